This is an optimization exercise on Yosys and OpenROAD, whose aim is small area, not a production implementation.
Function was checked by simulation only, so behaviour that the tests miss may differ from the original.
The runs stand in the order in which they began. Some may have run side by side, so a run need not build on the results above it, and the first need not be the original design.
Some runs may be left out. An edit can pass the tests and still lose a function that they never use.
Power and IR drop assume default switching activity.

`flow/run.sh`:
```
#!/bin/bash
# synth_recipe.tcl (not shown) runs the flow's synth.tcl, then flattens the netlist and writes it again
# the make line also repeats each setting of config.mk as NAME=value (left out here)
make -C /OpenROAD-flow-scripts/flow DESIGN_CONFIG=/design/flow/config.mk WORK_HOME=/design/flow/orfs CLKGATE_MAP_FILE= SYNTH_SCRIPT=/design/flow/synth_recipe.tcl finish
```
`flow/config.mk`:
```
export PLATFORM = sky130hd
export DESIGN_NAME = regfile_mp
export DESIGN_NICKNAME = regfile_mp
export VERILOG_FILES = /design/flow/design.v
export SDC_FILE = /design/flow/constraint.sdc
export NUM_CORES = 4
export LEC_CHECK = 0
export CAP_MARGIN = 20
export CORE_MARGIN = 2
export CORE_UTILIZATION = 40
export SLEW_MARGIN = 20
```
`flow/constraint.sdc`:
```
create_clock -name core_clock -period 6.5 [get_ports {clk}]
set_input_delay 1.3000 -clock core_clock [delete_from_list [all_inputs] [get_ports {clk}]]
set_output_delay 1.3000 -clock core_clock [all_outputs]
set_load 0.01 [all_outputs]
```
`flow/design.v`:
```
package regfile_pkg;
  typedef enum logic [1:0] {
    RF_IDLE,
    RF_CLEAR,
    RF_DONE
  } rf_state_t;
  localparam int unsigned RF_DATA_W = 32;
  localparam int unsigned RF_ADDR_W = 5;
  function automatic int unsigned rf_depth(input int unsigned addrW);
    rf_depth = 32'd1 << addrW;
  endfunction
endpackage
import regfile_pkg::*;
module regfile_clear_fsm
#(
  parameter int unsigned ADDR_W = RF_ADDR_W
) (
  input  logic              clk,
  input  logic              rst,
  input  logic              clr_req,
  output logic              busy,
  output logic              clr_done,
  output logic              clr_we,
  output logic [ADDR_W-1:0] clr_ptr
);
  localparam logic [ADDR_W-1:0] LAST_IDX = '1;
  regfile_pkg::rf_state_t state;
  regfile_pkg::rf_state_t stateNext;
  logic [ADDR_W-1:0] ptr, ptrNext;
  always_ff @(posedge clk) begin
    if (rst) begin
      state <= RF_IDLE;
      ptr   <= '0;
    end else begin
      state <= stateNext;
      ptr   <= ptrNext;
    end
  end
  always_comb begin
    stateNext = state;
    ptrNext   = ptr;
    busy      = 1'b0;
    clr_done  = 1'b0;
    clr_we    = 1'b0;
    unique case (state)
      RF_IDLE: begin
        if (clr_req) begin
          stateNext = RF_CLEAR;
          ptrNext   = '0;
        end
      end
      RF_CLEAR: begin
        busy   = 1'b1;
        clr_we = 1'b1;
        if (ptr == LAST_IDX) begin
          stateNext = RF_DONE;
          ptrNext   = '0;
        end else begin
          ptrNext = ptr + 1'b1;
        end
      end
      RF_DONE: begin
        clr_done = 1'b1;
        if (clr_req) begin
          stateNext = RF_CLEAR;
          ptrNext   = '0;
        end else begin
          stateNext = RF_IDLE;
        end
      end
      default: stateNext = RF_IDLE;
    endcase
  end
  assign clr_ptr = ptr;
endmodule
import regfile_pkg::*;
module regfile_mp
#(
  parameter int unsigned DATA_W   = RF_DATA_W,
  parameter int unsigned ADDR_W   = RF_ADDR_W,
  parameter int unsigned NUM_RD   = 2,
  parameter int unsigned ZERO_REG = 1
) (
  input  logic                     clk,
  input  logic                     rst,
  input  logic [NUM_RD*ADDR_W-1:0] rd_addr,
  output logic [NUM_RD*DATA_W-1:0] rd_data,
  input  logic                     we,
  input  logic [ADDR_W-1:0]        wr_addr,
  input  logic [DATA_W-1:0]        wr_data,
  input  logic                     clr_req,
  output logic                     busy,
  output logic                     clr_done,
  input  logic [ADDR_W-1:0]        dbg_addr,
  output logic [DATA_W-1:0]        dbg_data
);
  localparam int unsigned DEPTH = regfile_pkg::rf_depth(ADDR_W);
  logic [DATA_W-1:0] regs [DEPTH];
  logic              busyInt;
  logic              clrWe;
  logic [ADDR_W-1:0] clrPtr;
  logic              wrZero;
  logic              wrEn;
  regfile_clear_fsm #(
    .ADDR_W(ADDR_W)
  ) uClear (
    .clk      (clk),
    .rst      (rst),
    .clr_req  (clr_req),
    .busy     (busyInt),
    .clr_done (clr_done),
    .clr_we   (clrWe),
    .clr_ptr  (clrPtr)
  );
  assign busy   = busyInt;
  assign wrZero = (ZERO_REG != 0) && (wr_addr == '0);
  assign wrEn   = we && !busyInt && !wrZero;
  always_ff @(posedge clk) begin
    if (rst) begin
      for (int unsigned i = 0; i < DEPTH; i++) begin
        regs[i] <= '0;
      end
    end else if (clrWe) begin
      regs[clrPtr] <= '0;
    end else if (wrEn) begin
      regs[wr_addr] <= wr_data;
    end
  end
  always_comb begin
    rd_data = '0;
    for (int unsigned k = 0; k < NUM_RD; k++) begin
      if ((ZERO_REG != 0) && (rd_addr[k*ADDR_W +: ADDR_W] == '0)) begin
        rd_data[k*DATA_W +: DATA_W] = '0;
      end else begin
        rd_data[k*DATA_W +: DATA_W] = regs[rd_addr[k*ADDR_W +: ADDR_W]];
      end
    end
  end
  assign dbg_data = regs[dbg_addr];
endmodule
```
==> summary.md, run 1 <==
| Metric | Value |
|---|---|
| Hold Vio Cnt, Final | `0` |
| Clock power share | `about two fifths` |
| Kind of critical path | `in2out` |
| Cell area after synthesis | `62000 um2` |
| Max Fanout on Critical Path | `17` |
| Clk pin slew, worst setup/hold paths | `60 ps` |
| Final Non-Filler Cells | `6349` |
| P_sw | `4830 uW` |
| Crit end category | `output port` |
| Max-cap viol count | `0` |
| Post-DP Area | `66800 um2` |
| DRT Pass-1 Iters | `6` |
| Vias in the first global route | `46300` |
| Most numerous cell in the Yosys netlist | `edfxtp_1` |
| Fill count | `13400` |
| Starting DRT DRC Count | `8086` |
| Seq pwr share | `approximately 45%` |
| Synth cell types | `44` |
| Synthesis Warnings | `2` |
| Design area | `70700 um2` |
| DP HPWL | `148000 um` |
| Vias | `47200` |
| Initial antenna violation count | `8` |
| Slowest stage delay, CP | `910 ps` |
| Routed WL per cell | `40.4 um` |
| Prevailing post-synth register cell | `edfxtp_1` |
| Resized cells post-CTS | `0` |
| Largest cells by area after synthesis | `edfxtp_1 (50%), mux4_2 (28%), nor3_1 (4.7%), clkbuf_1 (2.5%), mux2i_1 (2.1%)` |
| Final ANT Viol Nets | `0` |
| Achievable clock frequency | `168 MHz` |
| Synthesized flop and latch total | `between 1000 and 1500` |
| Fin crit share | `91.7%` |
| Worst slew margin | `16.1%` |
| Final net count | `~4300` |
| I/O pin total | `~150` |
| Crit-path cells | `buf_2 > or2_2 > or4_2 > o21ai_0 > a311oi_1 > clkdlybuf4s50_1` |
| Async SR Flop Fraction | `0%` |
| Clk root buf | `clkbuf_16` |
| Setup Buffers After CTS | `0` |
| DR vias/cell | `between 7 and 8` |
| Total CTS buffers | `116` |
| Total gr overflow | `0` |
| CP Data Required Time | `5200 ps` |
| CP bufs+invs | `2` |
| Clock Skews | `36.2 ps` |
| Core ar. | `154000 um2` |
| Pleak | `0.0221 uW` |
| Worst Tran Pin Value | `1260 ps` |
| Clock Latency Late Sink | `770 ps` |
| Int Pwr | `roughly 13000 uW` |
| First-pass GRT wire length | `357000 um` |
| Largest net degree at the start of global routing | `about 150` |
| Final setup viols | `0` |
| # clock sinks | `1031` |
| CTS HTree Levels | `3` |
| Die W | `around 400 um` |
| Max Slew Vio Count | `0` |
| Clock Tree Buf Depth | `3` |
| Initial Utilization | `roughly two fifths` |
| Placed Instances | `6128` |
| Reg area | `30900 um2` |
| DIE AREA | `158000 um2` |
| Hold-fix buffer count after cts | `0` |
| Drt drc | `0` |
| Area growth syn-to-layout | `14.0%` |
| Row count | `144` |
| Power Density | `246 nW/um2` |
| Synth cell count leaders | `edfxtp_1 (1024), mux4_2 (768), nor3_1 (581)` |
| Final setup TNS | `0 ps` |
| Post-synth top area share | `about half` |
| Syn Area/Cell | `between 10 and 15 um2` |
| Startpoint class of the critical path | `input port` |
| Max IR drop VDD | `between 0.2 and 0.25 mV` |
| Total track usage | `about a third` |
| CP arrival | `4660 ps` |
| Die H | `around 400 um` |
| Synth area leader | `edfxtp_1` |
| Comb power frac | `between 15 and 20%` |
| Post-layout min period | `a little under 6000 ps` |
| Syn Inst Count | `4256` |
| Min-Delay Path Class | `reg2reg` |
| Cell family with most CP delay | `buffers and inverters` |
| Fraction of layout instances using a drive strength above 1 | `roughly 31%` |
| CP max stage cell | `a311oi_1` |
| Total Wirelength | `257000 um` |
| Post-synth EDFFs | `1024` |
| Status | `no timing/DRC/antenna violations` |
| Routability congestion estimate from global placement | `between 0.9 and 1` |
| Post-synthesis sequential area ratio | `49.8%` |
| Input/output buffers | `153` |
| Final core occ | `between 40% and 50%` |
| Area of the multi-input gates | `29600 um2` |
| Sw Share | `27.8%` |
| RSZ-0062 raised after global routing | `false` |
| CTS tree | `built` |
[power groups by stage]
| stage | clock [uW] | combinational (uW) | sequential [uW] |
|---|---|---|---|
| after floorplan | 0 | 1600 | 7810 |
| after CTS | 6750 | 2830 | 7730 |
| after detailed placement | 0 | 2820 | 7870 |
| after global placement | 0 | 2820 | 7850 |
| after global routing | 7000 | 2940 | 7760 |
| final | 6750 | 2910 | 7740 |
[cells by family after synthesis]
group / after synthesis / synth area share (%)
other: 1 / 0.00605
AND/OR/NAND/NOR: 1218 / 9.77
flip-flops: 1031 / 49.8
buffers and inverters: 581 / 3.63
AO/OA/AOI/OAI: 426 / 4.95
adder cells (fa/ha/maj): 2 / 0.0404
multiplexers: 997 / 31.8
[area by class of cell]
type	instances	share of cell area [%]
Antenna cell	5	0.0177
Timing Repair Buffer	370	5.25
Tap cell	2044	3.62
Clock buffer	139	4.32
Multi-Input combinational cell	2675	42.0
Clock inverter	77	1.07
Sequential cell	1031	43.7
Inverter	8	0.0496
[state kept, by name (all words and copies together) (netlist names)]
signal        cells
uClear.state      2
uClear.ptr        5
regs           1024
[placed cells by master, fill, tap and decap left out, types with 6 or more instances in the layout]
cell,count
clkinv_1,26
nor2_1,236
o21ai_0,115
mux2i_1,128
a211oi_1,65
o2111ai_1,17
nor4_1,193
buf_4,175
a311oi_1,64
a22oi_1,66
o41ai_2,6
a221oi_1,48
mux4_2,768
edfxtp_1,1024
nor2b_1,70
mux2_2,96
clkinv_2,18
conb_1,32
bufinv_16,13
buf_12,42
dfxtp_1,7
clkdlybuf4s50_1,138
buf_8,6
clkinvlp_4,10
nor3_1,580
nand2_1,101
o31ai_4,22
clkbuf_1,20
clkbuf_16,119
[path summary, 6_finish.rpt]
kind | slack [ps] | cells after the start | end | from
worst min-delay path | 590 | 2 | uClear.ptr[3]$_SDFFE_PP0P_ | uClear.ptr[3]$_SDFFE_PP0P_
worst max register to register | 2290 | 7 | regs[11][21]$_SDFFCE_PN0P_ | uClear.state[1]$_SDFFE_PP0P_
worst min register to register | 590 | 2 | uClear.ptr[3]$_SDFFE_PP0P_ | uClear.ptr[3]$_SDFFE_PP0P_
worst max-delay path | 540 | 6 | rd_data[33] | rd_addr[9]
[layer usage]
metal / vias to the layer above / part of all wire, % / wire length [um] / track usage (%)
met2: 4343 / 44 / 113000 / 47.6
met3: 858 / 15 / 37300 / 9.43
met1: 24300 / 35 / 89200 / 41.9
li1: 17700 / - / - / -
met4: 12 / 6.5 / 16600 / 18.4
met5: - / 0.034 / 87 / 0
[worst register-to-register path, cell delays in order, from the launching register on]
cell      delay (ps)
dfxtp_1          330
nand2b_1         300
inv_1            450
o21ai_0          370
nand2_4          600
buf_4            880
buf_4            790
nor4_1           190
[metrics by stage]
step / total power (uW) / hold slack (ps) / setup WS [ps]
after floorplan: 9410 / 509 / -181
after global placement: 10700 / 565 / 659
after detailed placement: 10700 / 576 / 699
after CTS: 17300 / 588 / 676
after global routing: 17700 / 616 / 487
final: 17400 / 589 / 538
==> inputs of run 2 (changes only) <==
==> flow/design.v (replaced) <==
package regfile_pkg;
  typedef enum logic [1:0] {
    RF_IDLE,
    RF_CLEAR,
    RF_DONE
  } rf_state_t;
  localparam int unsigned RF_DATA_W = 32;
  localparam int unsigned RF_ADDR_W = 5;
  function automatic int unsigned rf_depth(input int unsigned addrW);
    rf_depth = 32'd1 << addrW;
  endfunction
endpackage
module regfile_aoi222 (
  input  logic [2:0] sel,
  input  logic [2:0] d,
  output logic       y_n
);
  assign y_n = ~|(sel & d);
endmodule
import regfile_pkg::*;
module regfile_mp
#(
  parameter int unsigned DATA_W   = RF_DATA_W,
  parameter int unsigned ADDR_W   = RF_ADDR_W,
  parameter int unsigned NUM_RD   = 2,
  parameter int unsigned ZERO_REG = 1
) (
  input  logic                     clk,
  input  logic                     rst,
  input  logic [NUM_RD*ADDR_W-1:0] rd_addr,
  output logic [NUM_RD*DATA_W-1:0] rd_data,
  input  logic                     we,
  input  logic [ADDR_W-1:0]        wr_addr,
  input  logic [DATA_W-1:0]        wr_data,
  input  logic                     clr_req,
  output logic                     busy,
  output logic                     clr_done,
  input  logic [ADDR_W-1:0]        dbg_addr,
  output logic [DATA_W-1:0]        dbg_data
);
  localparam int unsigned DEPTH  = regfile_pkg::rf_depth(ADDR_W);
  localparam int unsigned NPORT  = NUM_RD + 1;       
  localparam int unsigned NGRP   = (DEPTH - 1) / 3;  
  localparam int unsigned NTERM  = NGRP + 1;         
  regfile_pkg::rf_state_t state;
  logic [ADDR_W-1:0]      clrPtr;
  always_ff @(posedge clk) begin
    if (rst) begin
      state  <= RF_IDLE;
      clrPtr <= '0;
    end else begin
      unique case (state)
        RF_IDLE: begin
          if (clr_req) state <= RF_CLEAR;
          clrPtr <= '0;
        end
        RF_CLEAR: begin
          if (clrPtr == '1) state <= RF_DONE;
          clrPtr <= clrPtr + 1'b1;
        end
        RF_DONE: begin
          state  <= clr_req ? RF_CLEAR : RF_IDLE;
          clrPtr <= '0;
        end
        default: begin
          state  <= RF_IDLE;
          clrPtr <= '0;
        end
      endcase
    end
  end
  logic busyInt;
  assign busyInt  = (state == RF_CLEAR);
  assign busy     = busyInt;
  assign clr_done = (state == RF_DONE);
  logic [DEPTH-1:1]  valid;
  logic [DATA_W-1:0] data [DEPTH-1:1];
  logic [ADDR_W-1:0] portAddr [NPORT];
  logic [DEPTH-1:1]  sel      [NPORT];
  for (genvar k = 0; k < NUM_RD; k++) begin : gRdAddr
    assign portAddr[k] = rd_addr[k*ADDR_W +: ADDR_W];
  end
  assign portAddr[NUM_RD] = dbg_addr;
  for (genvar i = 1; i < DEPTH; i++) begin : gEntry
    logic wrHit;
    assign wrHit = we && !busyInt && (wr_addr == ADDR_W'(i));
    always_ff @(posedge clk) begin
      if (rst) begin
        valid[i] <= 1'b0;
      end else if (busyInt && (clrPtr == ADDR_W'(i))) begin
        valid[i] <= 1'b0;
      end else if (wrHit) begin
        valid[i] <= 1'b1;
      end
    end
    always_ff @(posedge clk) begin
      if (wrHit) begin
        data[i] <= wr_data;
      end
    end
    for (genvar k = 0; k < NPORT; k++) begin : gSel
      assign sel[k][i] = valid[i] && (portAddr[k] == ADDR_W'(i));
    end
  end
  logic [DATA_W-1:0] portData [NPORT];
  for (genvar k = 0; k < NPORT; k++) begin : gPort
    for (genvar b = 0; b < DATA_W; b++) begin : gBit
      logic [NTERM-1:0] termN;
      for (genvar g = 0; g < NGRP; g++) begin : gGrp
        regfile_aoi222 uAoi (
          .sel ({sel[k][3*g+3], sel[k][3*g+2], sel[k][3*g+1]}),
          .d   ({data[3*g+3][b], data[3*g+2][b], data[3*g+1][b]}),
          .y_n (termN[g])
        );
      end
      assign termN[NGRP] = ~(sel[k][DEPTH-1] & data[DEPTH-1][b]);
      assign portData[k][b] = ~&termN;
    end
  end
  for (genvar k = 0; k < NUM_RD; k++) begin : gRdOut
    assign rd_data[k*DATA_W +: DATA_W] = portData[k];
  end
  assign dbg_data = portData[NUM_RD];
endmodule
--- a/flow/config.mk
+++ b/flow/config.mk
@@ -9,3 +9,5 @@
 export CORE_MARGIN = 2
 export CORE_UTILIZATION = 40
 export SLEW_MARGIN = 20
+export SYNTH_HIERARCHICAL = 1
+export SYNTH_MINIMUM_KEEP_SIZE = 0
==> run 2 against run 1 <==
Combinational power shrank 89%. Hold slack got worse by 75 ps. First-iteration DRC count grew 60%. Area after synthesis down 27%. Non-clock buffer count is 43 lower. Setup slack got worse by 380 ps. Maximum frequency down 5.9%. Critical path depth is 1 higher. Final cell count is 26% lower. Global-route usage increased by 3.4 points.
==> summary.md, run 2 <==
| Metric | Value |
|---|---|
| Routability congestion estimate from global placement | `0.983 (+8.9%)` |
| Kind of critical path | `in2out` |
| Fraction of layout instances using a drive strength above 1 | `14.7% (-16 points)` |
| Vias in the first global route | `37100 (-20%)` |
| # clock sinks | `1030 (-0.097%)` |
| Synth cell types | `49 (+11%)` |
| Die W | `339 um (-15%)` |
| Total gr overflow | `0 (unchanged)` |
| Setup Buffers After CTS | `0 (unchanged)` |
| Post-synth EDFFs | `992 (-3.1%)` |
| Clk pin slew, worst setup/hold paths | `60 ps (about the same)` |
| CP arrival | `5040 ps (+380 ps)` |
| Design area | `53900 um2 (-24%)` |
| Post-synthesis sequential area ratio | `67.9% (+18 points)` |
| Synth area leader | `edfxtp_1` |
| Pleak | `0.0175 uW (-20%)` |
| Top Registers | `data (992), valid (31), clrPtr (5)` |
| Synth cell count leaders | `edfxtp_1 (992), a222oi_1 (960), nand4_1 (193)` |
| Final net count | `3171 (-26%)` |
| Total CTS buffers | `110 (-5.2%)` |
| CP Data Required Time | `5200 ps (about the same)` |
| Syn Area/Cell | `16.6 um2 (+14%)` |
| Cell area after synthesis | `45000 um2 (-27%)` |
| I/O pin total | `154 (unchanged)` |
| Input/output buffers | `153 (unchanged)` |
| Post-layout min period | `6340 ps (+375 ps)` |
| RSZ-0062 raised after global routing | `false` |
| Routed WL per cell | `45.5 um (+13%)` |
| Clock Latency Late Sink | `710 ps (-60 ps)` |
| Most frequent cells in the layout | `edfxtp_1 (992), a222oi_1 (960), nand4_1 (193)` |
| Crit end category | `output port` |
| Worst slew margin | `22.1% (+6.0 points)` |
| CTS HTree Levels | `3 (unchanged)` |
| Final ANT Viol Nets | `0 (unchanged)` |
| Most common library cell in the layout ignoring fill and taps | `edfxtp_1` |
| DIE AREA | `115000 um2 (-27%)` |
| Initial antenna violation count | `2 (-6)` |
| Clk root buf | `clkbuf_16` |
| Fin crit share | `97.5% (+5.8 points)` |
| Min-Delay Path Class | `reg2reg` |
| Clock Skews | `29.7 ps (-6.43 ps)` |
| CTS tree | `built` |
| Antenna cell count | `0 (-5)` |
| First-pass GRT wire length | `292000 um (-18%)` |
| Final setup TNS | `0 ps (unchanged)` |
| Largest net degree at the start of global routing | `39 (-73%)` |
| Total power draw | `13800 uW (-21%)` |
| Async SR Flop Fraction | `0% (unchanged)` |
| DP HPWL | `126000 um (-15%)` |
| Largest cells by area after synthesis | `edfxtp_1 (66%), a222oi_1 (21%), nand4_1 (2.7%), a2111o_1 (2.4%), dfxtp_1 (1.7%)` |
| Placed Instances | `4485 (-27%)` |
| Power Density | `256 nW/um2 (+4.0%)` |
| Area growth syn-to-layout | `20.0%` |
| Prevailing post-synth register cell | `edfxtp_1` |
| Synthesized flop and latch total | `1030 (-0.097%)` |
| Initial Utilization | `40.5% (+0.21 points)` |
| Starting DRT DRC Count | `12900 (+60%)` |
| Max Fanout on Critical Path | `30 (+13)` |
| Core ar. | `111000 um2 (-28%)` |
| Resized cells post-CTS | `0 (unchanged)` |
| Clock Tree Buf Depth | `3 (unchanged)` |
| Total Wirelength | `214000 um (-17%)` |
| Row count | `122 (-15%)` |
| Final Non-Filler Cells | `4688 (-26%)` |
| Synthesis Warnings | `11 (+9)` |
| Most numerous cell in the Yosys netlist | `edfxtp_1` |
| Final core occ | `48.5% (+2.7 points)` |
| Vias | `39300 (-17%)` |
| Die H | `339 um (-15%)` |
| Max-cap viol count | `0 (unchanged)` |
| DRT Pass-1 Iters | `17 (+11)` |
| Post-synth top area share | `66.3% (+17 points)` |
| Drt drc | `0 (unchanged)` |
| Total track usage | `35.4% (+3.4 points)` |
| Worst Tran Pin Value | `1170 ps (-89.9 ps)` |
| Largest register FFs | `992 (-3.1%)` |
| Hold Vio Cnt, Final | `0 (unchanged)` |
| Post-DP Area | `50600 um2 (-24%)` |
| DR vias/cell | `8.39 (+13%)` |
| Max Slew Vio Count | `0 (unchanged)` |
| Final setup viols | `0 (unchanged)` |
| Status | `no timing/DRC/antenna violations` |
| Achievable clock frequency | `158 MHz (-5.9%)` |
| Largest Register | `data` |
| Max IR drop VDD | `0.203 mV (-7.9%)` |
| Hold-fix buffer count after cts | `0 (unchanged)` |
| Startpoint class of the critical path | `input port` |
| Syn Inst Count | `2704 (-36%)` |
-- run 2: changes by cell type in the layout (fill, tap and decap cells not counted), moves of 115 or more --
cell | before | now
nor4_1 | 193 | 0
o21ai_0 | 115 | 0
nor3_1 | 580 | 7
mux2i_1 | 128 | 0
a222oi_1 | 0 | 960
nor2_1 | 236 | 11
nand4_1 | 0 | 193
mux4_2 | 768 | 0
-- run 2: final timing paths --
| path | start | endpoint | slack (ps) | cells after the start |
|---|---|---|---|---|
| hold reg to reg | valid[12]$_SDFFE_PP0P_ | valid[12]$_SDFFE_PP0P_ | 510 | 2 |
| setup reg to reg | state[1]$_SDFFE_PP0P_ | data[8][22]$_DFFE_PP_ | 3510 | 5 |
| hold / removal | valid[12]$_SDFFE_PP0P_ | valid[12]$_SDFFE_PP0P_ | 510 | 2 |
| setup / recovery | rd_addr[5] | rd_data[41] | 160 | 7 |
-- run 2: where the power goes --
part	leakage (uW)	internal (uW)	switching (uW)
logic	0.00663	72.8	247
clock network	0.00169	3470	2680
registers	0.00924	7320	28.5
total	0.0175	10900	2960
-- run 2: Yosys stat by module, one instance, submodules excluded --
module	cells inside	cell area, um2	flip-flops and latches	times used
regfile_mp	1744	35400	1030	1
regfile_aoi222	1	10.0	0	960
-- run 2: critical path, cell delays in order --
cell             delay [ps]
clkdlybuf4s50_1         520
nor3_1                  580
and3_2                 1080
a222oi_1                360
nand4_1                 350
a2111o_1                240
clkdlybuf4s50_1         570
-- run 2: logic make-up (layout without fill, tap and decap cells) --
family	Yosys count	after routing	share of synthesized area, %
buffers and inverters	46	542	0.607
adder cells (fa/ha/maj)	6	6	0.167
AND/OR/NAND/NOR	504	504	6.49
flip-flops	1030	1030	67.9
XOR/XNOR	2	2	0.0390
AO/OA/AOI/OAI	1116	1116	24.8
-- run 2: metal layers --
layer,GRT usage [%],wire [um]
met1,46.4,71300
met5,0.0408,18
met4,21.7,17200
met3,10.7,36600
met2,51.5,88500
-- run 2: through the flow --
stage	hold slack (ps)	worst slack (ps)
after floorplan	459	720
after global placement	493	368
after detailed placement	499	393
after CTS	512	380
after global routing	535	52.4
final	514	163
-- run 2: area by class of cell --
cell class                 count  area (um2)
clock buffer                 141        2910
inverter                      12        45.0
multi-input combinational   1628       14400
timing repair buffer         327        3600
sequential                  1030       30500
clock inverter                62         544
tap                         1488        1860
fill                        9418       57200
==> inputs of run 3 (changes only) <==
==> flow/flow/run.sh (new file) <==
#!/bin/bash
# Layout flow: the standard ORFS flow, with two changes:
#  - ports are buffered with a small plain buffer instead of ORFS's default pick;
#  - the clock tree uses smaller buffers and no dummy loads.
set -euo pipefail
bash standard.sh \
  BUFFER_PORTS_ARGS="-buffer_cell sky130_fd_sc_hd__buf_2" \
  CTS_ARGS="-sink_clustering_enable -repair_clock_nets -dont_use_dummy_load -buf_list sky130_fd_sc_hd__clkbuf_4 sky130_fd_sc_hd__clkbuf_8 -sink_clustering_size 20 -sink_clustering_max_diameter 60" \
  finish > standard_flow.log 2>&1
==> flow/standard.sh (new file) <==
#!/bin/bash
# synth_recipe.tcl (not shown) runs the flow's synth.tcl, then flattens the netlist and writes it again
# the make line also repeats each setting of config.mk as NAME=value (left out here)
make -C /OpenROAD-flow-scripts/flow DESIGN_CONFIG=/design/flow/config.mk WORK_HOME=/design/flow/orfs CLKGATE_MAP_FILE= SYNTH_SCRIPT=/design/flow/synth_recipe.tcl "${@:-finish}"
--- a/flow/config.mk
+++ b/flow/config.mk
@@ -7,7 +7,8 @@
 export LEC_CHECK = 0
 export CAP_MARGIN = 20
 export CORE_MARGIN = 2
-export CORE_UTILIZATION = 40
+export CORE_UTILIZATION = 35
+export PLACE_DENSITY = 0.5
 export SLEW_MARGIN = 20
 export SYNTH_HIERARCHICAL = 1
 export SYNTH_MINIMUM_KEEP_SIZE = 0
removed: flow/run.sh
==> run 3 against run 2 <==
The flow now stops in clock tree synthesis. Synthesized cell count unchanged. Area after synthesis unchanged.
==> summary.md, run 3 <==
| Metric | Value |
|---|---|
| Die W | `362 um (+6.8%)` |
| Exit stage | `clock tree synthesis` |
| Tool Error | `[ERROR STA-0564] clock_tree_synthesis positional arguments not supported.` |
| Largest cells by area after synthesis | `edfxtp_1 (66%), a222oi_1 (21%), nand4_1 (2.7%), a2111o_1 (2.4%), dfxtp_1 (1.7%)` |
| Post-synth top area share | `66.3% (unchanged)` |
| Most numerous cell in the Yosys netlist | `edfxtp_1` |
| Async SR Flop Fraction | `0% (unchanged)` |
| Post-synth EDFFs | `992 (unchanged)` |
| Die H | `362 um (+6.8%)` |
| Synth cell types | `49 (unchanged)` |
| Cell area after synthesis | `45000 um2 (unchanged)` |
| Synthesis Warnings | `11 (unchanged)` |
| Synthesized flop and latch total | `1030 (unchanged)` |
| Post-synthesis sequential area ratio | `67.9% (unchanged)` |
| I/O pin total | `154 (unchanged)` |
| DP HPWL | `136000 um (+7.5%)` |
| Synth cell count leaders | `edfxtp_1 (992), a222oi_1 (960), nand4_1 (193)` |
| Prevailing post-synth register cell | `edfxtp_1` |
| Synth area leader | `edfxtp_1` |
| Post-DP Area | `49100 um2 (-2.9%)` |
| Routability congestion estimate from global placement | `0.976 (-0.66%)` |
| Status | `stopped before the end` |
| Syn Inst Count | `2704 (unchanged)` |
| Initial Utilization | `35.3% (-5.2 points)` |
| Syn Area/Cell | `16.6 um2 (unchanged)` |
| Row count | `131 (+7.4%)` |
| Input/output buffers | `153 (unchanged)` |
==> run 3: worst max path at each step <==
stage	start	end	slack [ps]	depth (start not counted)
detailed placement	rd_addr[7]	rd_data[48]	1030	9
global placement	rd_addr[7]	rd_data[48]	1100	9
floorplan	dbg_addr[4]	dbg_data[0]	720	6
==> run 3: modules after synthesis, one instance, submodules excluded <==
module / cells inside / flip-flops and latches / area, um2
regfile_mp: 1744 / 1030 / 35400
regfile_aoi222: 1 / 0 / 10.0
==> run 3: logic make-up after synthesis <==
| group | Yosys count | synth area share, % |
|---|---|---|
| and+or+nand+nor | 504 | 6.49 |
| adders and majority gates | 6 | 0.167 |
| DFF | 1030 | 67.9 |
| AOI/OAI and AO/OA | 1116 | 24.8 |
| buffers and inverters | 46 | 0.607 |
| xor gates and xnor gates | 2 | 0.0390 |
==> run 3: power by group through the flow <==
| stage | sequential [uW] | combinational [uW] | clock [uW] |
|---|---|---|---|
| after global placement | 7480 | 276 | 0 |
| after detailed placement | 7480 | 283 | 0 |
| after floorplan | 7480 | 80.0 | 0 |
==> run 3: metrics by stage <==
stage | hold slack, ps | setup WS, ps | instances
detailed placement | 496 | 1030 | 4630
global placement | 486 | 1100 | 4630
floorplan | 459 | 720 | 2704
==> inputs of run 4 (changes only) <==
==> flow/flow/run.sh (replaced) <==
#!/bin/bash
# Layout flow: the standard ORFS flow, with two changes:
#  - ports are buffered with a small plain buffer instead of ORFS's default pick;
#  - the clock tree uses smaller buffers and no dummy loads.
set -euo pipefail
bash standard.sh \
  BUFFER_PORTS_ARGS="-buffer_cell sky130_fd_sc_hd__buf_2" \
  CTS_ARGS="-sink_clustering_enable -repair_clock_nets -dont_use_dummy_load -buf_list {sky130_fd_sc_hd__clkbuf_4 sky130_fd_sc_hd__clkbuf_8} -sink_clustering_size 20 -sink_clustering_max_diameter 60" \
  finish > standard_flow.log 2>&1
==> run 4 against run 3 <==
Synthesized cell count is the same. Area after synthesis is the same. The run now finishes clean.
==> summary.md, run 4 <==
| Metric | Value |
|---|---|
| Status | `no timing/DRC/antenna violations` |
| DIE AREA | `~130000 um2` |
| DR vias/cell | `8.22` |
| R2r endpoint | `data[24][20]$_DFFE_PP_` |
| Routed WL per cell | `46.7 um` |
| Worst Tran Pin Value | `1290 ps` |
| Setup Buffers After CTS | `0` |
| Largest family of logic cells by synthesized area | `compound AO/OA/AOI/OAI gates` |
| Synth cell types | `49 (unchanged)` |
| Post-synthesis compound-gate area fraction | `24.8% (unchanged)` |
| Area growth syn-to-layout | `12.2%` |
| Prevailing post-synth register cell | `edfxtp_1` |
| Fraction of layout instances using a drive strength above 1 | `17.2%` |
| Min-Delay Path Class | `reg2reg` |
| DRT Pass-1 Iters | `15` |
| Syn Inst Count | `2704 (unchanged)` |
| Power Density | `221 nW/um2` |
| Synthesis Warnings | `11 (unchanged)` |
| Clock Latency Late Sink | `around 890 ps` |
| Synthesized flop and latch total | `1030 (unchanged)` |
| Cell area after synthesis | `45000 um2 (unchanged)` |
| Crit end category | `output port` |
| Hold depth | `1` |
| CTS HTree Levels | `3` |
| Largest Register | `data` |
| Max Fanout on Critical Path | `26` |
| Adder-Cell Fraction of Synth Area | `0.167% (unchanged)` |
| Clock power share | `31.7%` |
| P_sw | `2480 uW` |
| Vias | `between 30000 and 40000` |
| Achievable clock frequency | `177 MHz` |
| Most frequent cells in the layout | `edfxtp_1 (992), a222oi_1 (960), nand4_1 (193)` |
| Int Pwr | `8690 uW` |
| Total CTS buffers | `98` |
| Largest cells by area after synthesis | `edfxtp_1 (66%), a222oi_1 (21%), nand4_1 (2.7%), a2111o_1 (2.4%), dfxtp_1 (1.7%)` |
| Top Registers | `data (992), valid (31), clrPtr (5)` |
| Top layer in use | `met5` |
| Total Wirelength | `221000 um` |
| DP HPWL | `136000 um (unchanged)` |
| FF-to-FF setup slack | `3520 ps` |
| Final ANT Viol Nets | `0` |
| Routed length on met2 | `around 94000 um` |
| RSZ-0062 raised after global routing | `false` |
| XOR/XNOR Fraction of Synth Area | `0.0390% (unchanged)` |
| # clock sinks | `1030` |
| Clock Tree Buf Depth | `3` |
| Largest register FFs | `about 990` |
| Max Slew Vio Count | `0` |
| Sw Share | `about 22%` |
| I/O pin total | `154 (unchanged)` |
| Resized cells post-CTS | `0` |
| Initial antenna violation count | `15` |
| Comb power frac | `2.6%` |
| Worst Slack Setup Final | `861 ps` |
| Total track usage | `between 30 and 40%` |
| CP arrival | `4340 ps` |
| Hold Vio Cnt, Final | `0` |
| Syn Area/Cell | `16.6 um2 (unchanged)` |
| First-pass GRT wire length | `~300000 um` |
| Row count | `131 (unchanged)` |
| Seq pwr share | `65.7%` |
| Mux cell area share after synthesis | `0% (unchanged)` |
| Slowest stage delay, CP | `1030 ps` |
| Post-synth EDFFs | `992 (unchanged)` |
| Die H | `362 um (unchanged)` |
| Async SR Flop Fraction | `0% (unchanged)` |
| Reg2reg path depth | `5` |
| Max IR drop VDD | `between 0.1 and 0.15 mV` |
| Hold path startpoint | `valid[3]$_SDFFE_PP0P_` |
| Most numerous cell in the Yosys netlist | `edfxtp_1` |
| CP max stage cell | `and3_2` |
| Drt drc | `0` |
| Most common library cell in the layout ignoring fill and taps | `edfxtp_1` |
| Startpoint class of the critical path | `input port` |
| Fill count | `11700` |
| CTS tree | `built` |
| Total gr overflow | `0` |
| Final core occ | `39.6%` |
| CP Data Required Time | `5200 ps` |
| Place WS | `1030 ps (unchanged)` |
| Post-synth top area share | `66.3% (unchanged)` |
| Input/output buffers | `153 (unchanged)` |
| Fin crit share | `between 80% and 90%` |
| Post-synthesis sequential area ratio | `67.9% (unchanged)` |
| Initial Utilization | `35.3% (unchanged)` |
| Clock Skews | `107 ps` |
| Core ar. | `128000 um2` |
| Routed met1 length | `77500 um` |
| Crit-path cells | `buf_2 > nor2b_1 > and3_2 > a222oi_1 > nand4_1 > a2111o_1 > buf_2` |
| Worst r2r src | `state[1]$_SDFFE_PP0P_` |
| Final setup viols | `0` |
| Crit-path most repeated cell | `buf_2` |
| Routed wl met3 | `34300 um` |
| Worst slew margin | `approximately 14%` |
| Clk pin slew, worst setup/hold paths | `60 ps` |
| Die W | `362 um (unchanged)` |
| Kind of critical path | `in2out` |
| Hold-fix buffer count after cts | `0` |
| Max-cap viol count | `0` |
| Starting DRT DRC Count | `12100` |
| Final net count | `between 3000 and 4000` |
| Clk root buf | `clkbuf_8` |
| Simple-gate portion of the synthesized area | `6.49% (unchanged)` |
| Final setup TNS | `0 ps` |
| Routability congestion estimate from global placement | `0.976 (unchanged)` |
| Pleak | `0.0165 uW` |
| Vias in the first global route | `36500` |
| Synth cell count leaders | `edfxtp_1 (992), a222oi_1 (960), nand4_1 (193)` |
| Synth area leader | `edfxtp_1` |
| Largest net degree at the start of global routing | `39` |
| Post-layout min period | `5640 ps` |
| Worst Hold End | `valid[3]$_SDFFE_PP0P_` |
[run 4: routing by layer]
| metal | vias to the layer above | global-route usage (%) |
|---|---|---|
| met1 | 19400 | 42.4 |
| met4 | 4 | 18.0 |
| met2 | 4189 | 47.9 |
| met5 | - | 0.185 |
| li1 | 14700 | - |
| met3 | 748 | 9.60 |
[run 4: worst max path at each step]
stage                start     endpoint  cells past startpoint
6_report        rd_addr[3]  rd_data[11]                      7
5_1_grt         rd_addr[7]  rd_data[48]                      9
4_1_cts         rd_addr[7]  rd_data[48]                      9
3_5_place_dp    rd_addr[7]  rd_data[48]                      9
3_3_place_gp    rd_addr[7]  rd_data[48]                      9
2_1_floorplan  dbg_addr[4]  dbg_data[0]                      6
[run 4: logic make-up (layout without fill, tap and decap cells)]
group / Yosys count / after routing
compound gates: 1116 / 1116
flops: 1030 / 1030
simple gates: 504 / 504
buf+inv: 46 / 408
fa+ha+maj: 6 / 6
xor+xnor: 2 / 2
other cells: 0 / 12
[run 4: area by class of cell]
type / instances / area, um2 / area share [%]
Antenna cell: 12 / 30.0 / 0.0595
Clock buffer: 98 / 1350 / 2.67
Inverter: 12 / 45.0 / 0.0893
Multi-Input combinational cell: 1628 / 14400 / 28.6
Sequential cell: 1030 / 30500 / 60.5
Tap cell: 1662 / 2080 / 4.12
Timing Repair Buffer: 298 / 1980 / 3.92
[run 4: modules after synthesis (local to each module, per instance)]
module | flops+latches | cells inside
regfile_mp | 1030 | 1744
regfile_aoi222 | 0 | 1
[run 4: worst max-delay path: cells and delay by family]
kind	cells	cell delay (ps)
AND/OR/NAND/NOR	3	2050
buffers and inverters	2	320
AO/OA/AOI/OAI	2	640
[run 4: power by group through the flow]
| stage | Clock (uW) | Combinational (uW) | Sequential [uW] |
|---|---|---|---|
| floorplan | 0 | 80.0 | 7480 |
| global placement | 0 | 276 | 7480 |
| detailed placement | 0 | 283 | 7480 |
| CTS | 3570 | 282 | 7340 |
| global route | 3800 | 301 | 7340 |
| finish | 3540 | 289 | 7340 |
[run 4: metrics by stage]
stage          cell area, um2  std cells  hold slack [ps]  total power [uW]
2_1_floorplan           45000       2704              459              7560
3_3_place_gp            49100       4630              486              7760
3_5_place_dp            49100       4630              496              7770
4_1_cts                 50400       4728              509             11200
5_1_grt                 50500       4736              533             11400
6_report                50500       4740              519             11200
==> inputs of run 5 (changes only) <==
==> flow/flow/run.sh (replaced) <==
#!/bin/bash
# Layout flow: the standard ORFS flow, with two changes:
#  - ports are buffered with a small plain buffer instead of ORFS's default pick;
#  - the clock tree uses smaller buffers and no dummy loads.
set -euo pipefail
bash standard.sh \
  BUFFER_PORTS_ARGS="-buffer_cell sky130_fd_sc_hd__buf_2" \
  CTS_ARGS="-sink_clustering_enable -repair_clock_nets -dont_use_dummy_load -buf_list {sky130_fd_sc_hd__clkbuf_8 sky130_fd_sc_hd__clkbuf_16} -sink_clustering_size 30 -sink_clustering_max_diameter 80" \
  finish > standard_flow.log 2>&1
--- a/flow/config.mk
+++ b/flow/config.mk
@@ -5,10 +5,10 @@
 export SDC_FILE = /design/flow/constraint.sdc
 export NUM_CORES = 4
 export LEC_CHECK = 0
-export CAP_MARGIN = 20
+export CAP_MARGIN = 0
 export CORE_MARGIN = 2
 export CORE_UTILIZATION = 35
 export PLACE_DENSITY = 0.5
-export SLEW_MARGIN = 20
+export SLEW_MARGIN = 0
 export SYNTH_HIERARCHICAL = 1
 export SYNTH_MINIMUM_KEEP_SIZE = 0
==> run 5 against run 4 <==
Still clean on timing, DRC and antenna. Synthesized cell count did not move. Maximum frequency is 0.17% lower. Area after synthesis stayed put. Non-clock buffer count did not move. Largest power group unchanged.
==> summary.md, run 5 <==
| Metric | Value |
|---|---|
| Status | `no timing/DRC/antenna violations` |
| Synth cell types | `49 (unchanged)` |
| CTS tree | `built` |
| Final setup viols | `0 (unchanged)` |
| Total gr overflow | `0 (unchanged)` |
| Async SR Flop Fraction | `0% (unchanged)` |
| Clock Tree Buf Depth | `3 (unchanged)` |
| Post-synth top area share | `66.3% (unchanged)` |
| DR vias/cell | `8.25 (+0.36%)` |
| Worst r2r src | `state[1]$_SDFFE_PP0P_` |
| Total track usage | `32.1% (-0.28 points)` |
| RSZ-0062 raised after global routing | `false` |
| Area growth syn-to-layout | `12.1% (about the same)` |
| Input/output buffers | `153 (unchanged)` |
| Core ar. | `128000 um2 (unchanged)` |
| CP Data Required Time | `5200 ps (about the same)` |
| Final core occ | `39.5% (about the same)` |
| Final net count | `3085 (-1.4%)` |
| # clock sinks | `1030 (unchanged)` |
| Final ANT Viol Nets | `0 (unchanged)` |
| DP HPWL | `136000 um (unchanged)` |
| Largest register FFs | `992 (unchanged)` |
| Place WS | `1030 ps (unchanged)` |
| Row count | `131 (unchanged)` |
| I/O pin total | `154 (unchanged)` |
| Post-synthesis sequential area ratio | `67.9% (unchanged)` |
| Worst slew margin | `15.9% (+1.8 points)` |
| Achievable clock frequency | `177 MHz (-0.17%)` |
| Max IR drop VDD | `0.195 mV (+34%)` |
| Largest cells by area after synthesis | `edfxtp_1 (66%), a222oi_1 (21%), nand4_1 (2.7%), a2111o_1 (2.4%), dfxtp_1 (1.7%)` |
| Largest Register | `data` |
| Initial Utilization | `35.3% (unchanged)` |
| Max Slew Vio Count | `0 (unchanged)` |
| Max-cap viol count | `0 (unchanged)` |
| Syn Area/Cell | `16.6 um2 (unchanged)` |
| Synthesized flop and latch total | `1030 (unchanged)` |
| DRT Pass-1 Iters | `15 (unchanged)` |
| Die H | `362 um (unchanged)` |
| Most numerous cell in the Yosys netlist | `edfxtp_1` |
| Most frequent cells in the layout | `edfxtp_1 (992), a222oi_1 (960), nand4_1 (193)` |
| Worst Slack Setup Final | `851 ps (-9.87 ps)` |
| Prevailing post-synth register cell | `edfxtp_1` |
| First-pass GRT wire length | `298000 um (-0.63%)` |
| Total CTS buffers | `53 (-46%)` |
| FF-to-FF setup slack | `3470 ps (-50 ps)` |
| Syn Inst Count | `2704 (unchanged)` |
| Largest net degree at the start of global routing | `39 (unchanged)` |
| Slowest stage delay, CP | `910 ps (-120 ps)` |
| Vias | `38700 (-0.76%)` |
| Hold-fix buffer count after cts | `0 (unchanged)` |
| Synthesis Warnings | `11 (unchanged)` |
| Most common library cell in the layout ignoring fill and taps | `edfxtp_1` |
| Fin crit share | `86.9% (+0.15 points)` |
| Power Density | `222 nW/um2 (+0.28%)` |
| Starting DRT DRC Count | `12000 (-0.033%)` |
| Routed length on met2 | `94100 um (+0.41%)` |
| Cell area after synthesis | `45000 um2 (unchanged)` |
| Hold path startpoint | `valid[3]$_SDFFE_PP0P_` |
| CTS HTree Levels | `2 (-1)` |
| Vias in the first global route | `36100 (-1.1%)` |
| Resized cells post-CTS | `0 (unchanged)` |
| Routed met1 length | `76800 um (-0.85%)` |
| Clk root buf | `clkbuf_16` |
| Worst Tran Pin Value | `1260 ps (-26.7 ps)` |
| CP max stage cell | `and3_2` |
| Hold Vio Cnt, Final | `0 (unchanged)` |
| Crit end category | `output port` |
| Placed Instances | `4630 (unchanged)` |
| Startpoint class of the critical path | `input port` |
| Clock Latency Late Sink | `720 ps (-170 ps)` |
| Min-Delay Path Class | `reg2reg` |
| CP arrival | `4350 ps (about the same)` |
| Crit path from | `rd_addr[8]` |
| Routability congestion estimate from global placement | `0.976 (unchanged)` |
| Drt drc | `0 (unchanged)` |
| Kind of critical path | `in2out` |
| Top Registers | `data (992), valid (31), clrPtr (5)` |
| Routed WL per cell | `47.0 um (+0.54%)` |
| Die W | `362 um (unchanged)` |
| Max Fanout on Critical Path | `26 (unchanged)` |
| Top layer in use | `met5` |
| DIE AREA | `131000 um2 (unchanged)` |
| Clk pin slew, worst setup/hold paths | `100 ps (+40 ps)` |
| Synth area leader | `edfxtp_1` |
| Final Non-Filler Cells | `4687 (-1.1%)` |
| Synth cell count leaders | `edfxtp_1 (992), a222oi_1 (960), nand4_1 (193)` |
| Post-layout min period | `5650 ps (+9.88 ps)` |
| Setup Buffers After CTS | `0 (unchanged)` |
| Total Wirelength | `220000 um (-0.59%)` |
| Pleak | `0.0164 uW (-0.31%)` |
| Fraction of layout instances using a drive strength above 1 | `16.0% (-1.2 points)` |
| Initial antenna violation count | `14 (-1)` |
| Crit-path cells | `buf_2 > nor2b_1 > nor2b_1 > and3_2 > a222oi_1 > nand4_1 > a2111o_1 > buf_2` |
| Clock Skews | `65.9 ps (-41.1 ps)` |
| Post-synth EDFFs | `992 (unchanged)` |
| Routed wl met3 | `34000 um (-1.1%)` |
| Final setup TNS | `0 ps (unchanged)` |
==> run 5: cell counts after synthesis <==
No cell type changed its count.
==> run 5: worst paths after layout <==
path / endpoint / cells after the start
max reg2reg: data[24][25]$_DFFE_PP_ / 5
min: valid[3]$_SDFFE_PP0P_ / 1
max: rd_data[43] / 8
min reg2reg: valid[3]$_SDFFE_PP0P_ / 1
==> run 5: modules after synthesis (local to each module, per instance) <==
module / cell area [um2] / times used / cells inside
regfile_aoi222: 10.0 / 960 / 1
regfile_mp: 35400 / 1 / 1744
==> run 5: cells by family after synthesis <==
group / synth area share, %
simple gates: 6.49
flops: 67.9
buf+inv: 0.607
fa+ha+maj: 0.167
compound gates: 24.8
xor+xnor: 0.0390
==> run 5: layout make-up <==
class	count	area, um2
Fill cell	11600	77100
Sequential cell	1030	30500
Tap cell	1662	2080
Multi-Input combinational cell	1628	14400
Inverter	12	45.0
Antenna cell	4	10.0
Clock buffer	53	1330
Timing Repair Buffer	298	1980
==> run 5: critical path: cells and delay by family <==
kind                   cells  cell delay [ps]
buffers and inverters      2              320
AOI/OAI and AO/OA          2              630
and+or+nand+nor            4             2070
==> run 5: report_power, final <==
part,internal (uW),switching (uW),total [uW]
sequential,7310,28.3,7340
clock,1450,2120,3570
combinational,46.6,242,289
==> run 5: through the flow <==
step | hold WS (ps) | total power [uW] | instance area [um2]
after global placement | 486 | 7760 | 49100
after CTS | 520 | 11200 | 50400
after detailed placement | 496 | 7770 | 49100
after floorplan | 459 | 7560 | 45000
final | 528 | 11200 | 50400
after global routing | 544 | 11400 | 50400
==> run 5: metal layers <==
layer,track usage (%),up-vias
met1,42.1,19300
met3,8.55,723
met2,48.4,4077
li1,-,14600
met5,0.185,-
met4,17.4,4
==> inputs of run 6 (changes only) <==
--- a/flow/design.v
+++ b/flow/design.v
@@ -16,6 +16,21 @@
   output logic       y_n
 );
   assign y_n = ~|(sel & d);
+endmodule
+module regfile_and3 (
+  input  logic a,
+  input  logic b,
+  input  logic c,
+  output logic y
+);
+  assign y = a & b & c;
+endmodule
+module regfile_and2 (
+  input  logic a,
+  input  logic b,
+  output logic y
+);
+  assign y = a & b;
 endmodule
 import regfile_pkg::*;
 module regfile_mp
@@ -42,6 +57,10 @@
   localparam int unsigned NPORT  = NUM_RD + 1;       
   localparam int unsigned NGRP   = (DEPTH - 1) / 3;  
   localparam int unsigned NTERM  = NGRP + 1;         
+  localparam int unsigned NSPLIT = 2;                
+  localparam int unsigned SPLIT_W = DATA_W / NSPLIT;
+  localparam int unsigned LO_W   = 2;                
+  localparam int unsigned HI_W   = ADDR_W - LO_W;
   regfile_pkg::rf_state_t state;
   logic [ADDR_W-1:0]      clrPtr;
   always_ff @(posedge clk) begin
@@ -73,47 +92,80 @@
   assign busyInt  = (state == RF_CLEAR);
   assign busy     = busyInt;
   assign clr_done = (state == RF_DONE);
-  logic [DEPTH-1:1]  valid;
-  logic [DATA_W-1:0] data [DEPTH-1:1];
-  logic [ADDR_W-1:0] portAddr [NPORT];
-  logic [DEPTH-1:1]  sel      [NPORT];
+  localparam int unsigned NADDR = NPORT + 1;
+  localparam int unsigned WPORT = NPORT;
+  logic [ADDR_W-1:0]       portAddr [NADDR];
+  logic [(1<<LO_W)-1:0]    preLo    [NADDR];
+  logic [(1<<HI_W)-1:0]    preHi    [NADDR];
   for (genvar k = 0; k < NUM_RD; k++) begin : gRdAddr
     assign portAddr[k] = rd_addr[k*ADDR_W +: ADDR_W];
   end
   assign portAddr[NUM_RD] = dbg_addr;
+  assign portAddr[WPORT]  = wr_addr;
+  for (genvar k = 0; k < NADDR; k++) begin : gPre
+    for (genvar j = 0; j < (1 << LO_W); j++) begin : gLo
+      assign preLo[k][j] = (portAddr[k][LO_W-1:0] == LO_W'(j));
+    end
+    for (genvar j = 0; j < (1 << HI_W); j++) begin : gHi
+      if (k == WPORT) begin : gWr
+        assign preHi[k][j] = (portAddr[k][ADDR_W-1:LO_W] == HI_W'(j)) && we && !busyInt;
+      end else begin : gRd
+        assign preHi[k][j] = (portAddr[k][ADDR_W-1:LO_W] == HI_W'(j));
+      end
+    end
+  end
+  logic [DEPTH-1:1]  valid;
+  logic [DATA_W-1:0] data [DEPTH-1:1];
+  logic [DEPTH-1:1]  sel [NPORT][NSPLIT];
   for (genvar i = 1; i < DEPTH; i++) begin : gEntry
-    logic wrHit;
-    assign wrHit = we && !busyInt && (wr_addr == ADDR_W'(i));
+    logic [NSPLIT-1:0] wrHit;
+    for (genvar h = 0; h < NSPLIT; h++) begin : gWrDrv
+      regfile_and2 uWrDrv (
+        .a (preHi[WPORT][i >> LO_W]),
+        .b (preLo[WPORT][i % (1 << LO_W)]),
+        .y (wrHit[h])
+      );
+    end
     always_ff @(posedge clk) begin
       if (rst) begin
         valid[i] <= 1'b0;
       end else if (busyInt && (clrPtr == ADDR_W'(i))) begin
         valid[i] <= 1'b0;
-      end else if (wrHit) begin
+      end else if (wrHit[0]) begin
         valid[i] <= 1'b1;
       end
     end
-    always_ff @(posedge clk) begin
-      if (wrHit) begin
-        data[i] <= wr_data;
+    for (genvar h = 0; h < NSPLIT; h++) begin : gWrPart
+      always_ff @(posedge clk) begin
+        if (wrHit[h]) begin
+          data[i][h*SPLIT_W +: SPLIT_W] <= wr_data[h*SPLIT_W +: SPLIT_W];
+        end
       end
     end
     for (genvar k = 0; k < NPORT; k++) begin : gSel
-      assign sel[k][i] = valid[i] && (portAddr[k] == ADDR_W'(i));
+      for (genvar h = 0; h < NSPLIT; h++) begin : gDrv
+        regfile_and3 uSelDrv (
+          .a (valid[i]),
+          .b (preHi[k][i >> LO_W]),
+          .c (preLo[k][i % (1 << LO_W)]),
+          .y (sel[k][h][i])
+        );
+      end
     end
   end
   logic [DATA_W-1:0] portData [NPORT];
   for (genvar k = 0; k < NPORT; k++) begin : gPort
     for (genvar b = 0; b < DATA_W; b++) begin : gBit
+      localparam int unsigned H = b / SPLIT_W;
       logic [NTERM-1:0] termN;
       for (genvar g = 0; g < NGRP; g++) begin : gGrp
         regfile_aoi222 uAoi (
-          .sel ({sel[k][3*g+3], sel[k][3*g+2], sel[k][3*g+1]}),
+          .sel ({sel[k][H][3*g+3], sel[k][H][3*g+2], sel[k][H][3*g+1]}),
           .d   ({data[3*g+3][b], data[3*g+2][b], data[3*g+1][b]}),
           .y_n (termN[g])
         );
       end
-      assign termN[NGRP] = ~(sel[k][DEPTH-1] & data[DEPTH-1][b]);
+      assign termN[NGRP] = ~(sel[k][H][DEPTH-1] & data[DEPTH-1][b]);
       assign portData[k][b] = ~&termN;
     end
   end
==> flow/flow/run.sh (replaced) <==
#!/bin/bash
# Layout flow: the standard ORFS flow, with three changes:
#  - ports are buffered with buf_2 instead of ORFS's default pick, and the
#    output-port buffers are then set to buf_1 (flow/ports.tcl);
#  - the clock tree uses clkbuf_8 and no dummy loads.
set -euo pipefail
bash standard.sh \
  BUFFER_PORTS_ARGS="-buffer_cell sky130_fd_sc_hd__buf_2" \
  PRE_RESIZE_TCL="$PWD/flow/ports.tcl" \
  CTS_ARGS="-sink_clustering_enable -repair_clock_nets -dont_use_dummy_load -buf_list {sky130_fd_sc_hd__clkbuf_8} -sink_clustering_size 16 -sink_clustering_max_diameter 60" \
  finish > standard_flow.log 2>&1
==> flow/flow/ports.tcl (new file) <==
# The output ports only drive the fixed output load: after port buffering,
# use buf_1 instead of buf_2 for the buffer in front of each output port.
set n_swapped 0
foreach port [get_ports -filter "direction == output"] {
  foreach pin [get_pins -of_objects [get_nets [get_full_name $port]] -filter "direction == output"] {
    set inst [get_cells -of_objects $pin]
    if {[get_property $inst ref_name] eq "sky130_fd_sc_hd__buf_2"} {
      replace_cell $inst sky130_fd_sc_hd__buf_1
      incr n_swapped
    }
  }
}
puts "ports.tcl: $n_swapped output buffers set to buf_1"
--- a/flow/config.mk
+++ b/flow/config.mk
@@ -5,10 +5,10 @@
 export SDC_FILE = /design/flow/constraint.sdc
 export NUM_CORES = 4
 export LEC_CHECK = 0
-export CAP_MARGIN = 0
+export CAP_MARGIN = 10
 export CORE_MARGIN = 2
 export CORE_UTILIZATION = 35
 export PLACE_DENSITY = 0.5
-export SLEW_MARGIN = 0
+export SLEW_MARGIN = 10
 export SYNTH_HIERARCHICAL = 1
 export SYNTH_MINIMUM_KEEP_SIZE = 0
==> run 6 against run 5 <==
Critical path type unchanged. Critical endpoint is now rd_data[0]. Clock skew increased by 55 ps. Via count increased by 5.2%. Largest cell class unchanged. Final cell count increased by 5.9%.
==> summary.md, run 6 <==
| Metric | Value |
|---|---|
| Final setup TNS | `0 ps (unchanged)` |
| Synthesized flop and latch total | `1030 (unchanged)` |
| Largest net degree at the start of global routing | `40 (+2.6%)` |
| Syn Area/Cell | `16.2 um2 (-2.4%)` |
| Slowest stage delay, CP | `1080 ps (+170 ps)` |
| Largest register FFs | `992 (unchanged)` |
| Initial Utilization | `35.2% (-0.069 points)` |
| Pleak | `0.0169 uW (+2.9%)` |
| Starting DRT DRC Count | `12900 (+7.4%)` |
| Fraction of layout instances using a drive strength above 1 | `10.6% (-5.3 points)` |
| CP bufs+invs | `2 (unchanged)` |
| Hold Vio Cnt, Final | `0 (unchanged)` |
| Routability congestion estimate from global placement | `1.04 (+6.8%)` |
| Max Fanout on Critical Path | `16 (-38%)` |
| Largest Register | `data` |
| P_sw | `2560 uW (+7.3%)` |
| Total track usage | `33.8% (+1.7 points)` |
| Most common library cell in the layout ignoring fill and taps | `edfxtp_1` |
| Total gr overflow | `0 (unchanged)` |
| Kind of critical path | `in2out` |
| Post-synthesis sequential area ratio | `67.2% (-0.73 points)` |
| RSZ-0062 raised after global routing | `false` |
| Post-synth top area share | `65.5% (-0.71 points)` |
| Post-synth EDFFs | `992 (unchanged)` |
| Final net count | `3269 (+6.0%)` |
| Min-Delay Path Class | `reg2reg` |
| Seq pwr share | `65.0% (-0.6 points)` |
| Sw Share | `22.7% (+1.3 points)` |
| Die H | `364 um (+0.53%)` |
| Setup Buffers After CTS | `0 (unchanged)` |
| Synth cell types | `32 (-35%)` |
| DR vias/cell | `8.19 (-0.68%)` |
| Power Density | `222 nW/um2 (about the same)` |
| Cell family with most CP delay | `simple AND/OR/NAND/NOR gates` |
| Resized cells post-CTS | `0 (unchanged)` |
| Most frequent cells in the layout | `edfxtp_1 (992), a222oi_1 (960), nand4_1 (192)` |
| Clk pin slew, worst setup/hold paths | `60 ps (-40 ps)` |
| Prevailing post-synth register cell | `edfxtp_1` |
| Reg2reg path depth | `6 (+1)` |
| DRT Pass-1 Iters | `17 (+2)` |
| Max Slew Vio Count | `0 (unchanged)` |
| Async SR Flop Fraction | `0% (unchanged)` |
| DIE AREA | `133000 um2 (+1.1%)` |
| Vias | `40700 (+5.2%)` |
| Startpoint class of the critical path | `input port` |
| Cell area after synthesis | `45400 um2 (+1.1%)` |
| Clock Tree Buf Depth | `3 (unchanged)` |
| Hold-fix buffer count after cts | `0 (unchanged)` |
| Clock power share | `32.1% (+0.2 points)` |
| Synth area leader | `edfxtp_1` |
| FF-to-FF setup slack | `3120 ps (-350 ps)` |
| CP max stage cell | `nor3b_2` |
| Worst path depth | `7 (-1)` |
| CP Data Required Time | `5200 ps (about the same)` |
| Fin crit share | `94.4% (+7.5 points)` |
| Most numerous cell in the Yosys netlist | `edfxtp_1` |
| Int Pwr | `8740 uW (-0.67%)` |
| Largest cells by area after synthesis | `edfxtp_1 (66%), a222oi_1 (21%), nand4_1 (2.6%), and3_1 (2.6%), a2111o_1 (2.4%)` |
| Drt drc | `0 (unchanged)` |
| Vias in the first global route | `37500 (+3.7%)` |
| Worst slew margin | `9.05% (-6.9 points)` |
| Final setup viols | `0 (unchanged)` |
| CTS tree | `built` |
| CP arrival | `4840 ps (+490 ps)` |
| Initial antenna violation count | `27 (+13)` |
| Routed WL per cell | `47.1 um (+0.37%)` |
| Row count | `132 (+0.76%)` |
| Post-layout min period | `6140 ps (+489 ps)` |
| Crit end category | `output port` |
| Final ANT Viol Nets | `0 (unchanged)` |
| Clock Skews | `121 ps (+54.7 ps)` |
| Max IR drop VDD | `0.178 mV (-8.6%)` |
| Status | `no timing/DRC/antenna violations` |
| Syn Inst Count | `2800 (+3.6%)` |
| Total Wirelength | `234000 um (+6.3%)` |
| # clock sinks | `1030 (unchanged)` |
| Top Registers | `data (992), valid (31), clrPtr (5)` |
| Clk root buf | `clkbuf_8` |
| Synth cell count leaders | `edfxtp_1 (992), a222oi_1 (960), nand4_1 (192)` |
| CTS HTree Levels | `3 (+1)` |
| Comb power frac | `2.9% (+0.3 points)` |
| Total CTS buffers | `102 (+92%)` |
| Synthesis Warnings | `18 (+7)` |
| Max-cap viol count | `0 (unchanged)` |
| Hold depth | `1 (unchanged)` |
| Clock Latency Late Sink | `920 ps (+200 ps)` |
| First-pass GRT wire length | `312000 um (+4.6%)` |
| Die W | `364 um (+0.53%)` |
| Crit-path cells | `buf_2 > nor3b_2 > and3_1 > a222oi_1 > nand4_1 > a2111o_1 > buf_1` |
| DP HPWL | `151000 um (+11%)` |
| Worst Tran Pin Value | `1360 ps (+103 ps)` |
| Area growth syn-to-layout | `12.1% (about the same)` |
| Core ar. | `129000 um2 (+1.3%)` |
| Fill count | `12000 (+3.0%)` |
| Achievable clock frequency | `163 MHz (-8.0%)` |
| Final core occ | `39.4% (-0.095 points)` |
| Input/output buffers | `153 (unchanged)` |
| I/O pin total | `154 (unchanged)` |
==> run 6: logic make-up (layout without fill, tap and decap cells) <==
family	count (synthesis)	after routing	synth area share [%]
AO/OA/AOI/OAI	1088	1088	24.1
flip-flops	1030	1030	67.2
multiplexers	1	1	0.0248
adder cells (fa/ha/maj)	6	6	0.165
AND/OR/NAND/NOR	646	646	8.25
buffers and inverters	28	433	0.259
XOR/XNOR	1	1	0.0193
other	0	18	0
==> run 6: modules after synthesis, one instance, submodules excluded <==
module | flops+latches | times used | cell area (um2) | cells inside
regfile_and2 | 0 | 62 | 6.26 | 1
regfile_aoi222 | 0 | 960 | 10.0 | 1
regfile_and3 | 0 | 186 | 6.26 | 1
regfile_mp | 1030 | 1 | 34300 | 1592
==> run 6: metal layers <==
layer / wire (um) / GRT usage (%)
met1: 79700 / 42.4
met2: 101000 / 52.1
met3: 35900 / 10.5
met4: 17300 / 18.2
met5: 147 / 0
==> run 6: metrics by stage <==
stage / setup slack [ps] / hold slack (ps) / total power [uW] / std cells / cell area (um2)
after global placement: 820 / 510 / 7790 / 4845 / 49600
after detailed placement: 763 / 539 / 7810 / 4845 / 49500
after global routing: 483 / 594 / 11600 / 4953 / 50900
after CTS: 737 / 549 / 11300 / 4947 / 50900
final: 362 / 536 / 11300 / 4965 / 50900
after floorplan: 2480 / 483 / 7550 / 2800 / 45400
==> run 6: layout make-up <==
class,count,area [um2],area share [%]
Sequential cell,1030,30500,60.0
Multi-Input combinational cell,1742,14800,29.1
Tap cell,1742,2180,4.28
Timing Repair Buffer,325,1930,3.80
Clock buffer,102,1400,2.76
Antenna cell,18,45.0,0.0884
Inverter,6,22.5,0.0442
==> run 6: final timing paths <==
kind | startpoint | to
worst max-delay path | rd_addr[4] | rd_data[0]
worst min register to register | clrPtr[0]$_SDFF_PP0_ | clrPtr[0]$_SDFF_PP0_
worst max register to register | state[1]$_SDFFE_PP0P_ | data[26][2]$_DFFE_PP_
worst min-delay path | clrPtr[0]$_SDFF_PP0_ | clrPtr[0]$_SDFF_PP0_
==> run 6: power groups by stage <==
stage	sequential, uW	clock [uW]	combinational [uW]
5_1_grt	7350	3880	332
6_report	7340	3630	332
2_1_floorplan	7480	0	71.1
3_5_place_dp	7490	0	315
3_3_place_gp	7490	0	307
4_1_cts	7340	3640	314
==> inputs of run 7 (changes only) <==
==> flow/flow/run.sh (replaced) <==
#!/bin/bash
# Layout flow: the standard ORFS flow, with three changes:
#  - ports are buffered with buf_2 instead of ORFS's default pick, and the
#    output-port buffers are then set to buf_1 (flow/ports.tcl);
#  - the clock tree uses clkbuf_8 at the leaves, clkbuf_16 above them,
#    and no dummy loads.
set -euo pipefail
bash standard.sh \
  BUFFER_PORTS_ARGS="-buffer_cell sky130_fd_sc_hd__buf_2" \
  PRE_RESIZE_TCL="$PWD/flow/ports.tcl" \
  CTS_ARGS="-sink_clustering_enable -repair_clock_nets -dont_use_dummy_load -buf_list {sky130_fd_sc_hd__clkbuf_8} -sink_clustering_size 18 -sink_clustering_max_diameter 60 -root_buf sky130_fd_sc_hd__clkbuf_16 -tree_buf sky130_fd_sc_hd__clkbuf_16" \
  finish > standard_flow.log 2>&1
==> run 7 against run 6 <==
Via count is 0.96% lower. Clock-buffer cell count shrank 1. Clock skew is 45 ps lower. Setup slack better by 120 ps. Still clean. Sequential share of layout area down 0.11 points. Largest cell class unchanged. Global-route usage about the same. Non-clock buffer count rose by 1. Sequential cell count unchanged. Core utilization up 0.072 points. Clock power grew 3%.
==> summary.md, run 7 <==
| Metric | Value |
|---|---|
| Input/output buffers | `153 (unchanged)` |
| Die H | `364 um (unchanged)` |
| Total CTS buffers | `101 (-0.98%)` |
| Largest register FFs | `992 (unchanged)` |
| Setup Buffers After CTS | `0 (unchanged)` |
| Post-synth EDFFs | `992 (unchanged)` |
| CP Data Required Time | `5200 ps (about the same)` |
| Post-layout min period | `6020 ps (-116 ps)` |
| Area growth syn-to-layout | `12.3%` |
| Clock Latency Late Sink | `730 ps (-190 ps)` |
| Prevailing post-synth register cell | `edfxtp_1` |
| Synth area leader | `edfxtp_1` |
| Most frequent cells in the layout | `edfxtp_1 (992), a222oi_1 (960), nand4_1 (192)` |
| FF-to-FF setup slack | `3110 ps (about the same)` |
| M1 GR Usage | `42.7% (+0.25 points)` |
| RSZ-0062 raised after global routing | `false` |
| Most common library cell in the layout ignoring fill and taps | `edfxtp_1` |
| CTS tree | `built` |
| Total power draw | `11400 uW (+1.0%)` |
| Max Fanout on Critical Path | `16 (unchanged)` |
| Top Registers | `data (992), valid (31), clrPtr (5)` |
| Hold depth | `1 (unchanged)` |
| Pleak | `0.0170 uW (+0.27%)` |
| Crit path from | `rd_addr[4]` |
| Crit end category | `output port` |
| Kind of critical path | `in2out` |
| Syn Inst Count | `2800 (unchanged)` |
| Async SR Flop Fraction | `0% (unchanged)` |
| Total track usage | `33.8% (+0.038 points)` |
| Largest family of logic cells by synthesized area | `compound AO/OA/AOI/OAI gates` |
| Hold-fix buffer count after cts | `0 (unchanged)` |
| DR vias/cell | `8.12 (-0.88%)` |
| R2r endpoint | `data[26][2]$_DFFE_PP_` |
| Initial antenna violation count | `26 (-3.7%)` |
| Initial Utilization | `35.2% (unchanged)` |
| Post-synthesis compound-gate area fraction | `24.1% (unchanged)` |
| Most numerous cell in the Yosys netlist | `edfxtp_1` |
| Max IR drop VDD | `0.196 mV (+10%)` |
| Vias | `40300 (-0.96%)` |
| Reg2reg path depth | `6 (unchanged)` |
| Final setup viols | `0 (unchanged)` |
| Vias in the first global route | `37500 (-0.045%)` |
| Worst Hold End | `clrPtr[0]$_SDFF_PP0_` |
| Routed WL per cell | `47.1 um (about the same)` |
| I/O pin total | `154 (unchanged)` |
| Max-cap viol count | `0 (unchanged)` |
| Achievable clock frequency | `166 MHz (+1.9%)` |
| Largest Register | `data` |
| Power Density | `224 nW/um2 (+0.84%)` |
| Hold path startpoint | `clrPtr[0]$_SDFF_PP0_` |
| Hold Vio Cnt, Final | `0 (unchanged)` |
| Die W | `364 um (unchanged)` |
| CP arrival | `4720 ps (-120 ps)` |
| DP HPWL | `151000 um (unchanged)` |
| First-pass GRT wire length | `312000 um (+0.15%)` |
| DIE AREA | `133000 um2 (unchanged)` |
| Starting DRT DRC Count | `12900 (-0.32%)` |
| Syn Area/Cell | `16.2 um2 (unchanged)` |
| Fin crit share | `92.6% (-1.8 points)` |
| Simple-gate portion of the synthesized area | `8.25% (unchanged)` |
| Synthesized flop and latch total | `1030 (unchanged)` |
| Worst slew margin | `8.41% (-0.64 points)` |
| Final ANT Viol Nets | `0 (unchanged)` |
| Worst r2r src | `state[1]$_SDFFE_PP0P_` |
| Final net count | `3269 (unchanged)` |
| Core ar. | `129000 um2 (unchanged)` |
| Worst Tran Pin Value | `1370 ps (+9.55 ps)` |
| DRT Pass-1 Iters | `17 (unchanged)` |
| Routability congestion estimate from global placement | `1.04 (unchanged)` |
| Fraction of layout instances using a drive strength above 1 | `10.6% (unchanged)` |
| # clock sinks | `1030 (unchanged)` |
| CTS HTree Levels | `3 (unchanged)` |
| Startpoint class of the critical path | `input port` |
| Drt drc | `0 (unchanged)` |
| Final setup TNS | `0 ps (unchanged)` |
| Post-synth top area share | `65.5% (unchanged)` |
| Total gr overflow | `0 (unchanged)` |
| Grt peak-use layer | `met2` |
| Min-Delay Path Class | `reg2reg` |
| Synth cell types | `32 (unchanged)` |
| GR met2 Demand/Resource | `52.2% (+0.060 points)` |
| Largest net degree at the start of global routing | `40 (unchanged)` |
| Clock Skews | `75.6 ps (-44.9 ps)` |
| Resized cells post-CTS | `0 (unchanged)` |
| Largest cells by area after synthesis | `edfxtp_1 (66%), a222oi_1 (21%), nand4_1 (2.6%), and3_1 (2.6%), a2111o_1 (2.4%)` |
| Total Wirelength | `234000 um (-0.17%)` |
| Status | `no timing/DRC/antenna violations` |
| Adder-Cell Fraction of Synth Area | `0.165% (unchanged)` |
| Max Slew Vio Count | `0 (unchanged)` |
| Row count | `132 (unchanged)` |
| Synthesis Warnings | `18 (unchanged)` |
| Clock Tree Buf Depth | `3 (unchanged)` |
| Clk root buf | `clkbuf_16` |
| Post-synthesis sequential area ratio | `67.2% (unchanged)` |
| Synth cell count leaders | `edfxtp_1 (992), a222oi_1 (960), nand4_1 (192)` |
| Mux cell area share after synthesis | `0.0248% (unchanged)` |
| Clk pin slew, worst setup/hold paths | `60 ps (about the same)` |
| Met3 Use GR | `10.4% (-0.11 points)` |
| Cell area after synthesis | `45400 um2 (unchanged)` |
| XOR/XNOR Fraction of Synth Area | `0.0193% (unchanged)` |
-- run 7: cell counts after synthesis --
Identical to the previous run, type by type.
-- run 7: cell type report --
type | instances | area (um2)
inverter | 6 | 22.5
tap | 1742 | 2180
sequential | 1030 | 30500
multi-input combinational | 1742 | 14800
fill | 12000 | 78100
timing repair buffer | 326 | 1950
clock buffer | 101 | 1490
antenna | 14 | 35.0
-- run 7: stage by stage --
| step | std cells | hold slack, ps | util, % | setup slack [ps] | area [um2] |
|---|---|---|---|---|---|
| 3_3_place_gp | 4845 | 510 | 38.4 | 820 | 49600 |
| 5_1_grt | 4951 | 594 | 39.5 | 437 | 51000 |
| 3_5_place_dp | 4845 | 539 | 38.3 | 763 | 49500 |
| 4_1_cts | 4946 | 549 | 39.5 | 737 | 51000 |
| 6_report | 4961 | 536 | 39.5 | 478 | 51000 |
| 2_1_floorplan | 2800 | 483 | - | 2480 | 45400 |
-- run 7: routing by layer --
metal	part of all wire [%]	wire (um)	vias up
li1	-	-	15100
met4	7.2	16800	16
met5	0.041	96	-
met2	43	101000	4409
met1	34	79400	19900
met3	16	36200	890
-- run 7: cell families after synthesis --
| kind of cell | count (synthesis) |
|---|---|
| AO/OA/AOI/OAI | 1088 |
| flip-flops | 1030 |
| AND/OR/NAND/NOR | 646 |
| buffers and inverters | 28 |
| adder cells (fa/ha/maj) | 6 |
| XOR/XNOR | 1 |
| multiplexers | 1 |
-- run 7: worst max-delay path, cell delays in order --
cell,delay [ps]
buf_2,150
nor3b_2,1030
and3_1,1050
a222oi_1,280
nand4_1,380
a2111o_1,320
buf_1,200
-- run 7: Yosys stat by module (local to each module, per instance) --
module | area, um2 | cells inside | flops+latches | copies in the design
regfile_mp | 34300 | 1592 | 1030 | 1
regfile_aoi222 | 10.0 | 1 | 0 | 960
regfile_and2 | 6.26 | 1 | 0 | 62
regfile_and3 | 6.26 | 1 | 0 | 186
-- run 7: worst max-delay path by stage --
stage,to,slack (ps),depth (start not counted)
2_1_floorplan,dbg_data[0],2480,5
3_3_place_gp,rd_data[0],820,7
3_5_place_dp,rd_data[0],760,7
4_1_cts,rd_data[0],740,7
5_1_grt,rd_data[18],440,8
6_report,rd_data[0],480,7
-- run 7: power by group --
part           switching [uW]  leakage [uW]  internal [uW]
clock                    2230      0.000772           1510
sequential               34.5       0.00924           7310
combinational             282       0.00695           49.4
total                    2550        0.0170           8870
==> inputs of run 8 (changes only) <==
--- a/flow/flow/run.sh
+++ b/flow/flow/run.sh
@@ -8,5 +8,5 @@
 bash standard.sh \
   BUFFER_PORTS_ARGS="-buffer_cell sky130_fd_sc_hd__buf_2" \
   PRE_RESIZE_TCL="$PWD/flow/ports.tcl" \
-  CTS_ARGS="-sink_clustering_enable -repair_clock_nets -dont_use_dummy_load -buf_list {sky130_fd_sc_hd__clkbuf_8} -sink_clustering_size 18 -sink_clustering_max_diameter 60 -root_buf sky130_fd_sc_hd__clkbuf_16 -tree_buf sky130_fd_sc_hd__clkbuf_16" \
+  CTS_ARGS="-sink_clustering_enable -repair_clock_nets -dont_use_dummy_load -buf_list {sky130_fd_sc_hd__clkbuf_8} -sink_clustering_size 14 -sink_clustering_max_diameter 60 -root_buf sky130_fd_sc_hd__clkbuf_16 -tree_buf sky130_fd_sc_hd__clkbuf_16" \
   finish > standard_flow.log 2>&1
--- a/flow/config.mk
+++ b/flow/config.mk
@@ -8,7 +8,7 @@
 export CAP_MARGIN = 10
 export CORE_MARGIN = 2
 export CORE_UTILIZATION = 35
-export PLACE_DENSITY = 0.5
+export PLACE_DENSITY = 0.65
 export SLEW_MARGIN = 10
 export SYNTH_HIERARCHICAL = 1
 export SYNTH_MINIMUM_KEEP_SIZE = 0
==> run 8 against run 7 <==
Die area unchanged. Cell area down 1.9%. Non-clock buffer count shrank 99. Setup slack improved by 210 ps. Register-to-register slack worse by 220 ps. Critical path depth is the same. Critical path type unchanged.
==> summary.md, run 8 <==
| Metric | Value |
|---|---|
| Prevailing post-synth register cell | `edfxtp_1` |
| Design area | `50000 um2 (-1.9%)` |
| Synthesized flop and latch total | `1030 (unchanged)` |
| CTS HTree Levels | `3 (unchanged)` |
| Syn Inst Count | `2800 (unchanged)` |
| Post-synth EDFFs | `992 (unchanged)` |
| Clk pin slew, worst setup/hold paths | `100 ps (+40 ps)` |
| Int Pwr | `8650 uW (-2.4%)` |
| Place WS | `1040 ps (+276 ps)` |
| P_sw | `2420 uW (-5.2%)` |
| Placed Instances | `4747 (-2.0%)` |
| Largest net degree at the start of global routing | `40 (unchanged)` |
| Worst r2r src | `state[1]$_SDFFE_PP0P_` |
| I/O pin total | `154 (unchanged)` |
| Pleak | `0.0163 uW (-3.9%)` |
| Hold-fix buffer count after cts | `0 (unchanged)` |
| CTS tree | `built` |
| # clock sinks | `1030 (unchanged)` |
| Routed length on met2 | `78900 um (-22%)` |
| Largest register FFs | `992 (unchanged)` |
| Clock Latency Late Sink | `670 ps (-60 ps)` |
| Clk root buf | `clkbuf_16` |
| Die H | `364 um (unchanged)` |
| Clock power share | `31.1% (-1.7 points)` |
| DP HPWL | `119000 um (-21%)` |
| Vias in the first global route | `35700 (-4.6%)` |
| Max Slew Vio Count | `0 (unchanged)` |
| Initial antenna violation count | `19 (-27%)` |
| Most common library cell in the layout ignoring fill and taps | `edfxtp_1` |
| Max IR drop VDD | `0.172 mV (-12%)` |
| DRT Pass-1 Iters | `17 (unchanged)` |
| Clock Skews | `44.0 ps (-31.6 ps)` |
| Routed WL per cell | `40.1 um (-15%)` |
| Largest cells by area after synthesis | `edfxtp_1 (66%), a222oi_1 (21%), nand4_1 (2.6%), and3_1 (2.6%), a2111o_1 (2.4%)` |
| Total power draw | `11100 uW (-3.1%)` |
| Comb power frac | `2.6% (-0.3 points)` |
| Most numerous cell in the Yosys netlist | `edfxtp_1` |
| Max Fanout on Critical Path | `16 (unchanged)` |
| Worst Hold End | `clrPtr[0]$_SDFF_PP0_` |
| Total Wirelength | `194000 um (-17%)` |
| Final Non-Filler Cells | `4844 (-2.4%)` |
| Reg2reg path depth | `4 (-2)` |
| First-pass GRT wire length | `265000 um (-15%)` |
| DR vias/cell | `8.10 (-0.27%)` |
| Post-layout min period | `5810 ps (-209 ps)` |
| Seq pwr share | `66.3% (+2.0 points)` |
| RSZ-0062 raised after global routing | `false` |
| Resized cells post-CTS | `0 (unchanged)` |
| Hold path startpoint | `clrPtr[0]$_SDFF_PP0_` |
| Synthesis Warnings | `18 (unchanged)` |
| Worst slew margin | `8.34% (-0.065 points)` |
| Final net count | `3154 (-3.5%)` |
| Startpoint class of the critical path | `input port` |
| Synth cell count leaders | `edfxtp_1 (992), a222oi_1 (960), nand4_1 (192)` |
| Top Registers | `data (992), valid (31), clrPtr (5)` |
| Hold Vio Cnt, Final | `0 (unchanged)` |
| Cell area after synthesis | `45400 um2 (unchanged)` |
| Kind of critical path | `in2out` |
| Routed wl met3 | `38400 um (+6.0%)` |
| Min-Delay Path Class | `reg2reg` |
| Sw Share | `21.8% (-0.50 points)` |
| Final setup TNS | `0 ps (unchanged)` |
| Routability congestion estimate from global placement | `0.985 (-5.5%)` |
| Input/output buffers | `153 (unchanged)` |
| Initial Utilization | `35.2% (unchanged)` |
| Post-synth top area share | `65.5% (unchanged)` |
| Crit end category | `output port` |
| Vias | `39200 (-2.6%)` |
| Async SR Flop Fraction | `0% (unchanged)` |
| Total CTS buffers | `85 (-16%)` |
| Starting DRT DRC Count | `13500 (+4.9%)` |
| Row count | `132 (unchanged)` |
| Final setup viols | `0 (unchanged)` |
| Routed met1 length | `64300 um (-19%)` |
| Fin crit share | `89.4% (-3.2 points)` |
| Top layer in use | `met5` |
| Setup Buffers After CTS | `0 (unchanged)` |
| Post-DP Area | `48700 um2 (-1.5%)` |
| Achievable clock frequency | `172 MHz (+3.6%)` |
| Post-synthesis sequential area ratio | `67.2% (unchanged)` |
| Synth area leader | `edfxtp_1` |
| Hold depth | `1 (unchanged)` |
| Drt drc | `0 (unchanged)` |
| Power Density | `221 nW/um2 (-1.1%)` |
| Final ANT Viol Nets | `0 (unchanged)` |
| Worst Slack Setup Final | `688 ps (+209 ps)` |
| Largest Register | `data` |
| CP Data Required Time | `5200 ps (about the same)` |
| Area growth syn-to-layout | `10.1%` |
| Total gr overflow | `0 (unchanged)` |
| Core ar. | `129000 um2 (unchanged)` |
| Max-cap viol count | `0 (unchanged)` |
| R2r endpoint | `data[3][3]$_DFFE_PP_` |
| Die W | `364 um (unchanged)` |
| Clock Tree Buf Depth | `3 (unchanged)` |
| Worst Tran Pin Value | `1370 ps (+0.971 ps)` |
| Total track usage | `27.7% (-6.1 points)` |
| FF-to-FF setup slack | `2890 ps (-220 ps)` |
| Most frequent cells in the layout | `edfxtp_1 (992), a222oi_1 (960), nand4_1 (192)` |
| Synth cell types | `32 (unchanged)` |
| CP arrival | `4510 ps (-210 ps)` |
| Syn Area/Cell | `16.2 um2 (unchanged)` |
| DIE AREA | `133000 um2 (unchanged)` |
| Fraction of layout instances using a drive strength above 1 | `7.18% (-3.5 points)` |
| Status | `no timing/DRC/antenna violations` |
[run 8: kinds of logic after synthesis]
group | Yosys count | synth area share, %
compound gates | 1088 | 24.1
fa+ha+maj | 6 | 0.165
flops | 1030 | 67.2
xor+xnor | 1 | 0.0193
mux | 1 | 0.0248
simple gates | 646 | 8.25
buf+inv | 28 | 0.259
[run 8: stage by stage]
step / utilization [%] / hold slack (ps)
CTS: 38.7 / 531
floorplan: - / 483
detailed placement: 37.7 / 519
finish: 38.8 / 531
global route: 38.7 / 590
global placement: 37.8 / 513
[run 8: cell type report]
class / count / area [um2]
repair buffers: 227 / 1200
multi-input cells: 1742 / 14800
diodes: 12 / 30.0
well taps: 1742 / 2180
flip-flops and latches: 1030 / 30500
inverters: 6 / 22.5
clock buffers: 85 / 1270
fillers: 12000 / 79100
[run 8: power by group through the flow]
stage	logic, uW	clock network [uW]	registers, uW
after detailed placement	270	0	7490
after floorplan	71.1	0	7480
after global placement	267	0	7480
after CTS	270	3420	7330
after global routing	295	3660	7340
final	290	3450	7340
[run 8: critical path, stage by stage]
cell and delay [ps]:
buf_2 140, and2_1 500, and3_1 750, a222oi_1 620, nand4_1 380, a2111o_1 600
buf_1 190
[run 8: worst max path at each step]
stage	start	slack, ps	depth (start not counted)	end
detailed placement	dbg_addr[0]	1040	7	dbg_data[16]
floorplan	dbg_addr[0]	2480	5	dbg_data[0]
finish	rd_addr[0]	690	7	rd_data[16]
global placement	rd_addr[1]	770	7	rd_data[19]
global route	rd_addr[0]	760	7	rd_data[19]
CTS	dbg_addr[0]	1040	7	dbg_data[16]
[run 8: per-module statistics from Yosys, one instance, submodules excluded]
module          cells inside  flip-flops and latches
regfile_mp              1592                    1030
regfile_aoi222             1                       0
regfile_and2               1                       0
regfile_and3               1                       0
[run 8: layer usage]
metal | vias to the layer above | track usage [%]
li1 | 14800 | -
met3 | 826 | 10.4
met5 | - | 0
met4 | 18 | 13.1
met1 | 18800 | 36.6
met2 | 4727 | 40.0
==> inputs of run 9 (changes only) <==
--- a/flow/flow/run.sh
+++ b/flow/flow/run.sh
@@ -8,5 +8,5 @@
 bash standard.sh \
   BUFFER_PORTS_ARGS="-buffer_cell sky130_fd_sc_hd__buf_2" \
   PRE_RESIZE_TCL="$PWD/flow/ports.tcl" \
-  CTS_ARGS="-sink_clustering_enable -repair_clock_nets -dont_use_dummy_load -buf_list {sky130_fd_sc_hd__clkbuf_8} -sink_clustering_size 14 -sink_clustering_max_diameter 60 -root_buf sky130_fd_sc_hd__clkbuf_16 -tree_buf sky130_fd_sc_hd__clkbuf_16" \
+  CTS_ARGS="-sink_clustering_enable -repair_clock_nets -dont_use_dummy_load -buf_list {sky130_fd_sc_hd__clkbuf_8} -sink_clustering_size 16 -sink_clustering_max_diameter 60 -root_buf sky130_fd_sc_hd__clkbuf_16 -tree_buf sky130_fd_sc_hd__clkbuf_16" \
   finish > standard_flow.log 2>&1
==> run 9 against run 8 <==
Still clean. First-iteration DRC count grew 5.0%. Maximum frequency decreased by 0.64%. Cell area is 0.26% lower. Combinational power is essentially flat. Global-route usage down 0.053 points. Clock power decreased by 5%. Setup slack lost 37 ps. Largest cell class unchanged.
==> summary.md, run 9 <==
| Metric | Value |
|---|---|
| Status | `no timing/DRC/antenna violations` |
| Post-DP Area | `48700 um2 (unchanged)` |
| DP HPWL | `119000 um (unchanged)` |
| Max Fanout on Critical Path | `16 (unchanged)` |
| Post-synthesis sequential area ratio | `67.2% (unchanged)` |
| # clock sinks | `1030 (unchanged)` |
| Area growth syn-to-layout | `9.84%` |
| Total CTS buffers | `75 (-12%)` |
| CTS HTree Levels | `3 (unchanged)` |
| Fin crit share | `90.0% (+0.57 points)` |
| Initial Utilization | `35.2% (unchanged)` |
| Initial antenna violation count | `18 (-1)` |
| Startpoint class of the critical path | `input port` |
| Simple-gate portion of the synthesized area | `8.25% (unchanged)` |
| Post-layout min period | `5850 ps (+37.2 ps)` |
| Post-synthesis compound-gate area fraction | `24.1% (unchanged)` |
| Row count | `132 (unchanged)` |
| Synth cell types | `32 (unchanged)` |
| DIE AREA | `133000 um2 (unchanged)` |
| Die H | `364 um (unchanged)` |
| Syn Area/Cell | `16.2 um2 (unchanged)` |
| Post-synth top area share | `65.5% (unchanged)` |
| Top Registers | `data (992), valid (31), clrPtr (5)` |
| Clock Tree Buf Depth | `3 (unchanged)` |
| Most frequent cells in the layout | `edfxtp_1 (992), a222oi_1 (960), nand4_1 (192)` |
| Core ar. | `129000 um2 (unchanged)` |
| Max Slew Vio Count | `0 (unchanged)` |
| Hold-fix buffer count after cts | `0 (unchanged)` |
| Kind of critical path | `in2out` |
| Largest register FFs | `992 (unchanged)` |
| Crit end category | `output port` |
| Final Non-Filler Cells | `4838 (-0.12%)` |
| Max-cap viol count | `0 (unchanged)` |
| Final ANT Viol Nets | `0 (unchanged)` |
| Resized cells post-CTS | `0 (unchanged)` |
| First-pass GRT wire length | `265000 um (-0.12%)` |
| Worst slew margin | `8.88% (+0.53 points)` |
| DR vias/cell | `8.09 (about the same)` |
| Placed Instances | `4747 (unchanged)` |
| Final net count | `3144 (-0.32%)` |
| Final setup TNS | `0 ps (unchanged)` |
| Final setup viols | `0 (unchanged)` |
| Input/output buffers | `153 (unchanged)` |
| Starting DRT DRC Count | `14200 (+5.0%)` |
| Vias in the first global route | `35400 (-0.92%)` |
| Routability congestion estimate from global placement | `0.985 (unchanged)` |
| DRT Pass-1 Iters | `17 (unchanged)` |
| I/O pin total | `154 (unchanged)` |
| Largest Register | `data` |
| Total Wirelength | `194000 um (-0.30%)` |
| CP arrival | `4550 ps (+40 ps)` |
| Hold Vio Cnt, Final | `0 (unchanged)` |
| Synthesized flop and latch total | `1030 (unchanged)` |
| Total track usage | `27.6% (-0.053 points)` |
| Max IR drop VDD | `0.169 mV (-1.9%)` |
| Cell area after synthesis | `45400 um2 (unchanged)` |
| XOR/XNOR Fraction of Synth Area | `0.0193% (unchanged)` |
| Largest net degree at the start of global routing | `40 (unchanged)` |
| Fraction of layout instances using a drive strength above 1 | `6.88% (-0.30 points)` |
| Synthesis Warnings | `18 (unchanged)` |
| CP Data Required Time | `5200 ps (about the same)` |
| Worst Slack Setup Final | `651 ps (-37.2 ps)` |
| Place WS | `1040 ps (unchanged)` |
| Worst Tran Pin Value | `1370 ps (-7.97 ps)` |
| Fill count | `12000 (+0.050%)` |
| Syn Inst Count | `2800 (unchanged)` |
| Clock Skews | `32.5 ps (-11.5 ps)` |
| Most numerous cell in the Yosys netlist | `edfxtp_1` |
| Post-synth EDFFs | `992 (unchanged)` |
| Total gr overflow | `0 (unchanged)` |
| Largest cells by area after synthesis | `edfxtp_1 (66%), a222oi_1 (21%), nand4_1 (2.6%), and3_1 (2.6%), a2111o_1 (2.4%)` |
| Mux cell area share after synthesis | `0.0248% (unchanged)` |
| Clk pin slew, worst setup/hold paths | `110 ps (about the same)` |
| Min-Delay Path Class | `reg2reg` |
| RSZ-0062 raised after global routing | `false` |
| Clock Latency Late Sink | `690 ps (+20 ps)` |
| Synth cell count leaders | `edfxtp_1 (992), a222oi_1 (960), nand4_1 (192)` |
| Largest family of logic cells by synthesized area | `compound AO/OA/AOI/OAI gates` |
| Async SR Flop Fraction | `0% (unchanged)` |
| Clk root buf | `clkbuf_16` |
| Design area | `49900 um2 (-0.26%)` |
| Vias | `39200 (-0.18%)` |
| Most common library cell in the layout ignoring fill and taps | `edfxtp_1` |
| Adder-Cell Fraction of Synth Area | `0.165% (unchanged)` |
| Power Density | `219 nW/um2 (-1.2%)` |
| Achievable clock frequency | `171 MHz (-0.64%)` |
| CTS tree | `built` |
| Routed WL per cell | `40.0 um (-0.18%)` |
| Pleak | `0.0162 uW (-0.44%)` |
| Drt drc | `0 (unchanged)` |
| Setup Buffers After CTS | `0 (unchanged)` |
| Synth area leader | `edfxtp_1` |
| Die W | `364 um (unchanged)` |
| Prevailing post-synth register cell | `edfxtp_1` |
| Worst Hold Slack | `533 ps (+1.27 ps)` |
run 9: kinds of logic after synthesis:
| kind of cell | after synthesis |
|---|---|
| muxes | 1 |
| and+or+nand+nor | 646 |
| adders and majority gates | 6 |
| buffers and inverters | 28 |
| DFF | 1030 |
| xor gates and xnor gates | 1 |
| AOI/OAI and AO/OA | 1088 |
run 9: power breakdown:
group / leakage, uW / internal, uW / switching (uW)
Combinational: 0.00640 / 44.7 / 246
Clock: 0.000586 / 1170 / 2110
Sequential: 0.00924 / 7310 / 29.6
run 9: layer usage:
layer	up-vias	track usage, %	share of wire [%]
met5	-	0	0.035
met4	12	12.7	6.2
met3	780	10.0	20
met2	4617	40.1	41
met1	18900	36.8	33
li1	14800	-	-
run 9: cell type report:
type	instances	area [um2]	area share [%]
Clock buffer	75	1130	2.27
Inverter	6	22.5	0.0451
Timing Repair Buffer	227	1200	2.40
Sequential cell	1030	30500	61.2
Antenna cell	16	40.0	0.0802
Tap cell	1742	2180	4.37
Multi-Input combinational cell	1742	14800	29.6
run 9: final timing paths:
check        cells after the start                endpoint                   from  slack (ps)
max reg2reg                      4  data[16][24]$_DFFE_PP_  state[1]$_SDFFE_PP0P_        2890
max                              7             rd_data[26]             rd_addr[0]         650
min                              1    clrPtr[0]$_SDFF_PP0_   clrPtr[0]$_SDFF_PP0_         530
min reg2reg                      1    clrPtr[0]$_SDFF_PP0_   clrPtr[0]$_SDFF_PP0_         530
run 9: through the flow:
step	util (%)	total power [uW]
after floorplan	-	7550
after global placement	37.8	7750
after detailed placement	37.7	7760
after CTS	38.6	10900
after global routing	38.6	11100
final	38.7	10900
run 9: modules after synthesis (local to each module, per instance):
module | copies in the design | flops+latches | cells | cell area [um2]
regfile_and3 | 186 | 0 | 1 | 6.26
regfile_mp | 1 | 1030 | 1592 | 34300
regfile_aoi222 | 960 | 0 | 1 | 10.0
regfile_and2 | 62 | 0 | 1 | 6.26
run 9: critical path: stages:
cell and delay [ps]:
buf_2 140, and2_1 510, and3_1 730, a222oi_1 600, nand4_1 450, a2111o_1 610
buf_1 180

==> re-timing with driven ports <==
No port has a modelled driver above. Below, the same layouts with a new extraction and two added sets of constraints.
Step 1 assumes that a clkbuf_16 drives the clock port and a buf_2 every other input.
Step 2 moves the port delays by t, midway between the first and last clock arrival at a register: inputs arrive t later, outputs are due t later. That takes back most of the time a late clock gives input paths.
Slacks: no drivers / after step 1 / after step 2; pairs: no drivers / after step 1.
run | t, ns | slack for setup (ns) | worst setup path at the end
run 1 | 0.832 | 0.538 / 0.458 / 0.458 | input to output
run 2 | 0.778 | 0.163 / 0.127 / 0.127 | input to output
run 4 | 0.910 | 0.861 / 0.808 / 0.808 | input to output
run 5 | 0.766 | 0.851 / 0.798 / 0.798 | input to output
run 6 | 0.931 | 0.362 / 0.251 / 0.251 | input to output
run 7 | 0.746 | 0.478 / 0.362 / 0.362 | input to output
run 8 | 0.726 | 0.688 / 0.611 / 0.611 | input to output
run 9 | 0.736 | 0.651 / 0.622 / 0.622 | input to output
After both steps setup and hold are still met in every run listed. For run 7, which loses most, drivers alone change the setup slack by -0.116 ns; drivers and shift together by -0.116 ns.
